What follows belongs to an exercise in optimizing a design on an open flow for small area, a short achievable clock period and few clock cycles per item; a production flow would make more cautious choices.
Function was checked by simulation only, so behaviour that the tests miss may differ from the original.
Runs are listed by start time; runs that overlapped did not see each other's results, and the first one shown may already differ from the original design.
The series may have gaps, and a smaller design here may also do less where the tests do not look.
Power and IR drop assume default switching activity.

File: design.v
package sac_pkg;
    localparam int ADDR_W       = 16;
    localparam int MAX_SET_BITS = 4;
    localparam int MAX_WAY_BITS = 3;
    localparam int SET_W        = MAX_SET_BITS;
    localparam int WAY_W        = MAX_WAY_BITS;
    localparam int NUM_SETS     = 1 << MAX_SET_BITS;
    localparam int NUM_WAYS     = 1 << MAX_WAY_BITS;
    localparam int TAG_W        = 16;
    localparam int RANK_W       = 3;
    localparam int CNT_W        = 32;
    localparam int CFG_IDX_W    = 3;
    localparam int CFG_DATA_W   = 5;
endpackage
module sac_cfg_regs (
    input  logic                           i_clk,
    input  logic                           i_rst_n,
    input  logic                           i_cfg_we,
    input  logic [sac_pkg::CFG_IDX_W-1:0]  i_cfg_index,
    input  logic [sac_pkg::CFG_DATA_W-1:0] i_cfg_data,
    output logic [4:0]                     o_addr_bits,
    output logic [2:0]                     o_set_bits,
    output logic [1:0]                     o_way_bits,
    output logic [3:0]                     o_offset_bits,
    output logic                           o_policy
);
    logic [4:0]       r_addr_bits;
    logic [2:0]       r_set_bits;
    logic [1:0]       r_way_bits;
    logic [3:0]       r_offset_bits;
    logic             r_policy;
    always_ff @(posedge i_clk) begin
        if (!i_rst_n) begin
            r_addr_bits   <= 5'd16;
            r_set_bits    <= 3'd2;
            r_way_bits    <= 2'd1;
            r_offset_bits <= 4'd4;
            r_policy      <= 1'b0;
        end else if (i_cfg_we) begin
            case (i_cfg_index)
                3'd0: r_addr_bits   <= i_cfg_data[4:0];
                3'd1: r_set_bits    <= i_cfg_data[2:0];
                3'd2: r_way_bits    <= i_cfg_data[1:0];
                3'd3: r_offset_bits <= i_cfg_data[3:0];
                3'd4: r_policy      <= i_cfg_data[0];
                default: ;
            endcase
        end
    end
    assign o_addr_bits   = (r_addr_bits > 5'd16) ? 5'd16 : r_addr_bits;
    assign o_set_bits    = (r_set_bits > 3'd4) ? 3'd4 : r_set_bits;
    assign o_way_bits    = r_way_bits;
    assign o_offset_bits = r_offset_bits;
    assign o_policy      = r_policy;
endmodule
module set_assoc_cache_hit_miss_top (
    input  logic                           i_clk,
    input  logic                           i_rst_n,
    input  logic                           i_cfg_we,
    input  logic [sac_pkg::CFG_IDX_W-1:0]  i_cfg_index,
    input  logic [sac_pkg::CFG_DATA_W-1:0] i_cfg_data,
    input  logic                           start,
    output logic                           busy,
    input  logic [sac_pkg::ADDR_W-1:0]     i_address,
    output logic                           o_result_valid,
    output logic                           o_hit,
    output logic [sac_pkg::SET_W-1:0]      o_set_index,
    output logic [sac_pkg::TAG_W-1:0]      o_tag_value,
    output logic [sac_pkg::WAY_W-1:0]      o_way_used,
    output logic [sac_pkg::CNT_W-1:0]      o_hit_count,
    output logic [sac_pkg::CNT_W-1:0]      o_miss_count
);
    localparam int ADDR_W = sac_pkg::ADDR_W;
    localparam int SET_W  = sac_pkg::SET_W;
    localparam int TAG_W  = sac_pkg::TAG_W;
    localparam int WAY_W  = sac_pkg::WAY_W;
    localparam int CNT_W  = sac_pkg::CNT_W;
    localparam int NS     = sac_pkg::NUM_SETS;
    localparam int NW     = sac_pkg::NUM_WAYS;
    localparam int RW     = sac_pkg::RANK_W;
    localparam int ROW_W  = NW * (TAG_W + RW + 1);
    logic [4:0] cfg_addr_bits;
    logic [2:0] cfg_set_bits;
    logic [1:0] cfg_way_bits;
    logic [3:0] cfg_offset_bits;
    logic       cfg_policy;
    sac_cfg_regs u_cfg (
        .i_clk         (i_clk),
        .i_rst_n       (i_rst_n),
        .i_cfg_we      (i_cfg_we),
        .i_cfg_index   (i_cfg_index),
        .i_cfg_data    (i_cfg_data),
        .o_addr_bits   (cfg_addr_bits),
        .o_set_bits    (cfg_set_bits),
        .o_way_bits    (cfg_way_bits),
        .o_offset_bits (cfg_offset_bits),
        .o_policy      (cfg_policy)
    );
    logic [NW-1:0] act;
    assign act = {{4{cfg_way_bits == 2'd3}}, {2{cfg_way_bits[1]}},
                  cfg_way_bits != 2'd0, 1'b1};
    logic [NS-1:0][NW-1:0][TAG_W-1:0] r_tags;
    logic [NS-1:0][NW-1:0][RW-1:0]    r_ranks;
    logic [NS-1:0][NW-1:0]            r_valid;
    assign busy = 1'b0;
    logic              r1_v;
    logic [ADDR_W-1:0] r1_addr;
    always_ff @(posedge i_clk) begin
        r1_v    <= i_rst_n & start;
        r1_addr <= i_address;
    end
    logic [ADDR_W:0]   addr_mask;
    logic [ADDR_W-1:0] addr_cut;
    logic [ADDR_W-1:0] addr_shift;
    logic [SET_W:0]    set_mask;
    logic [4:0]        tag_shift;
    logic [SET_W-1:0]  s2_set;
    logic [TAG_W-1:0]  s2_tag;
    always_comb begin
        addr_mask  = ((ADDR_W+1)'(1) << cfg_addr_bits) - (ADDR_W+1)'(1);
        addr_cut   = r1_addr & addr_mask[ADDR_W-1:0];
        addr_shift = addr_cut >> cfg_offset_bits;
        set_mask   = ((SET_W+1)'(1) << cfg_set_bits) - (SET_W+1)'(1);
        s2_set     = addr_shift[SET_W-1:0] & set_mask[SET_W-1:0];
        tag_shift  = {1'b0, cfg_offset_bits} + {2'b0, cfg_set_bits};
        s2_tag     = TAG_W'(addr_cut >> tag_shift);
    end
    logic             r2_v;
    logic [SET_W-1:0] r2_set;
    logic [TAG_W-1:0] r2_tag;
    always_ff @(posedge i_clk) begin
        r2_v   <= i_rst_n & r1_v;
        r2_set <= s2_set;
        r2_tag <= s2_tag;
    end
    logic [NS-1:0][ROW_W-1:0] rows;
    logic [3:0][ROW_W-1:0]    rows_lo;
    logic [ROW_W-1:0]         row;
    logic [NW-1:0][TAG_W-1:0] row_tags;
    logic [NW-1:0][RW-1:0]    row_ranks;
    logic [NW-1:0]            row_valid;
    logic [NW-1:0]            s3_hv;
    always_comb begin
        for (int s = 0; s < NS; s++) begin
            rows[s] = {r_valid[s], r_ranks[s], r_tags[s]};
        end
        for (int g = 0; g < 4; g++) begin
            rows_lo[g] = r2_set[1] ? (r2_set[0] ? rows[4*g+3] : rows[4*g+2])
                                   : (r2_set[0] ? rows[4*g+1] : rows[4*g]);
        end
        row = r2_set[3] ? (r2_set[2] ? rows_lo[3] : rows_lo[2])
                        : (r2_set[2] ? rows_lo[1] : rows_lo[0]);
        {row_valid, row_ranks, row_tags} = row;
        for (int w = 0; w < NW; w++) begin
            s3_hv[w] = row_valid[w] && (row_tags[w] == r2_tag);
        end
    end
    logic                  r3_v;
    logic [SET_W-1:0]      r3_set;
    logic [TAG_W-1:0]      r3_tag;
    logic [NW-1:0]         r3_hv;
    logic [NW-1:0][RW-1:0] r3_ranks;
    logic [NW-1:0]         r3_valid;
    logic                  r3_fwd;
    logic                  r3_teq;
    always_ff @(posedge i_clk) begin
        r3_v     <= i_rst_n & r2_v;
        r3_set   <= r2_set;
        r3_tag   <= r2_tag;
        r3_hv    <= s3_hv;
        r3_ranks <= row_ranks;
        r3_valid <= row_valid;
        r3_fwd   <= r3_v && (r3_set == r2_set);
        r3_teq   <= (r3_tag == r2_tag);
    end
    logic [NW-1:0]         p_used;
    logic [NW-1:0][RW-1:0] p_ranks;
    logic [NW-1:0]         p_valid;
    logic [NW-1:0]         vl;
    logic [NW-1:0][RW-1:0] rk;
    logic [NW-1:0]         hit_vec;
    logic [NW-1:0]         emp_vec;
    logic [NW-1:0]         hit_oh;
    logic [NW-1:0]         emp_oh;
    logic [NW-1:0]         vic_oh;
    logic [NW-1:0]         used_oh;
    logic [NW-1:0][NW-1:0] gt;        
    logic [NW-1:0]         below;     
    logic [NW-1:0][RW-1:0] new_ranks;
    logic [NW-1:0]         new_valid;
    logic                  hit;
    logic                  empty;
    logic                  touch;
    logic                  vic_ok;
    logic [WAY_W-1:0]      used;
    logic [NW-1:0]         seen;
    always_comb begin
        vl = r3_fwd ? p_valid : r3_valid;
        rk = r3_fwd ? p_ranks : r3_ranks;
        for (int w = 0; w < NW; w++) begin
            hit_vec[w] = act[w] && ((r3_fwd && p_used[w]) ? r3_teq : r3_hv[w]);
            emp_vec[w] = act[w] && !vl[w];
        end
        hit   = |hit_vec;
        empty = |emp_vec;
        for (int w = 0; w < NW; w++) begin
            seen[w]   = 1'b0;
            for (int v = 0; v < w; v++) begin
                seen[w] = seen[w] | hit_vec[v];
            end
            hit_oh[w] = hit_vec[w] && !seen[w];
        end
        for (int w = 0; w < NW; w++) begin
            emp_oh[w] = emp_vec[w];
            for (int v = 0; v < w; v++) begin
                emp_oh[w] = emp_oh[w] && !emp_vec[v];
            end
        end
        for (int k = 0; k < NW; k++) begin
            for (int m = 0; m < NW; m++) begin
                gt[k][m] = rk[k] > rk[m];
            end
        end
        for (int w = 0; w < NW; w++) begin
            vic_ok = act[w];
            for (int v = 0; v < NW; v++) begin
                if (v < w) vic_ok = vic_ok && (!act[v] || gt[w][v]);
                if (v > w) vic_ok = vic_ok && (!act[v] || !gt[v][w]);
            end
            vic_oh[w] = vic_ok;
        end
        used_oh = hit ? hit_oh : (empty ? emp_oh : vic_oh);
        touch   = !hit || !cfg_policy;
        for (int k = 0; k < NW; k++) begin
            below[k] = !hit && empty;
            for (int m = 0; m < NW; m++) begin
                below[k] = below[k] || (used_oh[m] && gt[m][k]);
            end
        end
        for (int k = 0; k < NW; k++) begin
            new_ranks[k] = rk[k];
            if (touch) begin
                if (used_oh[k]) begin
                    new_ranks[k] = '0;
                end else if (act[k] && vl[k] && below[k] && (rk[k] != '1)) begin
                    new_ranks[k] = rk[k] + RW'(1);
                end
            end
        end
        new_valid = vl | used_oh;
        used = '0;
        for (int w = 0; w < NW; w++) begin
            if (used_oh[w]) used = used | WAY_W'(w);
        end
    end
    always_ff @(posedge i_clk) begin
        p_used  <= used_oh;
        p_ranks <= new_ranks;
        p_valid <= new_valid;
    end
    always_ff @(posedge i_clk) begin
        for (int s = 0; s < NS; s++) begin
            if (r3_v && (r3_set == SET_W'(s))) begin
                r_ranks[s] <= new_ranks;
                for (int w = 0; w < NW; w++) begin
                    if (!hit && used_oh[w]) begin
                        r_tags[s][w] <= r3_tag;
                    end
                end
            end
        end
    end
    always_ff @(posedge i_clk) begin
        if (!i_rst_n) begin
            r_valid <= '0;
        end else begin
            for (int s = 0; s < NS; s++) begin
                if (r3_v && (r3_set == SET_W'(s))) begin
                    r_valid[s] <= new_valid;
                end
            end
        end
    end
    logic [CNT_W-1:0] r_hits;
    logic [CNT_W-1:0] r_misses;
    logic             r_out_valid;
    logic             r_out_hit;
    logic [SET_W-1:0] r_out_set;
    logic [TAG_W-1:0] r_out_tag;
    logic [WAY_W-1:0] r_out_way;
    always_ff @(posedge i_clk) begin
        if (!i_rst_n) begin
            r_hits      <= '0;
            r_misses    <= '0;
            r_out_valid <= 1'b0;
        end else begin
            r_out_valid <= r3_v;
            if (r3_v) begin
                if (hit && (r_hits != '1)) r_hits <= r_hits + CNT_W'(1);
                if (!hit && (r_misses != '1)) r_misses <= r_misses + CNT_W'(1);
            end
        end
    end
    always_ff @(posedge i_clk) begin
        r_out_hit <= hit;
        r_out_set <= r3_set;
        r_out_tag <= r3_tag;
        r_out_way <= used;
    end
    assign o_result_valid = r_out_valid;
    assign o_hit          = r_out_hit;
    assign o_set_index    = r_out_set;
    assign o_tag_value    = r_out_tag;
    assign o_way_used     = r_out_way;
    assign o_hit_count    = r_hits;
    assign o_miss_count   = r_misses;
endmodule
File: run.sh
#!/bin/bash
# synth_recipe.tcl (not shown) runs the flow's synth.tcl, then flattens the netlist and writes it again
# the make line also repeats each setting of config.mk as NAME=value (left out here)
make -C /OpenROAD-flow-scripts/flow DESIGN_CONFIG=/design/flow/config.mk WORK_HOME=/design/flow/orfs CLKGATE_MAP_FILE= SYNTH_SCRIPT=/design/flow/synth_recipe.tcl finish
File: config.mk
export PLATFORM = sky130hd
export DESIGN_NAME = set_assoc_cache_hit_miss_top
export DESIGN_NICKNAME = set_assoc_cache_hit_miss_top
export VERILOG_FILES = /design/flow/design.v
export SDC_FILE = /design/flow/constraint.sdc
export NUM_CORES = 4
export LEC_CHECK = 0
export CAP_MARGIN = 20
export CORE_MARGIN = 2
export CORE_UTILIZATION = 40
export SLEW_MARGIN = 20
File: constraint.sdc
create_clock -name core_clock -period 13.0 [get_ports {i_clk}]
set_input_delay 2.6000 -clock core_clock [delete_from_list [all_inputs] [get_ports {i_clk}]]
set_output_delay 2.6000 -clock core_clock [all_outputs]
set_load 0.01 [all_outputs]
==> flow_summary.yaml, run 1 <==
status:
  outcome: "timing/DRC/antenna clean"
cts:
  hold_buffers: 0
  h-tree-depth: 5
  cts_tree: "built"
  clk_latency_ns: 0.87
  root_buffer: "clkbuf_16"
  clockBufferDepth: 4
  path_clk_slew_ns: 0.06
  cts.sinks: 2805
  cts_buffers: 295
  postCtsSetupRepairBufs: 0
  cts_resized: 0
detailed_routing:
  wirelength_um: 287000
  ant_nets: 0
  vias_per_cell: 5.70
  drc: 0
  drt-wirelength-per-cell_um: 28.6
  vias: 57226
  drt_iter0_drc: 6249
  first_pass_iters: 9
pwr:
  p_sw_mw: 4.68
  power_mw: 20.2
  p_sw_share_pct: 23.2
  cellPowerDensity_mw_per_mm2: 158
  p_comb_share_pct: 9.1
  seqPwrFrac_pct: 50.4
  clockPowerShare_pct: 40.5
  internal_power_mw: 15.5
  irDropWorstVdd_uv: 99.3
  leakage_nw: 42.6
critical_path:
  max_stage_delay_ns: 0.93
  crit_chain: "mux2i_1 > inv_1 > ha_1 > and3b_1 > o21ai_0 > nand3b_1 > o21ai_0 > a41oi_1 > o21bai_2 > a222oi_1 > a311o_1 > mux2i_1 > o21ai_1"
  cp_max_fo: 57
  critPathKind: "reg2reg"
  required_ns: 13.48
  cp_slowest_cell: "mux2i_1"
  crit_arrival_ns: 6.73
  end_kind: "register"
  start_kind: "register"
placement:
  place_congestion: 0.859
  dp_hpwl_um: 162000
  preCtsSetupSlack_ns: 6.36
  dpl.cell_count: 9486
  port_buffers: 116
synthesis:
  synth-seq-cells: 2805
  synth-seq-area-share_pct: 72.0
  syn_avg_cell_area_um2: 19.4
  synthMostInstantiatedCell: "edfxtp_1"
  synth.distinct_cells: 87
  synth_area_leaders: "edfxtp_1 (65%), mux4_2 (15%), dfxtp_1 (6.7%)"
  synth-async-reset-ratio_pct: 0
  syn_area_mm2: 0.112
  ys.flop_type: "edfxtp_1"
  ys_warn_count: 2
  synth_top_area_share_pct: 65.4
  yosysTopAreaCell: "edfxtp_1"
  syn-instance-count: 5746
  synth_edf_count: 2432
  netlist_top_cells_count: "edfxtp_1 (2432), mux4_2 (768), dfxtp_1 (373)"
  syn-num-nets: 5881
timing:
  worst_slack_ns: 6.75
  tightest_slew_ns: 1.15
  fmax_ghz: 0.160
  setup_viol_count_final: 0
  maxSlewHeadroom_pct: 22.4
  tns_ns: 0
  fin_skew_ns: 0.0627
  period_share_pct: 48.1
  hold_viol_final: 0
  finalHoldWorstSlack_ns: 0.435
  min_period_ns: 6.25
  rsz0062_at_grt: "no"
  maxSlewViolCount: 0
grt:
  grt_use_total_pct: 19.9
  antenna_found_initial: 9
  grt_pass1_vias: 57662
  grt_pass1_wl_um: 415000
  overflow: 0
  grt_max_degree: 129
finish:
  syn2layout_area_growth_pct: 14.4
  nets: 6204
  final_cell_count_no_fill: 10033
  drive_gt1_share_pct: 25.0
floorplan:
  die_h_um: 533
  placementRows: 194
  core-area_mm2: 0.279
  ioPinCount: 118
  start_util_pct: 40.1
  die_w_um: 533
  dieArea_mm2: 0.284
worst_hold_path:
  hold_path_class: "reg2reg"
job:
  maxCapViolations: 0
-- flip-flops by register name (all words and copies together) (netlist names), 4 cells and up --
register             count
p_ranks                 24
p_used                   8
p_valid                  8
r1_addr                 16
r2_set                   4
r2_tag                  16
r3_hv                    8
r3_ranks                24
r3_set                   4
r3_tag                  16
r3_valid                 8
r_hits                  32
r_misses                32
r_out_set                4
r_out_tag               16
r_ranks                384
r_tags                2048
r_valid                128
u_cfg.r_addr_bits        5
u_cfg.r_offset_bits      4
-- routing by layer --
metal  part of all wire (%)  wire [µm]  GRT usage (%)  vias to the layer above
li1                       -          -              -                    24081
met2                     47     135000           31.2                     2060
met3                    6.6      18800           3.08                      424
met1                     44     126000           29.1                    30657
met5                 0.0073         21              0                        -
met4                    2.6       7570           5.38                        4
-- placed cells by master, fill, tap and decap left out, drive strengths merged, types with 16 or more instances in the layout --
master / count
nand2: 231
dfxtp: 373
nand3: 83
edfxtp: 2432
buf: 226
mux2: 21
o211a: 131
xor2: 44
nor3: 22
a31oi: 16
bufinv: 16
o21ai: 58
ha: 106
nand3b: 30
a211oi: 45
inv: 78
xnor2: 164
and3: 47
or3: 16
clkbuf: 401
and2: 73
mux4: 768
clkinv: 97
nor4: 23
nor2b: 58
nor2: 228
a21oi: 93
mux2i: 101
clkdlybuf4s50: 115
nand4: 46
-- metrics by stage --
stage	util (%)	cell area, µm²
after CTS	45.8	128000
after global routing	45.9	128000
after global placement	42.4	118000
after detailed placement	42.4	118000
after floorplan	-	112000
final	45.9	128000
-- critical path: cells and delay by family, from the launching register on --
| kind | cells | cell delay [ns] |
|---|---|---|
| AO/OA/AOI/OAI | 7 | 2.94 |
| adder cells (fa/ha/maj) | 1 | 0.39 |
| buffers and inverters | 1 | 0.26 |
| flip-flops | 1 | 0.88 |
| multiplexers | 2 | 1.09 |
| AND/OR/NAND/NOR | 2 | 0.31 |
-- logic make-up after synthesis --
family	after synthesis	share of synthesized area, %
DFF	2805	72.0
buffers and inverters	385	1.39
adders and majority gates	107	1.20
xor gates and xnor gates	208	1.63
AOI/OAI and AO/OA	452	3.10
muxes	890	16.6
other	1	0.00336
and+or+nand+nor	898	4.03
-- power by group through the flow --
stage	Sequential, mW	Combinational, mW	Clock, mW
floorplan	10.4	1.16	0
global placement	10.4	1.82	0
detailed placement	10.4	1.84	0
CTS	10.2	1.85	8.36
global route	10.2	1.99	8.69
finish	10.2	1.84	8.19
-- worst paths after layout --
path	start	to	slack, ns	cells past startpoint
max	r3_fwd	r_ranks[0]	6.75	13
min	r1_v	r2_v	0.44	1
max reg2reg	r3_fwd	r_ranks[0]	6.75	13
min reg2reg	r1_v	r2_v	0.44	1
-- final cells by class --
cell class	instances	area (µm²)
antenna	4	10.0
multi-input combinational	2556	30000
inverter	65	244
tap	3724	4660
sequential	2805	80600
clock buffer	396	8210
clock inverter	137	1140
fill	23551	151000
timing repair buffer	346	3050
Testbench counts, summed over its fixed seeds: cycles 48,576, items 48,000.
==> run 2: changes to the inputs <==
--- a/design.v
+++ b/design.v
@@ -134,6 +134,14 @@
         r2_tag <= s2_tag;
     end
-    logic [NS-1:0][ROW_W-1:0] rows;
-    logic [3:0][ROW_W-1:0]    rows_lo;
+    logic [NS-1:0]            s2_set_oh;
+    logic [NS-1:0]            r2_set_oh;
+    always_comb begin
+        for (int s = 0; s < NS; s++) begin
+            s2_set_oh[s] = (s2_set == SET_W'(s));
+        end
+    end
+    always_ff @(posedge i_clk) begin
+        r2_set_oh <= s2_set_oh;
+    end
     logic [ROW_W-1:0]         row;
     logic [NW-1:0][TAG_W-1:0] row_tags;
@@ -142,13 +150,10 @@
     logic [NW-1:0]            s3_hv;
     always_comb begin
+        row = '0;
         for (int s = 0; s < NS; s++) begin
-            rows[s] = {r_valid[s], r_ranks[s], r_tags[s]};
-        end
-        for (int g = 0; g < 4; g++) begin
-            rows_lo[g] = r2_set[1] ? (r2_set[0] ? rows[4*g+3] : rows[4*g+2])
-                                   : (r2_set[0] ? rows[4*g+1] : rows[4*g]);
+            if (r2_set_oh[s]) begin
+                row = row | {r_valid[s], r_ranks[s], r_tags[s]};
+            end
         end
-        row = r2_set[3] ? (r2_set[2] ? rows_lo[3] : rows_lo[2])
-                        : (r2_set[2] ? rows_lo[1] : rows_lo[0]);
         {row_valid, row_ranks, row_tags} = row;
         for (int w = 0; w < NW; w++) begin
@@ -156,25 +161,34 @@
         end
     end
+    logic [NW-1:0]         used_oh;
+    logic [NW-1:0][RW-1:0] new_ranks;
+    logic [NW-1:0]         new_valid;
+    logic                  fwd;
+    logic                  teq;
     logic                  r3_v;
     logic [SET_W-1:0]      r3_set;
+    logic [NS-1:0]         r3_set_oh;
     logic [TAG_W-1:0]      r3_tag;
     logic [NW-1:0]         r3_hv;
     logic [NW-1:0][RW-1:0] r3_ranks;
     logic [NW-1:0]         r3_valid;
-    logic                  r3_fwd;
-    logic                  r3_teq;
+    assign fwd = r3_v && (r3_set == r2_set);
+    assign teq = (r3_tag == r2_tag);
     always_ff @(posedge i_clk) begin
-        r3_v     <= i_rst_n & r2_v;
-        r3_set   <= r2_set;
-        r3_tag   <= r2_tag;
-        r3_hv    <= s3_hv;
-        r3_ranks <= row_ranks;
-        r3_valid <= row_valid;
-        r3_fwd   <= r3_v && (r3_set == r2_set);
-        r3_teq   <= (r3_tag == r2_tag);
-    end
-    logic [NW-1:0]         p_used;
-    logic [NW-1:0][RW-1:0] p_ranks;
-    logic [NW-1:0]         p_valid;
+        r3_v      <= i_rst_n & r2_v;
+        r3_set    <= r2_set;
+        r3_set_oh <= r2_set_oh;
+        r3_tag    <= r2_tag;
+        if (fwd) begin
+            r3_hv    <= (s3_hv & ~used_oh) | (used_oh & {NW{teq}});
+            r3_ranks <= new_ranks;
+            r3_valid <= new_valid;
+        end else begin
+            r3_hv    <= s3_hv;
+            r3_ranks <= row_ranks;
+            r3_valid <= row_valid;
+        end
+    end
+    logic [NW-1:0]         hv;
     logic [NW-1:0]         vl;
     logic [NW-1:0][RW-1:0] rk;
@@ -184,9 +198,9 @@
     logic [NW-1:0]         emp_oh;
     logic [NW-1:0]         vic_oh;
-    logic [NW-1:0]         used_oh;
-    logic [NW-1:0][NW-1:0] gt;        
-    logic [NW-1:0]         below;     
-    logic [NW-1:0][RW-1:0] new_ranks;
-    logic [NW-1:0]         new_valid;
+    logic [NW-1:0][NW-1:0] gt;         
+    logic [NW-1:0]         below_hit;  
+    logic [NW-1:0]         below_vic;  
+    logic [NW-1:0]         below;      
+    logic [NW-1:0]         inc;
     logic                  hit;
     logic                  empty;
@@ -194,24 +208,17 @@
     logic                  vic_ok;
     logic [WAY_W-1:0]      used;
-    logic [NW-1:0]         seen;
     always_comb begin
-        vl = r3_fwd ? p_valid : r3_valid;
-        rk = r3_fwd ? p_ranks : r3_ranks;
-        for (int w = 0; w < NW; w++) begin
-            hit_vec[w] = act[w] && ((r3_fwd && p_used[w]) ? r3_teq : r3_hv[w]);
-            emp_vec[w] = act[w] && !vl[w];
-        end
-        hit   = |hit_vec;
-        empty = |emp_vec;
-        for (int w = 0; w < NW; w++) begin
-            seen[w]   = 1'b0;
-            for (int v = 0; v < w; v++) begin
-                seen[w] = seen[w] | hit_vec[v];
-            end
-            hit_oh[w] = hit_vec[w] && !seen[w];
-        end
+        hv = r3_hv;
+        vl = r3_valid;
+        rk = r3_ranks;
+        hit_vec = act & hv;
+        emp_vec = act & ~vl;
+        hit     = |hit_vec;
+        empty   = |emp_vec;
         for (int w = 0; w < NW; w++) begin
+            hit_oh[w] = hit_vec[w];
             emp_oh[w] = emp_vec[w];
             for (int v = 0; v < w; v++) begin
+                hit_oh[w] = hit_oh[w] && !hit_vec[v];
                 emp_oh[w] = emp_oh[w] && !emp_vec[v];
             end
@@ -230,20 +237,23 @@
             vic_oh[w] = vic_ok;
         end
-        used_oh = hit ? hit_oh : (empty ? emp_oh : vic_oh);
-        touch   = !hit || !cfg_policy;
         for (int k = 0; k < NW; k++) begin
-            below[k] = !hit && empty;
+            below_hit[k] = 1'b0;
+            below_vic[k] = 1'b0;
             for (int m = 0; m < NW; m++) begin
-                below[k] = below[k] || (used_oh[m] && gt[m][k]);
+                below_hit[k] = below_hit[k] || (hit_oh[m] && gt[m][k]);
+                below_vic[k] = below_vic[k] || (act[m] && gt[m][k]);
             end
+            below[k] = hit ? below_hit[k] : (empty || below_vic[k]);
+            inc[k]   = act[k] && vl[k] && below[k] && (rk[k] != '1);
         end
+        used_oh = hit ? hit_oh : (empty ? emp_oh : vic_oh);
+        touch   = !hit || !cfg_policy;
         for (int k = 0; k < NW; k++) begin
-            new_ranks[k] = rk[k];
-            if (touch) begin
-                if (used_oh[k]) begin
-                    new_ranks[k] = '0;
-                end else if (act[k] && vl[k] && below[k] && (rk[k] != '1)) begin
-                    new_ranks[k] = rk[k] + RW'(1);
-                end
+            if (touch && used_oh[k]) begin
+                new_ranks[k] = '0;
+            end else if (touch && inc[k]) begin
+                new_ranks[k] = rk[k] + RW'(1);
+            end else begin
+                new_ranks[k] = rk[k];
             end
         end
@@ -255,11 +265,6 @@
     end
     always_ff @(posedge i_clk) begin
-        p_used  <= used_oh;
-        p_ranks <= new_ranks;
-        p_valid <= new_valid;
-    end
-    always_ff @(posedge i_clk) begin
         for (int s = 0; s < NS; s++) begin
-            if (r3_v && (r3_set == SET_W'(s))) begin
+            if (r3_v && r3_set_oh[s]) begin
                 r_ranks[s] <= new_ranks;
                 for (int w = 0; w < NW; w++) begin
@@ -276,5 +281,5 @@
         end else begin
             for (int s = 0; s < NS; s++) begin
-                if (r3_v && (r3_set == SET_W'(s))) begin
+                if (r3_v && r3_set_oh[s]) begin
                     r_valid[s] <= new_valid;
                 end
==> flow_summary.yaml, run 2 <==
status:
  outcome: "timing/DRC/antenna clean"
critical_path:
  critPathKind: "reg2reg"
  startpoint: "r3_hv[0]"
  cp_max_fo: 18
  reg2reg_to: "r_ranks[129]"
  crit_arrival_ns: 5.49
  worstRegToRegCells: 8
  r2r_slack_ns: 8.06
  end_kind: "register"
  start_kind: "register"
  endpoint: "r_ranks[129]"
  required_ns: 13.55
  crit_chain: "or4_4 > a2bb2oi_4 > inv_2 > nand2_1 > o311ai_1 > nor2_1 > xnor2_1 > nor2_1"
  crit_top_cell: "nor2_1"
  max_stage_delay_ns: 0.79
  r2r-start: "r3_hv[0]"
  cp_slowest_cell: "nor2_1"
timing:
  fin_skew_ns: 0.113
  tightest_slew_ns: 1.16
  tns_ns: 0
  rsz0062_at_grt: "no"
  fmax_ghz: 0.202
  min_period_ns: 4.94
  setup_viol_count_final: 0
  period_share_pct: 38.0
  maxSlewViolCount: 0
  finalHoldWorstSlack_ns: 0.367
  hold_viol_final: 0
  maxSlewHeadroom_pct: 22.5
finish:
  final_cell_mix: "edfxtp_1 (2432), a221oi_1 (589), a22o_1 (588)"
  largest_reg_flops: 2048
  final_cell_count_no_fill: 10470
  syn2layout_area_growth_pct: 14.3
  fill_cells: 22378
  nets: 6867
  top_register: "r_tags"
  top_regs: "r_tags: 2048 flops, r_ranks: 384 flops, r_valid: 128 flops"
  finish.utilization_pct: 45.9
  drive_gt1_share_pct: 12.0
  finish.instance_area_mm2: 0.121
  final_common_cell: "edfxtp_1"
grt:
  overflow: 0
  grt_pass1_wl_um: 489000
  grt_pass1_vias: 63774
  antenna_found_initial: 10
  grt_use_total_pct: 25.2
  grt_max_degree: 106
synthesis:
  synthMostInstantiatedCell: "edfxtp_1"
  synth_edf_count: 2432
  syn-instance-count: 6531
  synth.distinct_cells: 97
  synth_area_leaders: "edfxtp_1 (69%), dfxtp_1 (6.8%), a221oi_1 (4.9%)"
  yosysTopAreaCell: "edfxtp_1"
  ys.flop_type: "edfxtp_1"
  synth_top_area_share_pct: 68.8
  syn_area_mm2: 0.106
  syn-num-nets: 6666
  synth-async-reset-ratio_pct: 0
  synth-seq-area-share_pct: 75.6
  syn_avg_cell_area_um2: 16.3
  netlist_top_cells_count: "edfxtp_1 (2432), a221oi_1 (589), a22o_1 (588)"
  synth-seq-cells: 2795
  ys_warn_count: 2
cts:
  clk_latency_ns: 0.97
  hold_buffers: 0
  cts_tree: "built"
  cts_buffers: 293
  root_buffer: "clkbuf_16"
  postCtsSetupRepairBufs: 0
  h-tree-depth: 5
  cts_resized: 0
  clockBufferDepth: 4
  cts.sinks: 2795
  path_clk_slew_ns: 0.06
placement:
  port_buffers: 116
  dpl_cell_area_mm2: 0.112
  place_congestion: 0.933
  dp_hpwl_um: 195000
  dpl.cell_count: 9968
floorplan:
  start_util_pct: 40.1
  dieArea_mm2: 0.270
  ioPinCount: 118
  die_w_um: 519
  core-area_mm2: 0.265
  die_h_um: 519
  placementRows: 189
job:
  maxCapViolations: 0
detailed_routing:
  vias_per_cell: 6.38
  drt_iter0_drc: 9800
  first_pass_iters: 8
  drt-wirelength-per-cell_um: 33.4
  ant_nets: 0
  wirelength_um: 350000
  drc: 0
  vias: 66831
pwr:
  leakage_nw: 39.7
  cellPowerDensity_mw_per_mm2: 163
  irDropWorstVdd_uv: 156
worst_hold_path:
  hold_path_class: "reg2reg"
==> run 2: kinds of logic (layout without fill, tap and decap cells) <==
group                    count (synthesis)  count (layout)  synth area share [%]
adder cells (fa/ha/maj)                107             107                  1.27
buffers and inverters                  496             896                  1.78
multiplexers                            59              59                 0.620
AND/OR/NAND/NOR                        990             990                  4.99
XOR/XNOR                               214             214                  1.76
AO/OA/AOI/OAI                         1869            1869                  14.0
other                                    1               7               0.00353
flip-flops                            2795            2795                  75.6
==> run 2: power breakdown <==
group | switching, mW | leakage (nW) | internal [mW]
registers | 0.220 | 25.7 | 10.0
logic | 1.20 | 9.71 | 0.485
clock network | 3.40 | 4.28 | 4.51
==> run 2: how the worst min path moves through the flow <==
stage,startpoint,to,cells past startpoint
global route,r2_set[3],r3_set[3],0
detailed placement,r2_set[3],r3_set[3],0
floorplan,r2_set_oh[0],r3_set_oh[0],0
global placement,r2_set[3],r3_set[3],0
finish,r2_set[3],r3_set[3],0
CTS,r2_set[3],r3_set[3],0
==> run 2: area by class of cell <==
cell class              count  area [µm²]  share of cell area, %
flip-flops and latches   2795       80400                   66.2
multi-input cells        3240       24600                   20.3
clock buffers             373        7780                   6.41
well taps                3533        4420                   3.64
repair buffers            329        2920                   2.40
clock inverters           121         970                  0.799
inverters                  73         274                  0.226
diodes                      6        15.0                 0.0124
==> run 2: routing by layer <==
layer	routed length (µm)	track usage, %	up-vias
li1	-	-	27327
met1	141000	35.2	34560
met2	159000	39.0	4217
met3	37000	5.32	720
met4	12600	8.33	7
met5	141	0.284	-
==> run 2: metrics by stage <==
| stage | setup WS, ns | power, mW |
|---|---|---|
| after floorplan | 9.44 | 11.3 |
| after global routing | 7.91 | 20.3 |
| after detailed placement | 8.17 | 12.1 |
| final | 8.06 | 19.8 |
| after global placement | 8.21 | 12.1 |
| after CTS | 8.25 | 19.9 |
==> run 2: worst max-delay path, delay by kind of cell (launching register included) <==
| family | cells | cell delay (ns) |
|---|---|---|
| AO/OA/AOI/OAI | 2 | 0.92 |
| buffers and inverters | 1 | 0.42 |
| AND/OR/NAND/NOR | 4 | 2.49 |
| flip-flops | 1 | 0.64 |
| XOR/XNOR | 1 | 0.10 |
Testbench counts for the RTL of run 2, summed over its fixed seeds: cycles 48,576, items 48,000.
==> run 3: changes to the inputs <==
==> flow/run.sh (new file) <==
#!/bin/bash
# The standard layout, with the timing repair steps aiming for a setup slack of
# SETUP_SLACK_MARGIN ns at the design's clock period (the constraints are unchanged).
set -euo pipefail
bash standard.sh SETUP_SLACK_MARGIN=9 finish > flow_make.log 2>&1
==> standard.sh (new file) <==
#!/bin/bash
# synth_recipe.tcl (not shown) runs the flow's synth.tcl, then flattens the netlist and writes it again
# the make line also repeats each setting of config.mk as NAME=value (left out here)
make -C /OpenROAD-flow-scripts/flow DESIGN_CONFIG=/design/flow/config.mk WORK_HOME=/design/flow/orfs CLKGATE_MAP_FILE= SYNTH_SCRIPT=/design/flow/synth_recipe.tcl "${@:-finish}"
removed: run.sh
==> flow_summary.yaml, run 3 <==
synthesis:
  syn-num-nets: 6666
  ys.flop_type: "edfxtp_1"
  yosysTopAreaCell: "edfxtp_1"
  synth_area_leaders: "edfxtp_1 (69%), dfxtp_1 (6.8%), a221oi_1 (4.9%)"
  synth-seq-cells: 2795
  synth-seq-area-share_pct: 75.6
  ys_warn_count: 2
  syn-instance-count: 6531
  syn_avg_cell_area_um2: 16.3
  synth.distinct_cells: 97
  netlist_top_cells_count: "edfxtp_1 (2432), a221oi_1 (589), a22o_1 (588)"
  synth_top_area_share_pct: 68.8
  syn_area_mm2: 0.106
  synth_edf_count: 2432
  synth-async-reset-ratio_pct: 0
  synthMostInstantiatedCell: "edfxtp_1"
timing:
  hold_viol_final: 0
  tns_ns: 0
  finalHoldWorstSlack_ns: 0.364
  fin_skew_ns: 0.111
  tightest_slew_ns: 1.14
  fmax_ghz: 0.247
  min_period_ns: 4.06
  worst_slack_ns: 8.94
  setup_viol_count_final: 0
  maxSlewHeadroom_pct: 23.6
  period_share_pct: 31.2
  maxSlewViolCount: 0
  rsz0062_at_grt: "yes"
critical_path:
  r2r_slack_ns: 8.97
  required_ns: 10.40
  start_kind: "register"
  r2r-start: "r3_hv[0]"
  end_kind: "primary output"
  critical-path-top-delay-family: "flip-flops"
  crit_arrival_ns: 1.46
  reg2reg_to: "r3_ranks[19]"
  cp_num_buf_inv: 1
  cp_slowest_cell: "dfxtp_4"
  max_stage_delay_ns: 0.41
  worstRegToRegCells: 8
  cp_max_fo: 1
  crit_chain: "buf_6"
  critPathKind: "reg2out"
floorplan:
  core-area_mm2: 0.265
  ioPinCount: 118
  die_w_um: 519
  start_util_pct: 40.1
  dieArea_mm2: 0.270
  die_h_um: 519
  placementRows: 189
grt:
  grt_max_degree: 106
  grt_pass1_wl_um: 492000
  overflow: 0
  grt_pass1_vias: 64342
  antenna_found_initial: 11
  grt_use_total_pct: 25.3
cts:
  clockBufferDepth: 4
  cts.sinks: 2795
  clk_latency_ns: 0.97
  cts_tree: "built"
  h-tree-depth: 5
  cts_buffers: 293
  hold_buffers: 0
  root_buffer: "clkbuf_16"
  path_clk_slew_ns: 0.06
detailed_routing:
  drt-wirelength-per-cell_um: 33.4
  drt_iter0_drc: 9512
  drc: 0
  wirelength_um: 353000
  vias_per_cell: 6.35
  vias: 67168
  ant_nets: 0
  first_pass_iters: 7
worst_hold_path:
  min_path_cells: 0
  worst_hold_path.endpoint: "r3_set[3]"
  hold_path_class: "reg2reg"
  worstHoldStart: "r2_set[3]"
finish:
  drive_gt1_share_pct: 16.1
  syn2layout_area_growth_pct: 16.0
  nets: 6971
  largest_reg_flops: 2048
  final_cell_mix: "edfxtp_1 (2432), a22o_1 (588), a221oi_1 (582)"
  top_regs: "r_tags: 2048 flops, r_ranks: 384 flops, r_valid: 128 flops"
  final_common_cell: "edfxtp_1"
  top_register: "r_tags"
  finish.instance_area_mm2: 0.123
placement:
  place_congestion: 0.933
  dpl_cell_area_mm2: 0.112
  dp_hpwl_um: 195000
  port_buffers: 116
  preCtsSetupSlack_ns: 8.17
pwr:
  leakage_nw: 40.7
  power_mw: 19.9
  cellPowerDensity_mw_per_mm2: 161
  irDropWorstVdd_uv: 156
job:
  maxCapViolations: 0
status:
  outcome: "timing/DRC/antenna clean"
-- run 3: changes by cell type in the layout (fill, tap and decap cells not counted), moves of 42 or more --
cell,delta
clkdlybuf4s50_1,-89
nor2_4,+47
dfxtp_1,-82
dfxtp_2,+51
buf_4,+61
buf_6,+71
nor2_2,-42
-- run 3: what timing repair did --
| action | in CTS | in global routing |
|---|---|---|
| setup buffers | 82 | 24 |
| pin swaps | 20 | 15 |
| endpoints found under the hold margin | 0 | 0 |
| setup endpoints to repair | 1737 | 908 |
| resized for setup | 603 | 76 |
-- run 3: area by class of cell --
cell class                      instances  area (µm²)
Fill cell                           22239      141000
Clock buffer                          373        7780
Timing Repair Buffer                  433        4150
Sequential cell                      2795       80600
Clock inverter                        121         970
Antenna cell                            5        12.5
Multi-Input combinational cell       3240       25000
Inverter                               73         278
Tap cell                             3533        4420
-- run 3: worst max path at each step --
stage                            start                   end  slack [ns]  depth (start not counted)
after floorplan               i_cfg_we  u_cfg.r_addr_bits[4]        9.44                          5
after global placement    r2_set_oh[3]              r3_hv[2]        8.21                         10
after detailed placement       i_rst_n           r_valid[62]        8.17                          5
after CTS                 r_out_way[1]         o_way_used[1]        8.70                          1
after global routing      r_out_way[1]         o_way_used[1]        8.91                          1
final                     r_out_way[0]         o_way_used[0]        8.94                          1
-- run 3: through the flow --
step           util (%)  cells
2_1_floorplan         -   6531
3_3_place_gp       42.4   9961
3_5_place_dp       42.5   9968
4_1_cts            46.3  10544
5_1_grt            46.6  10571
6_report           46.6  10573
-- run 3: cells by family (layout without fill, tap and decap cells) --
group | count (synthesis) | after routing | synth area share [%]
adders and majority gates | 107 | 107 | 1.27
xor gates and xnor gates | 214 | 214 | 1.76
and+or+nand+nor | 990 | 990 | 4.99
other | 1 | 6 | 0.00353
buffers and inverters | 496 | 1000 | 1.78
DFF | 2795 | 2795 | 75.6
AOI/OAI and AO/OA | 1869 | 1869 | 14.0
muxes | 59 | 59 | 0.620
-- run 3: power by group --
| group | total, mW | switching [mW] | internal, mW |
|---|---|---|---|
| clock | 7.90 | 3.39 | 4.51 |
| combinational | 1.72 | 1.22 | 0.500 |
| sequential | 10.2 | 0.219 | 10.0 |
| total | 19.9 | 4.83 | 15.0 |
-- run 3: routing by layer --
metal,part of all wire [%],vias up,GRT usage [%]
met2,45,4070,39.3
met3,11,717,5.31
met4,3.7,11,8.57
li1,-,27541,-
met1,40,34829,35.4
met5,0.048,-,0.284
==> run 4: changes to the inputs <==
--- a/design.v
+++ b/design.v
@@ -149,4 +149,18 @@
     logic [NW-1:0]            row_valid;
     logic [NW-1:0]            s3_hv;
+    logic [NW-1:0][RW-1:0]    mem_ranks;
+    logic [NW-1:0]            mem_valid;
+    logic [NW-1:0]            mem_hv;
+    logic                     r_out_valid;
+    logic [SET_W-1:0]         r_out_set;
+    logic [TAG_W-1:0]         r_out_tag;
+    logic                     r_out_hit;
+    logic [NW-1:0]            p_used;
+    logic [NW-1:0][RW-1:0]    p_ranks;
+    logic [NW-1:0]            p_valid;
+    logic                     fwd5;
+    logic                     teq5;
+    assign fwd5 = r_out_valid && (r_out_set == r2_set);
+    assign teq5 = (r_out_tag == r2_tag);
     always_comb begin
         row = '0;
@@ -156,7 +170,16 @@
             end
         end
-        {row_valid, row_ranks, row_tags} = row;
+        {mem_valid, mem_ranks, row_tags} = row;
         for (int w = 0; w < NW; w++) begin
-            s3_hv[w] = row_valid[w] && (row_tags[w] == r2_tag);
+            mem_hv[w] = mem_valid[w] && (row_tags[w] == r2_tag);
+        end
+        if (fwd5) begin
+            row_valid = p_valid;
+            row_ranks = p_ranks;
+            s3_hv     = (mem_hv & ~p_used) | (p_used & {NW{teq5}});
+        end else begin
+            row_valid = mem_valid;
+            row_ranks = mem_ranks;
+            s3_hv     = mem_hv;
         end
     end
@@ -168,5 +191,4 @@
     logic                  r3_v;
     logic [SET_W-1:0]      r3_set;
-    logic [NS-1:0]         r3_set_oh;
     logic [TAG_W-1:0]      r3_tag;
     logic [NW-1:0]         r3_hv;
@@ -178,6 +200,5 @@
         r3_v      <= i_rst_n & r2_v;
         r3_set    <= r2_set;
-        r3_set_oh <= r2_set_oh;
-        r3_tag    <= r2_tag;
+                r3_tag    <= r2_tag;
         if (fwd) begin
             r3_hv    <= (s3_hv & ~used_oh) | (used_oh & {NW{teq}});
@@ -265,10 +286,15 @@
     end
     always_ff @(posedge i_clk) begin
+        p_used  <= used_oh;
+        p_ranks <= new_ranks;
+        p_valid <= new_valid;
+    end
+    always_ff @(posedge i_clk) begin
         for (int s = 0; s < NS; s++) begin
-            if (r3_v && r3_set_oh[s]) begin
-                r_ranks[s] <= new_ranks;
+            if (r_out_valid && (r_out_set == SET_W'(s))) begin
+                r_ranks[s] <= p_ranks;
                 for (int w = 0; w < NW; w++) begin
-                    if (!hit && used_oh[w]) begin
-                        r_tags[s][w] <= r3_tag;
+                    if (!r_out_hit && p_used[w]) begin
+                        r_tags[s][w] <= r_out_tag;
                     end
                 end
@@ -281,6 +307,6 @@
         end else begin
             for (int s = 0; s < NS; s++) begin
-                if (r3_v && r3_set_oh[s]) begin
-                    r_valid[s] <= new_valid;
+                if (r_out_valid && (r_out_set == SET_W'(s))) begin
+                    r_valid[s] <= p_valid;
                 end
             end
@@ -289,8 +315,4 @@
     logic [CNT_W-1:0] r_hits;
     logic [CNT_W-1:0] r_misses;
-    logic             r_out_valid;
-    logic             r_out_hit;
-    logic [SET_W-1:0] r_out_set;
-    logic [TAG_W-1:0] r_out_tag;
     logic [WAY_W-1:0] r_out_way;
     always_ff @(posedge i_clk) begin
==> flow_summary.yaml, run 4 <==
synthesis:
  synth_area_leaders: "edfxtp_1 (68%), dfxtp_1 (7.2%), a221oi_1 (4.6%)"
  ys.flop_type: "edfxtp_1"
  syn_avg_cell_area_um2: 15.9
  syn-instance-count: 6747
  synth_top_area_share_pct: 68.1
  synth_edf_count: 2432
  ys_warn_count: 2
  synth-async-reset-ratio_pct: 0
  netlist_top_cells_count: "edfxtp_1 (2432), a221oi_1 (562), a22o_1 (554)"
  synth-seq-area-share_pct: 75.3
  synth-seq-cells: 2819
  syn-num-nets: 6882
  syn_area_mm2: 0.107
  yosysTopAreaCell: "edfxtp_1"
  synth.distinct_cells: 83
  synthMostInstantiatedCell: "edfxtp_1"
finish:
  final_cell_mix: "edfxtp_1 (2432), a221oi_1 (561), a22o_1 (554)"
  nets: 7233
  finish.instance_area_mm2: 0.125
  fill_cells: 22672
  top_regs: "r_tags: 2048 flops, r_ranks: 384 flops, r_valid: 128 flops"
  top_register: "r_tags"
  multi_input_area_mm2: 0.0250
  drive_gt1_share_pct: 16.2
  finish.utilization_pct: 46.8
  largest_reg_flops: 2048
  syn2layout_area_growth_pct: 16.6
  final_common_cell: "edfxtp_1"
  regArea_mm2: 0.0811
  final_cell_count_no_fill: 10895
grt:
  grt_use_total_pct: 26.2
  antenna_found_initial: 17
  grt_max_degree: 133
  overflow: 0
  grt_pass1_vias: 66085
  grt_pass1_wl_um: 508000
cts:
  clockBufferDepth: 4
  hold_buffers: 0
  path_clk_slew_ns: 0.06
  root_buffer: "clkbuf_16"
  cts_buffers: 305
  cts.sinks: 2819
  cts_tree: "built"
  h-tree-depth: 5
  clk_latency_ns: 0.96
worst_hold_path:
  min_path_cells: 0
  worstHoldStart: "r3_tag[8]"
  hold_path_class: "reg2reg"
  worst_hold_path.endpoint: "r_out_tag[8]"
critical_path:
  required_ns: 10.40
  r2r_slack_ns: 8.93
  start_kind: "register"
  critical-path-top-delay-family: "flip-flops"
  reg2reg_to: "r3_hv[7]"
  worstRegToRegCells: 10
  cp_max_fo: 3
  cp_slowest_cell: "dfxtp_4"
  max_stage_delay_ns: 0.42
  crit_chain: "buf_6"
  r2r-start: "r2_set_oh[8]"
  critPathKind: "reg2out"
  end_kind: "primary output"
  crit_arrival_ns: 1.50
  cp_num_buf_inv: 1
  startpoint: "r_out_tag[11]"
pwr:
  cellPowerDensity_mw_per_mm2: 164
  irDropWorstVdd_uv: 107
  leakage_nw: 40.6
  power_mw: 20.5
timing:
  fmax_ghz: 0.244
  finalHoldWorstSlack_ns: 0.320
  period_share_pct: 31.6
  rsz0062_at_grt: "yes"
  maxSlewHeadroom_pct: 19.1
  maxSlewViolCount: 0
  hold_viol_final: 0
  tightest_slew_ns: 1.21
  setup_viol_count_final: 0
  tns_ns: 0
  min_period_ns: 4.10
  fin_skew_ns: 0.0999
  worst_slack_ns: 8.90
floorplan:
  ioPinCount: 118
  dieArea_mm2: 0.272
  die_w_um: 522
  die_h_um: 522
  core-area_mm2: 0.267
  placementRows: 190
  start_util_pct: 40.1
placement:
  dp_hpwl_um: 193000
  dpl_cell_area_mm2: 0.114
  place_congestion: 0.873
  port_buffers: 116
  preCtsSetupSlack_ns: 8.32
  dpl.cell_count: 10224
detailed_routing:
  ant_nets: 0
  vias: 69018
  first_pass_iters: 6
  vias_per_cell: 6.33
  drt-wirelength-per-cell_um: 33.6
  drt_iter0_drc: 10092
  drc: 0
  wirelength_um: 366000
status:
  outcome: "timing/DRC/antenna clean"
job:
  maxCapViolations: 0
run 4: worst register-to-register path: cells and delay by family, from the launching register on:
family,cells,cell delay [ns]
buffers and inverters,3,1.46
AO/OA/AOI/OAI,4,1.24
flip-flops,1,0.70
AND/OR/NAND/NOR,3,0.61
run 4: worst max path at each step:
stage                            to  slack [ns]  depth (start not counted)
detailed placement      r_valid[84]        8.32                          3
global placement           r3_hv[7]        7.56                         11
floorplan            o_tag_value[0]        9.24                          0
CTS                 o_tag_value[11]        8.82                          1
global route        o_tag_value[11]        8.82                          1
finish              o_tag_value[11]        8.90                          1
run 4: logic make-up after synthesis:
kind of cell,share of synthesized area [%]
buffers and inverters,1.83
adder cells (fa/ha/maj),1.25
XOR/XNOR,1.95
multiplexers,0.457
AND/OR/NAND/NOR,5.93
other,0.00350
flip-flops,75.3
AO/OA/AOI/OAI,13.3
run 4: area by class of cell:
type                            instances  share of cell area [%]
Tap cell                             3552                    3.55
Antenna cell                           17                  0.0340
Clock buffer                          410                    6.81
Multi-Input combinational cell       3414                    20.0
Inverter                               79                   0.252
Sequential cell                      2819                    64.8
Clock inverter                        125                   0.865
Timing Repair Buffer                  479                    3.67
run 4: power breakdown:
group	switching (mW)	internal [mW]
clock network	3.48	4.91
logic	1.23	0.547
registers	0.200	10.1
run 4: per-layer routing:
metal | wire length [µm] | track usage (%) | up-vias
met5 | 30 | 0 | -
met4 | 15400 | 10.2 | 4
met3 | 42500 | 5.68 | 755
met2 | 167000 | 41.0 | 4573
met1 | 142000 | 35.6 | 35604
li1 | - | - | 28082
run 4: repair_timing:
action | CTS | global route
gates resized for setup | 583 | 21
setup endpoints to repair | 111 | 79
pin swaps | 1 | 0
cloned | 0 | 1
setup buffers | 108 | 7
Testbench counts for the RTL of run 4, summed over its fixed seeds: cycles 48,576, items 48,000.
==> run 5: changes to the inputs <==
--- a/config.mk
+++ b/config.mk
@@ -8,4 +8,5 @@
 export CAP_MARGIN = 20
 export CORE_MARGIN = 2
-export CORE_UTILIZATION = 40
+export CORE_UTILIZATION = 60
+export CTS_CLUSTER_SIZE = 30
 export SLEW_MARGIN = 20
==> flow_summary.yaml, run 5 <==
pwr:
  leakage_nw: 40.1
  cellPowerDensity_mw_per_mm2: 163
  irDropWorstVdd_uv: 157
timing:
  maxSlewHeadroom_pct: 21.2
  fmax_ghz: 0.243
  tightest_slew_ns: 1.18
  worst_slack_ns: 8.88
  rsz0062_at_grt: "yes"
  fin_skew_ns: 0.0542
  tns_ns: 0
  min_period_ns: 4.12
  hold_viol_final: 0
  setup_viol_count_final: 0
  period_share_pct: 31.7
  maxSlewViolCount: 0
synthesis:
  syn-instance-count: 6747
  syn_area_mm2: 0.107
  netlist_top_cells_count: "edfxtp_1 (2432), a221oi_1 (562), a22o_1 (554)"
  synth-async-reset-ratio_pct: 0
  syn_avg_cell_area_um2: 15.9
  synth_top_area_share_pct: 68.1
  yosysTopAreaCell: "edfxtp_1"
  ys_warn_count: 2
  ys.flop_type: "edfxtp_1"
  synthMostInstantiatedCell: "edfxtp_1"
  synth.distinct_cells: 83
  synth_area_leaders: "edfxtp_1 (68%), dfxtp_1 (7.2%), a221oi_1 (4.6%)"
  synth_edf_count: 2432
  syn-num-nets: 6882
  synth-seq-cells: 2819
  synth-seq-area-share_pct: 75.3
critical_path:
  r2r_slack_ns: 8.97
  reg2reg_to: "r3_hv[6]"
  end_kind: "primary output"
  cp_max_fo: 3
  critical-path-top-delay-family: "flip-flops"
  crit_chain: "buf_6"
  start_kind: "register"
  crit_arrival_ns: 1.52
  r2r-start: "r2_set_oh[7]"
  critPathKind: "reg2out"
  cp_slowest_cell: "dfxtp_4"
  cp_num_buf_inv: 1
  required_ns: 10.40
  worstRegToRegCells: 10
  max_stage_delay_ns: 0.46
cts:
  clk_latency_ns: 0.94
  hold_buffers: 0
  clockBufferDepth: 4
  cts.sinks: 2819
  root_buffer: "clkbuf_16"
  h-tree-depth: 5
  cts_tree: "built"
  path_clk_slew_ns: 0.06
  cts_buffers: 294
job:
  maxCapViolations: 0
finish:
  drive_gt1_share_pct: 15.6
  largest_reg_flops: 2048
  syn2layout_area_growth_pct: 14.3
  final_cell_count_no_fill: 9641
  final_common_cell: "edfxtp_1"
  nets: 7210
  fill_cells: 11905
  final_cell_mix: "edfxtp_1 (2432), a221oi_1 (562), a22o_1 (554)"
  top_regs: "r_tags: 2048 flops, r_ranks: 384 flops, r_valid: 128 flops"
  finish.instance_area_mm2: 0.123
  top_register: "r_tags"
grt:
  antenna_found_initial: 18
  grt_pass1_wl_um: 494000
  grt_use_total_pct: 38.7
  grt_pass1_vias: 65539
  overflow: 0
  grt_max_degree: 107
floorplan:
  ioPinCount: 118
  die_h_um: 427
  core-area_mm2: 0.178
  die_w_um: 427
  dieArea_mm2: 0.182
  start_util_pct: 60.3
  placementRows: 155
detailed_routing:
  wirelength_um: 356000
  vias: 69109
  drc: 0
  drt-wirelength-per-cell_um: 36.9
  first_pass_iters: 8
  vias_per_cell: 7.17
  drt_iter0_drc: 10883
  ant_nets: 0
placement:
  dpl.cell_count: 9021
  place_congestion: 0.902
  preCtsSetupSlack_ns: 8.26
  dp_hpwl_um: 186000
  port_buffers: 116
  dpl_cell_area_mm2: 0.112
worst_hold_path:
  worstHoldStart: "r3_tag[13]"
  min_path_cells: 0
  hold_path_class: "reg2reg"
  worst_hold_path.endpoint: "r_out_tag[13]"
status:
  outcome: "timing/DRC/antenna clean"
[run 5: cell types whose count changed in the layout (fill, tap and decap cells not counted), sizes merged]
cell / change
diode: -12
clkbuf: -20
buf: -11
inv: -1
clkinvlp: +3
bufinv: -1
clkinv: -15
[run 5: timing repair]
item                       4_1_cts  5_1_grt
resized for setup              560       13
setup endpoints to repair       94       90
setup buffers                  110        1
[run 5: power by group]
part / total (mW) / leakage [nW] / internal (mW) / switching, mW
Sequential: 10.3 / 25.0 / 10.1 / 0.214
Combinational: 1.74 / 10.8 / 0.537 / 1.20
Clock: 7.97 / 4.33 / 4.59 / 3.38
[run 5: per-layer routing]
metal	up-vias	global-route usage [%]	part of all wire, %
met4	18	17.9	5.1
met3	856	7.71	12
met5	-	0	0.083
met2	4766	59.6	46
met1	35493	53.8	37
li1	27976	-	-
[run 5: final cells by class]
cell class / instances / area (µm²) / share of cell area (%)
sequential: 2819 / 81100 / 66.1
timing repair buffer: 467 / 4340 / 3.54
tap: 2355 / 2950 / 2.40
clock buffer: 391 / 7980 / 6.51
inverter: 79 / 305 / 0.249
multi-input combinational: 3414 / 25000 / 20.4
clock inverter: 111 / 921 / 0.751
antenna: 5 / 12.5 / 0.0102
[run 5: per-stage QoR]
stage,total power [mW],util (%),hold slack [ns]
floorplan,11.4,-,0.329
global placement,12.1,63.0,0.341
detailed placement,12.1,63.1,0.344
CTS,20.0,68.8,0.350
global route,20.5,68.9,0.351
finish,20.0,68.9,0.346
[run 5: cells by family (layout without fill, tap and decap cells)]
group | count (synthesis) | count (layout) | share of synthesized area, %
AOI/OAI and AO/OA | 1737 | 1737 | 13.3
buffers and inverters | 514 | 1048 | 1.83
xor gates and xnor gates | 239 | 239 | 1.95
adders and majority gates | 107 | 107 | 1.25
other | 1 | 6 | 0.00350
muxes | 45 | 45 | 0.457
DFF | 2819 | 2819 | 75.3
and+or+nand+nor | 1285 | 1285 | 5.93
[run 5: worst max path at each step]
stage                  from             endpoint  slack (ns)  cells after the start
6_report       r_out_tag[3]       o_tag_value[3]        8.88                      1
4_1_cts        r_out_tag[3]       o_tag_value[3]        8.84                      1
3_3_place_gp        i_rst_n  u_cfg.r_way_bits[0]        8.31                      4
5_1_grt        r_out_tag[3]       o_tag_value[3]        8.85                      1
3_5_place_dp        i_rst_n          r_valid[27]        8.26                      4
2_1_floorplan  r_out_tag[0]       o_tag_value[0]        9.24                      0
==> run 6: changes to the inputs <==
--- a/design.v
+++ b/design.v
@@ -104,10 +104,4 @@
     logic [NS-1:0][NW-1:0]            r_valid;
     assign busy = 1'b0;
-    logic              r1_v;
-    logic [ADDR_W-1:0] r1_addr;
-    always_ff @(posedge i_clk) begin
-        r1_v    <= i_rst_n & start;
-        r1_addr <= i_address;
-    end
     logic [ADDR_W:0]   addr_mask;
     logic [ADDR_W-1:0] addr_cut;
@@ -119,5 +113,5 @@
     always_comb begin
         addr_mask  = ((ADDR_W+1)'(1) << cfg_addr_bits) - (ADDR_W+1)'(1);
-        addr_cut   = r1_addr & addr_mask[ADDR_W-1:0];
+        addr_cut   = i_address & addr_mask[ADDR_W-1:0];
         addr_shift = addr_cut >> cfg_offset_bits;
         set_mask   = ((SET_W+1)'(1) << cfg_set_bits) - (SET_W+1)'(1);
@@ -130,5 +124,5 @@
     logic [TAG_W-1:0] r2_tag;
     always_ff @(posedge i_clk) begin
-        r2_v   <= i_rst_n & r1_v;
+        r2_v   <= i_rst_n & start;
         r2_set <= s2_set;
         r2_tag <= s2_tag;
@@ -149,18 +143,4 @@
     logic [NW-1:0]            row_valid;
     logic [NW-1:0]            s3_hv;
-    logic [NW-1:0][RW-1:0]    mem_ranks;
-    logic [NW-1:0]            mem_valid;
-    logic [NW-1:0]            mem_hv;
-    logic                     r_out_valid;
-    logic [SET_W-1:0]         r_out_set;
-    logic [TAG_W-1:0]         r_out_tag;
-    logic                     r_out_hit;
-    logic [NW-1:0]            p_used;
-    logic [NW-1:0][RW-1:0]    p_ranks;
-    logic [NW-1:0]            p_valid;
-    logic                     fwd5;
-    logic                     teq5;
-    assign fwd5 = r_out_valid && (r_out_set == r2_set);
-    assign teq5 = (r_out_tag == r2_tag);
     always_comb begin
         row = '0;
@@ -170,16 +150,7 @@
             end
         end
-        {mem_valid, mem_ranks, row_tags} = row;
+        {row_valid, row_ranks, row_tags} = row;
         for (int w = 0; w < NW; w++) begin
-            mem_hv[w] = mem_valid[w] && (row_tags[w] == r2_tag);
-        end
-        if (fwd5) begin
-            row_valid = p_valid;
-            row_ranks = p_ranks;
-            s3_hv     = (mem_hv & ~p_used) | (p_used & {NW{teq5}});
-        end else begin
-            row_valid = mem_valid;
-            row_ranks = mem_ranks;
-            s3_hv     = mem_hv;
+            s3_hv[w] = row_valid[w] && (row_tags[w] == r2_tag);
         end
     end
@@ -191,4 +162,5 @@
     logic                  r3_v;
     logic [SET_W-1:0]      r3_set;
+    logic [NS-1:0]         r3_set_oh;
     logic [TAG_W-1:0]      r3_tag;
     logic [NW-1:0]         r3_hv;
@@ -200,5 +172,6 @@
         r3_v      <= i_rst_n & r2_v;
         r3_set    <= r2_set;
-                r3_tag    <= r2_tag;
+        r3_set_oh <= r2_set_oh;
+        r3_tag    <= r2_tag;
         if (fwd) begin
             r3_hv    <= (s3_hv & ~used_oh) | (used_oh & {NW{teq}});
@@ -286,15 +259,10 @@
     end
     always_ff @(posedge i_clk) begin
-        p_used  <= used_oh;
-        p_ranks <= new_ranks;
-        p_valid <= new_valid;
-    end
-    always_ff @(posedge i_clk) begin
         for (int s = 0; s < NS; s++) begin
-            if (r_out_valid && (r_out_set == SET_W'(s))) begin
-                r_ranks[s] <= p_ranks;
+            if (r3_v && r3_set_oh[s]) begin
+                r_ranks[s] <= new_ranks;
                 for (int w = 0; w < NW; w++) begin
-                    if (!r_out_hit && p_used[w]) begin
-                        r_tags[s][w] <= r_out_tag;
+                    if (!hit && used_oh[w]) begin
+                        r_tags[s][w] <= r3_tag;
                     end
                 end
@@ -307,6 +275,6 @@
         end else begin
             for (int s = 0; s < NS; s++) begin
-                if (r_out_valid && (r_out_set == SET_W'(s))) begin
-                    r_valid[s] <= p_valid;
+                if (r3_v && r3_set_oh[s]) begin
+                    r_valid[s] <= new_valid;
                 end
             end
@@ -315,4 +283,8 @@
     logic [CNT_W-1:0] r_hits;
     logic [CNT_W-1:0] r_misses;
+    logic             r_out_valid;
+    logic             r_out_hit;
+    logic [SET_W-1:0] r_out_set;
+    logic [TAG_W-1:0] r_out_tag;
     logic [WAY_W-1:0] r_out_way;
     always_ff @(posedge i_clk) begin
--- a/config.mk
+++ b/config.mk
@@ -8,5 +8,4 @@
 export CAP_MARGIN = 20
 export CORE_MARGIN = 2
-export CORE_UTILIZATION = 60
-export CTS_CLUSTER_SIZE = 30
+export CORE_UTILIZATION = 40
 export SLEW_MARGIN = 20
==> flow_summary.yaml, run 6 <==
finish:
  top_register: "r_tags"
  top_regs: "r_tags: 2048 flops, r_ranks: 384 flops, r_valid: 128 flops"
  final_cell_mix: "edfxtp_1 (2432), a221oi_1 (571), a22o_1 (565)"
  finish.utilization_pct: 46.8
  syn2layout_area_growth_pct: 16.0
  finish.instance_area_mm2: 0.123
  nets: 6967
  final_common_cell: "edfxtp_1"
  largest_reg_flops: 2048
  drive_gt1_share_pct: 17.1
synthesis:
  yosysTopAreaCell: "edfxtp_1"
  ys.flop_type: "edfxtp_1"
  synth-async-reset-ratio_pct: 0
  synthMostInstantiatedCell: "edfxtp_1"
  syn_area_mm2: 0.106
  synth_edf_count: 2432
  synth_area_leaders: "edfxtp_1 (69%), dfxtp_1 (6.5%), a221oi_1 (4.7%)"
  ys_warn_count: 2
  synth.distinct_cells: 96
  synth_top_area_share_pct: 68.9
  syn-num-nets: 6641
  synth-seq-cells: 2778
  synth-seq-area-share_pct: 75.4
  syn-instance-count: 6506
  syn_avg_cell_area_um2: 16.3
  netlist_top_cells_count: "edfxtp_1 (2432), a221oi_1 (572), a22o_1 (565)"
floorplan:
  core-area_mm2: 0.263
  ioPinCount: 118
  dieArea_mm2: 0.269
  die_w_um: 519
  start_util_pct: 40.3
  die_h_um: 519
  placementRows: 188
timing:
  maxSlewViolCount: 0
  finalHoldWorstSlack_ns: 0.366
  rsz0062_at_grt: "yes"
  tns_ns: 0
  period_share_pct: 30.9
  fin_skew_ns: 0.0793
  fmax_ghz: 0.249
  hold_viol_final: 0
  setup_viol_count_final: 0
  tightest_slew_ns: 1.19
  min_period_ns: 4.02
  maxSlewHeadroom_pct: 20.6
pwr:
  internal_power_mw: 15.3
  p_comb_share_pct: 8.8
  leakage_nw: 41.0
  cellPowerDensity_mw_per_mm2: 164
  clockPowerShare_pct: 40.3
  seqPwrFrac_pct: 50.8
  irDropWorstVdd_uv: 167
  power_mw: 20.2
  p_sw_share_pct: 24.1
  p_sw_mw: 4.87
detailed_routing:
  first_pass_iters: 6
  vias_per_cell: 6.33
  vias: 66888
  drc: 0
  ant_nets: 0
  drt_iter0_drc: 9137
  drt-wirelength-per-cell_um: 32.9
  wirelength_um: 347000
critical_path:
  worstRegToRegCells: 7
  cp_num_buf_inv: 1
  start_kind: "register"
  cp_slowest_cell: "dfxtp_4"
  critical-path-top-delay-family: "flip-flops"
  crit_chain: "buf_6"
  reg2reg_to: "r_ranks[85]"
  r2r_slack_ns: 9.00
  crit_arrival_ns: 1.42
  critPathKind: "reg2out"
  r2r-start: "r3_hv[0]"
  required_ns: 10.40
  cp_max_fo: 1
  max_stage_delay_ns: 0.37
  end_kind: "primary output"
cts:
  h-tree-depth: 5
  cts_buffers: 293
  clockBufferDepth: 4
  hold_buffers: 0
  cts.sinks: 2778
  cts_tree: "built"
  root_buffer: "clkbuf_16"
  path_clk_slew_ns: 0.06
  clk_latency_ns: 0.94
worst_hold_path:
  worstHoldStart: "r3_set[1]"
  hold_path_class: "reg2reg"
  worst_hold_path.endpoint: "r_out_set[1]"
  min_path_cells: 0
grt:
  grt_max_degree: 114
  antenna_found_initial: 6
  overflow: 0
  grt_use_total_pct: 24.8
  grt_pass1_wl_um: 484000
  grt_pass1_vias: 64055
placement:
  dp_hpwl_um: 180000
  dpl_cell_area_mm2: 0.112
  port_buffers: 116
  place_congestion: 0.904
job:
  maxCapViolations: 0
status:
  outcome: "timing/DRC/antenna clean"
run 6: cell types whose count changed after synthesis, moves of 13 or more:
cell	change
a21boi_0	-126
a21oi_1	+89
a22oi_1	-21
a32oi_1	+14
clkbuf_1	-15
clkinv_1	-17
dfxtp_1	-41
nand2_1	-201
nor2_1	-46
nor2b_1	-13
o211a_1	+65
o21ai_0	+42
o32ai_1	-15
xor2_1	-16
run 6: how the worst max path moves through the flow:
stage / slack, ns / cells after the start / start / to
global route: 8.94 / 1 / r_out_tag[7] / o_tag_value[7]
finish: 8.98 / 1 / r_out_tag[7] / o_tag_value[7]
global placement: 7.56 / 8 / i_address[8] / r2_set_oh[11]
CTS: 8.93 / 1 / r_out_tag[7] / o_tag_value[7]
floorplan: 8.80 / 9 / i_address[4] / r2_set_oh[2]
detailed placement: 7.60 / 9 / i_address[4] / r2_set_oh[0]
run 6: final cells by class:
cell class	count	area [µm²]
diodes	3	7.51
multi-input cells	3233	24900
well taps	3515	4400
flip-flops and latches	2778	80300
inverters	66	260
fillers	22483	140000
clock buffers	373	7900
clock inverters	137	1270
repair buffers	460	4010
run 6: logic make-up (layout without fill, tap and decap cells):
group	Yosys count	count (layout)	share of synthesized area, %
AO/OA/AOI/OAI	1815	1815	13.9
XOR/XNOR	213	213	1.76
adder cells (fa/ha/maj)	107	107	1.27
buffers and inverters	495	1036	1.83
flip-flops	2778	2778	75.4
multiplexers	54	54	0.596
other	1	4	0.00354
AND/OR/NAND/NOR	1043	1043	5.20
run 6: power groups by stage:
stage                     Combinational, mW  Clock, mW  Sequential [mW]
after global placement                 1.65          0             10.4
after CTS                              1.74       8.21             10.3
after detailed placement               1.70          0             10.5
after global routing                   1.90       8.55             10.3
final                                  1.79       8.14             10.3
after floorplan                       0.960          0             10.4
run 6: metrics by stage:
step	setup WS, ns	instances
finish	8.98	10565
global route	8.94	10562
CTS	8.93	10552
detailed placement	7.60	9969
global placement	7.56	9969
floorplan	8.80	6506
run 6: what timing repair did:
item	in CTS	in global routing
endpoints found under the hold margin	0	0
pin swaps	10	4
setup buffers	72	9
resized for setup	595	54
cloned	1	1
endpoints found under the setup margin	630	917
run 6: per-layer routing:
metal | GRT usage (%) | vias up | part of all wire, %
li1 | - | 27505 | -
met1 | 34.3 | 34812 | 40
met2 | 39.3 | 3889 | 46
met3 | 4.96 | 676 | 10
met4 | 8.03 | 6 | 3.5
met5 | 0 | - | 0.019
Testbench counts for the RTL of run 6, summed over its fixed seeds: cycles 48,432, items 48,000.
==> run 7: changes to the inputs <==
--- a/design.v
+++ b/design.v
@@ -162,5 +162,4 @@
     logic                  r3_v;
     logic [SET_W-1:0]      r3_set;
-    logic [NS-1:0]         r3_set_oh;
     logic [TAG_W-1:0]      r3_tag;
     logic [NW-1:0]         r3_hv;
@@ -172,5 +171,4 @@
         r3_v      <= i_rst_n & r2_v;
         r3_set    <= r2_set;
-        r3_set_oh <= r2_set_oh;
         r3_tag    <= r2_tag;
         if (fwd) begin
@@ -260,5 +258,5 @@
     always_ff @(posedge i_clk) begin
         for (int s = 0; s < NS; s++) begin
-            if (r3_v && r3_set_oh[s]) begin
+            if (r3_v && (r3_set == SET_W'(s))) begin
                 r_ranks[s] <= new_ranks;
                 for (int w = 0; w < NW; w++) begin
@@ -275,5 +273,5 @@
         end else begin
             for (int s = 0; s < NS; s++) begin
-                if (r3_v && r3_set_oh[s]) begin
+                if (r3_v && (r3_set == SET_W'(s))) begin
                     r_valid[s] <= new_valid;
                 end
--- a/config.mk
+++ b/config.mk
@@ -9,3 +9,4 @@
 export CORE_MARGIN = 2
 export CORE_UTILIZATION = 40
+export CTS_BUF_LIST = sky130_fd_sc_hd__clkbuf_8
 export SLEW_MARGIN = 20
==> flow_summary.yaml, run 7 <==
worst_hold_path:
  worstHoldStart: "r2_set[1]"
  hold_path_class: "reg2reg"
  worst_hold_path.endpoint: "r3_set[1]"
  min_path_cells: 0
cts:
  cts_tree: "built"
  clockBufferDepth: 4
  h-tree-depth: 5
  path_clk_slew_ns: 0.06
  clk_latency_ns: 1.14
  hold_buffers: 0
  cts.sinks: 2762
  root_buffer: "clkbuf_8"
  cts_buffers: 442
pwr:
  irDropWorstVdd_uv: 94.3
  cellPowerDensity_mw_per_mm2: 155
  leakage_nw: 39.1
timing:
  tightest_slew_ns: 1.21
  rsz0062_at_grt: "yes"
  period_share_pct: 32.3
  maxSlewViolCount: 0
  setup_viol_count_final: 0
  hold_viol_final: 0
  tns_ns: 0
  maxSlewHeadroom_pct: 17.9
  min_period_ns: 4.20
  fin_skew_ns: 0.168
  fmax_ghz: 0.238
critical_path:
  worstRegToRegCells: 8
  cp_max_fo: 1
  critPathKind: "reg2out"
  startpoint: "r_out_tag[13]"
  crit_chain: "buf_6"
  reg2reg_to: "r3_hv[5]"
  cp_slowest_cell: "dfxtp_4"
  cp_num_buf_inv: 1
  max_stage_delay_ns: 0.36
  r2r-start: "r2_set_oh[0]"
  start_kind: "register"
  required_ns: 10.40
  crit_arrival_ns: 1.60
  end_kind: "primary output"
  critical-path-top-delay-family: "flip-flops"
  r2r_slack_ns: 9.00
finish:
  top_regs: "r_tags: 2048 flops, r_ranks: 384 flops, r_valid: 128 flops"
  finish.utilization_pct: 46.2
  drive_gt1_share_pct: 18.4
  fill_cells: 22515
  final_common_cell: "edfxtp_1"
  syn2layout_area_growth_pct: 15.1
  largest_reg_flops: 2048
  top_register: "r_tags"
  nets: 7088
  final_cell_mix: "edfxtp_1 (2432), a22o_1 (558), a221oi_1 (557)"
synthesis:
  synth_top_area_share_pct: 69.3
  ys.flop_type: "edfxtp_1"
  synth-async-reset-ratio_pct: 0
  synthMostInstantiatedCell: "edfxtp_1"
  yosysTopAreaCell: "edfxtp_1"
  ys_warn_count: 2
  syn_area_mm2: 0.105
  synth.distinct_cells: 97
  synth-seq-area-share_pct: 75.6
  synth-seq-cells: 2762
  syn-num-nets: 6620
  synth_edf_count: 2432
  synth_area_leaders: "edfxtp_1 (69%), dfxtp_1 (6.3%), a221oi_1 (4.6%)"
  netlist_top_cells_count: "edfxtp_1 (2432), a221oi_1 (559), a22o_1 (558)"
  syn_avg_cell_area_um2: 16.2
  syn-instance-count: 6485
grt:
  grt_pass1_wl_um: 481000
  overflow: 0
  grt_max_degree: 98
  grt_pass1_vias: 65323
  grt_use_total_pct: 25.0
  antenna_found_initial: 13
detailed_routing:
  ant_nets: 0
  wirelength_um: 344000
  vias: 67303
  drc: 0
  drt-wirelength-per-cell_um: 31.8
  vias_per_cell: 6.23
  drt_iter0_drc: 8774
  first_pass_iters: 6
placement:
  place_congestion: 0.916
  port_buffers: 116
  dp_hpwl_um: 183000
job:
  maxCapViolations: 0
floorplan:
  start_util_pct: 40.2
  core-area_mm2: 0.262
  placementRows: 188
  die_w_um: 517
  ioPinCount: 118
  die_h_um: 517
  dieArea_mm2: 0.268
status:
  outcome: "timing/DRC/antenna clean"
## run 7: changes by cell type after synthesis, moves of 22 or more
cell      delta
nor2_1     +145
xnor2_1     -23
a21oi_1     -22
xor2_1      +22
and2_1      -61
o211a_1     -61
a211oi_1    +63
nand2_1     -63
## run 7: layout make-up
type	instances	area, µm²	area share (%)
Inverter	69	262	0.216
Antenna cell	5	12.5	0.0103
Timing Repair Buffer	450	4020	3.31
Sequential cell	2762	80000	65.9
Multi-Input combinational cell	3228	24600	20.3
Clock buffer	469	6450	5.32
Clock inverter	313	1580	1.30
Tap cell	3515	4400	3.63
## run 7: what timing repair did
action | 4_1_cts | 5_1_grt
endpoints found under the setup margin | 790 | 480
gates cloned | 0 | 1
pin swaps | 4 | 7
setup buffers | 71 | 14
gates resized for setup | 646 | 56
## run 7: kinds of logic (layout without fill, tap and decap cells)
| family | after synthesis | after routing | synth area share [%] |
|---|---|---|---|
| DFF | 2762 | 2762 | 75.6 |
| other | 1 | 6 | 0.00356 |
| AOI/OAI and AO/OA | 1789 | 1790 | 13.8 |
| adders and majority gates | 107 | 107 | 1.28 |
| and+or+nand+nor | 1053 | 1053 | 5.14 |
| xor gates and xnor gates | 212 | 212 | 1.76 |
| buffers and inverters | 496 | 1301 | 1.81 |
| muxes | 65 | 65 | 0.672 |
## run 7: how the worst max path moves through the flow
stage               slack (ns)  cells after the start               to
finish                    8.80                      1  o_tag_value[13]
CTS                       8.69                      1  o_tag_value[13]
floorplan                 8.77                      8     r2_set_oh[3]
global placement          7.67                      8    r2_set_oh[15]
detailed placement        7.74                      7    r2_set_oh[10]
global route              8.71                      1  o_tag_value[13]
## run 7: power by group
| part | switching [mW] | leakage (nW) | internal, mW |
|---|---|---|---|
| clock | 3.37 | 4.69 | 3.53 |
| sequential | 0.230 | 24.3 | 9.95 |
| combinational | 1.20 | 10.0 | 0.522 |
## run 7: per-layer routing
| metal | GRT usage, % | share of wire [%] | up-vias |
|---|---|---|---|
| li1 | - | - | 27792 |
| met1 | 34.1 | 40 | 34737 |
| met2 | 39.7 | 46 | 4059 |
| met3 | 5.43 | 11 | 701 |
| met4 | 8.47 | 3.4 | 14 |
| met5 | 0 | 0.028 | - |
## run 7: through the flow
stage	hold WS [ns]	total power, mW	instances	worst slack, ns	area [µm²]
floorplan	0.329	11.3	6485	8.77	105000
detailed placement	0.360	12.0	9937	7.74	112000
global placement	0.360	12.0	9937	7.67	112000
CTS	0.369	18.8	10790	8.69	121000
global route	0.379	19.4	10809	8.71	121000
finish	0.366	18.8	10811	8.80	121000
Testbench counts for the RTL of run 7, summed over its fixed seeds: cycles 48,432, items 48,000.
==> run 8: changes to the inputs <==
--- a/config.mk
+++ b/config.mk
@@ -8,5 +8,4 @@
 export CAP_MARGIN = 20
 export CORE_MARGIN = 2
-export CORE_UTILIZATION = 40
-export CTS_BUF_LIST = sky130_fd_sc_hd__clkbuf_8
+export CORE_UTILIZATION = 60
 export SLEW_MARGIN = 20
==> flow_summary.yaml, run 8 <==
timing:
  tns_ns: 0
  rsz0062_at_grt: "yes"
  fin_skew_ns: 0.0700
  finalHoldWorstSlack_ns: 0.364
  tightest_slew_ns: 1.11
  setup_viol_count_final: 0
  maxSlewHeadroom_pct: 26.3
  min_period_ns: 4.08
  worst_slack_ns: 8.92
  hold_viol_final: 0
  period_share_pct: 31.4
  fmax_ghz: 0.245
  maxSlewViolCount: 0
cts:
  cts_buffers: 290
  cts.sinks: 2762
  path_clk_slew_ns: 0.06
  cts_tree: "built"
  h-tree-depth: 5
  hold_buffers: 0
  clk_latency_ns: 0.94
  clockBufferDepth: 4
  root_buffer: "clkbuf_16"
grt:
  grt_use_total_pct: 36.9
  antenna_found_initial: 7
  grt_pass1_vias: 63567
  grt_pass1_wl_um: 471000
  grt_max_degree: 100
  overflow: 0
synthesis:
  syn_area_mm2: 0.105
  synth-seq-area-share_pct: 75.6
  netlist_top_cells_count: "edfxtp_1 (2432), a221oi_1 (559), a22o_1 (558)"
  syn-instance-count: 6485
  ys_warn_count: 2
  synthMostInstantiatedCell: "edfxtp_1"
  synth_edf_count: 2432
  yosysTopAreaCell: "edfxtp_1"
  syn_avg_cell_area_um2: 16.2
  synth_area_leaders: "edfxtp_1 (69%), dfxtp_1 (6.3%), a221oi_1 (4.6%)"
  syn-num-nets: 6620
  synth_top_area_share_pct: 69.3
  synth-seq-cells: 2762
  ys.flop_type: "edfxtp_1"
  synth.distinct_cells: 97
  synth-async-reset-ratio_pct: 0
placement:
  dp_hpwl_um: 177000
  place_congestion: 0.902
  preCtsSetupSlack_ns: 7.89
  port_buffers: 116
detailed_routing:
  drc: 0
  first_pass_iters: 6
  ant_nets: 0
  wirelength_um: 335000
  vias_per_cell: 7.15
  drt-wirelength-per-cell_um: 35.8
  vias: 66742
  drt_iter0_drc: 9449
critical_path:
  critPathKind: "in2reg"
  end_kind: "register"
  crit_arrival_ns: 4.83
  cp_slowest_cell: "clkdlybuf4s50_1"
  start_kind: "input port"
  worstRegToRegCells: 9
  cp_max_fo: 6
  crit_chain: "clkdlybuf4s50_1 > mux2_4 > a32oi_4 > o22a_1 > o21ai_1 > a311oi_2 > a2111o_1 > buf_4 > nor4_1"
  r2r-start: "r3_ranks[18]"
  reg2reg_to: "r_ranks[290]"
  required_ns: 13.75
  max_stage_delay_ns: 0.55
  r2r_slack_ns: 8.95
pwr:
  leakage_nw: 38.7
  irDropWorstVdd_uv: 169
  power_mw: 19.8
  cellPowerDensity_mw_per_mm2: 164
floorplan:
  ioPinCount: 118
  core-area_mm2: 0.174
  start_util_pct: 60.5
  die_h_um: 423
  placementRows: 153
  die_w_um: 423
  dieArea_mm2: 0.179
finish:
  top_register: "r_tags"
  drive_gt1_share_pct: 16.9
  top_regs: "r_tags: 2048 flops, r_ranks: 384 flops, r_valid: 128 flops"
  final_common_cell: "edfxtp_1"
  largest_reg_flops: 2048
  syn2layout_area_growth_pct: 14.4
  nets: 6937
  final_cell_mix: "edfxtp_1 (2432), a22o_1 (558), a221oi_1 (558)"
  finish.utilization_pct: 69.2
worst_hold_path:
  worstHoldStart: "r2_set[3]"
  worst_hold_path.endpoint: "r3_set[3]"
  hold_path_class: "reg2reg"
  min_path_cells: 0
status:
  outcome: "timing/DRC/antenna clean"
job:
  maxCapViolations: 0
[run 8: cell counts after synthesis]
No cell type changed its count.
[run 8: cell type report]
cell class / count / area [µm²]
Fill cell: 11637 / 53700
Sequential cell: 2762 / 79900
Antenna cell: 1 / 2.50
Inverter: 69 / 264
Multi-Input combinational cell: 3229 / 24600
Clock inverter: 109 / 970
Clock buffer: 395 / 7990
Tap cell: 2325 / 2910
Timing Repair inverter: 1 / 5.00
Timing Repair Buffer: 449 / 3810
[run 8: what timing repair did]
| action | in CTS | in global routing |
|---|---|---|
| endpoints found under the hold margin | 0 | 0 |
| setup buffers | 63 | 15 |
| setup endpoints to repair | 698 | 636 |
| gates cloned | 0 | 3 |
| resized for setup | 558 | 69 |
| pin swaps | 6 | 10 |
[run 8: worst max-delay path by stage]
stage                  start          endpoint  slack [ns]  cells after the start
4_1_cts         r_misses[23]  o_miss_count[23]        8.74                      1
3_5_place_dp    i_address[2]      r2_set_oh[7]        7.89                      7
3_3_place_gp    i_address[4]     r2_set_oh[10]        7.91                      8
2_1_floorplan   i_address[4]      r2_set_oh[3]        8.77                      8
6_report       i_address[11]     r2_set_oh[12]        8.92                      9
5_1_grt          r3_ranks[9]       r_ranks[48]        8.79                      9
[run 8: metrics by stage]
stage	cell area, µm²	std cells
after detailed placement	110000	8752
after global routing	121000	9340
final	121000	9340
after floorplan	105000	6485
after global placement	110000	8751
after CTS	120000	9319
[run 8: routing by layer]
layer  part of all wire, %  vias up  track usage (%)
met2                    47     4263             57.8
met3                    11      737             7.35
met1                    38    34313             51.3
li1                      -    27423                -
met4                   4.4        6             14.9
met5                 0.053        -                0
[run 8: cells by family after synthesis]
logic type | count (synthesis) | synth area share [%]
buf+inv | 496 | 1.81
other cells | 1 | 0.00356
mux | 65 | 0.672
simple gates | 1053 | 5.14
flops | 2762 | 75.6
xor+xnor | 212 | 1.76
compound gates | 1789 | 13.8
fa+ha+maj | 107 | 1.28
[run 8: power breakdown]
part | internal [mW] | switching (mW)
clock network | 4.62 | 3.32
registers | 9.95 | 0.224
logic | 0.514 | 1.18
total | 15.1 | 4.72
[run 8: worst max-delay path: cells and delay by family]
kind | cells | cell delay (ns)
compound gates | 5 | 0.95
simple gates | 1 | 0.33
buf+inv | 2 | 0.75
mux | 1 | 0.19
==> run 9: changes to the inputs <==
--- a/config.mk
+++ b/config.mk
@@ -8,4 +8,6 @@
 export CAP_MARGIN = 20
 export CORE_MARGIN = 2
-export CORE_UTILIZATION = 60
+export CORE_UTILIZATION = 40
+export CTS_CLUSTER_DIAMETER = 120
+export CTS_CLUSTER_SIZE = 24
 export SLEW_MARGIN = 20
==> flow_summary.yaml, run 9 <==
status:
  outcome: "timing/DRC/antenna clean"
synthesis:
  synth_edf_count: 2432
  synth-seq-area-share_pct: 75.6
  ys.flop_type: "edfxtp_1"
  syn_area_mm2: 0.105
  synth-async-reset-ratio_pct: 0
  syn-instance-count: 6485
  syn_avg_cell_area_um2: 16.2
  synth_area_leaders: "edfxtp_1 (69%), dfxtp_1 (6.3%), a221oi_1 (4.6%)"
  ys_warn_count: 2
  netlist_top_cells_count: "edfxtp_1 (2432), a221oi_1 (559), a22o_1 (558)"
  yosysTopAreaCell: "edfxtp_1"
  synth_top_area_share_pct: 69.3
  synthMostInstantiatedCell: "edfxtp_1"
  syn-num-nets: 6620
  synth.distinct_cells: 97
  synth-seq-cells: 2762
grt:
  grt_pass1_wl_um: 472000
  grt_use_total_pct: 24.6
  grt_max_degree: 98
  grt_pass1_vias: 62406
  antenna_found_initial: 17
  overflow: 0
detailed_routing:
  wirelength_um: 338000
  vias: 64984
  first_pass_iters: 5
  drt-wirelength-per-cell_um: 33.0
  drc: 0
  vias_per_cell: 6.35
  ant_nets: 0
  drt_iter0_drc: 9279
pwr:
  p_sw_mw: 4.18
  p_comb_share_pct: 10.3
  power_mw: 16.6
  p_sw_share_pct: 25.1
  seqPwrFrac_pct: 61.0
  clockPowerShare_pct: 28.7
  irDropWorstVdd_uv: 123
  cellPowerDensity_mw_per_mm2: 143
  internal_power_mw: 12.5
  leakage_nw: 36.1
critical_path:
  cp_slowest_cell: "nand4_1"
  crit_chain: "clkbuf_8 > buf_8 > buf_8 > a221oi_1 > nand3_1 > nor2_1 > nor2_1 > nand4_1 > o31ai_1"
  max_stage_delay_ns: 0.62
  r2r_slack_ns: 8.84
  worstRegToRegCells: 9
  r2r-start: "r2_set_oh[5]"
  critPathKind: "reg2reg"
  end_kind: "register"
  crit_arrival_ns: 4.89
  required_ns: 13.73
  start_kind: "register"
  cp.depth: 9
  critical-path-top-delay-family: "buffers and inverters"
  cp_num_buf_inv: 3
  reg2reg_to: "r3_hv[5]"
  cp_max_fo: 37
placement:
  place_congestion: 0.916
  preCtsSetupSlack_ns: 7.74
  dp_hpwl_um: 183000
  port_buffers: 116
timing:
  hold_viol_final: 0
  fmax_ghz: 0.240
  tightest_slew_ns: 1.20
  period_share_pct: 32.0
  maxSlewViolCount: 0
  min_period_ns: 4.16
  worst_slack_ns: 8.84
  tns_ns: 0
  maxSlewHeadroom_pct: 18.8
  setup_viol_count_final: 0
  rsz0062_at_grt: "yes"
  fin_skew_ns: 0.0419
floorplan:
  die_h_um: 517
  ioPinCount: 118
  dieArea_mm2: 0.268
  die_w_um: 517
  core-area_mm2: 0.262
  placementRows: 188
  start_util_pct: 40.2
cts:
  clockBufferDepth: 3
  cts_buffers: 134
  cts.sinks: 2762
  h-tree-depth: 4
  clk_latency_ns: 0.84
  cts_tree: "built"
  root_buffer: "clkbuf_16"
  path_clk_slew_ns: 0.10
worst_hold_path:
  worst_hold_path.endpoint: "r3_set[1]"
  min_path_cells: 0
  hold_path_class: "reg2reg"
  worstHoldStart: "r2_set[1]"
finish:
  syn2layout_area_growth_pct: 10.6
  top_regs: "r_tags: 2048 flops, r_ranks: 384 flops, r_valid: 128 flops"
  drive_gt1_share_pct: 14.0
  final_common_cell: "edfxtp_1"
  largest_reg_flops: 2048
  nets: 6763
  top_register: "r_tags"
  final_cell_mix: "edfxtp_1 (2432), a22o_1 (558), a221oi_1 (558)"
job:
  maxCapViolations: 0
run 9: cell count changes in the layout (fill, tap and decap cells not counted), sizes merged:
cell | before | now
dlygate4sd2 | 1 | 3
o22a | 2 | 3
nor4 | 60 | 59
diode | 1 | 4
buf | 423 | 406
clkdlybuf4s50 | 24 | 22
inv | 73 | 77
bufinv | 16 | 0
o21a | 8 | 7
clkinvlp | 4 | 0
clkbuf | 395 | 216
clkinv | 86 | 6
run 9: final cells by class:
type                    count  area (µm²)
clock inverters            14         173
multi-input cells        3228       24700
inverters                  69         264
repair buffers            433        3410
clock buffers             215        3730
fillers                 22731      146000
flip-flops and latches   2762       79900
diodes                      4        10.0
well taps                3515        4400
run 9: per-stage QoR:
| step | hold WS [ns] | instances | util (%) | area [µm²] |
|---|---|---|---|---|
| 2_1_floorplan | 0.329 | 6485 | - | 105000 |
| 3_3_place_gp | 0.360 | 9937 | 42.6 | 112000 |
| 3_5_place_dp | 0.360 | 9937 | 42.6 | 112000 |
| 4_1_cts | 0.374 | 10227 | 44.3 | 116000 |
| 5_1_grt | 0.387 | 10237 | 44.4 | 117000 |
| 6_report | 0.372 | 10240 | 44.4 | 117000 |
run 9: logic make-up after synthesis:
group                    count (synthesis)  share of synthesized area, %
AO/OA/AOI/OAI                         1789                          13.8
XOR/XNOR                               212                          1.76
adder cells (fa/ha/maj)                107                          1.28
buffers and inverters                  496                          1.81
flip-flops                            2762                          75.6
multiplexers                            65                         0.672
other                                    1                       0.00356
AND/OR/NAND/NOR                       1053                          5.14
run 9: timing repair:
item / 4_1_cts / 5_1_grt
pin swaps: 11 / 6
setup endpoints to repair: 813 / 383
gates cloned: 0 / 1
setup buffers: 61 / 7
gates resized for setup: 541 / 53
hold buffers: 0 / 0
run 9: worst max-delay path by stage:
stage            startpoint             to  slack, ns
5_1_grt        r2_set_oh[5]       r3_hv[5]       8.78
2_1_floorplan  i_address[4]   r2_set_oh[3]       8.77
6_report       r2_set_oh[5]       r3_hv[5]       8.84
3_5_place_dp   i_address[2]  r2_set_oh[10]       7.74
3_3_place_gp   i_address[4]  r2_set_oh[15]       7.67
4_1_cts        r2_set_oh[5]       r3_hv[5]       8.77
run 9: metal layers:
layer	wire [µm]	vias to the layer above	GRT usage [%]
met1	135000	33976	34.0
li1	-	26915	-
met3	34500	515	4.80
met2	157000	3566	39.6
met4	10600	12	7.09
met5	82	-	0
run 9: power by group through the flow:
stage,Sequential [mW],Clock (mW),Combinational (mW)
floorplan,10.3,0,0.923
global placement,10.4,0,1.61
detailed placement,10.4,0,1.65
CTS,10.2,4.82,1.66
global route,10.2,5.13,1.82
finish,10.2,4.78,1.71
==> run 10: changes to the inputs <==
==> flow/run.sh (replaced) <==
#!/bin/bash
# The standard layout, with the timing repair steps aiming for a setup slack of
# SETUP_SLACK_MARGIN ns at the design's clock period (the constraints are unchanged).
set -euo pipefail
bash standard.sh SETUP_SLACK_MARGIN=8.85 finish > flow_make.log 2>&1
--- a/config.mk
+++ b/config.mk
@@ -9,5 +9,3 @@
 export CORE_MARGIN = 2
 export CORE_UTILIZATION = 40
-export CTS_CLUSTER_DIAMETER = 120
-export CTS_CLUSTER_SIZE = 24
 export SLEW_MARGIN = 20
==> flow_summary.yaml, run 10 <==
finish:
  nets: 6893
  fill_cells: 22239
  final_cell_mix: "edfxtp_1 (2432), a22o_1 (558), a221oi_1 (558)"
  final_cell_count_no_fill: 10491
  finish.utilization_pct: 46.4
  top_register: "r_tags"
  drive_gt1_share_pct: 15.9
  final_common_cell: "edfxtp_1"
  syn2layout_area_growth_pct: 15.6
  top_regs: "r_tags: 2048 flops, r_ranks: 384 flops, r_valid: 128 flops"
  largest_reg_flops: 2048
critical_path:
  cp_max_fo: 21
  crit_arrival_ns: 4.89
  startpoint: "r3_hv[0]"
  start_kind: "register"
  critPathKind: "reg2reg"
  r2r-start: "r3_hv[0]"
  required_ns: 13.56
  end_kind: "register"
timing:
  tns_ns: 0
  min_period_ns: 4.33
  setup_viol_count_final: 0
  rsz0062_at_grt: "yes"
  maxSlewViolCount: 0
  hold_viol_final: 0
  fin_skew_ns: 0.105
  period_share_pct: 33.3
  maxSlewHeadroom_pct: 24.3
  tightest_slew_ns: 1.14
  fmax_ghz: 0.231
detailed_routing:
  drt_iter0_drc: 9434
  drt-wirelength-per-cell_um: 32.8
  wirelength_um: 345000
  drc: 0
  first_pass_iters: 6
  ant_nets: 0
  vias: 66496
  vias_per_cell: 6.34
cts:
  clk_latency_ns: 0.96
  clockBufferDepth: 4
  root_buffer: "clkbuf_16"
  cts_buffers: 294
  cts_tree: "built"
  path_clk_slew_ns: 0.06
  cts.sinks: 2762
  h-tree-depth: 5
synthesis:
  synth-async-reset-ratio_pct: 0
  syn-num-nets: 6620
  synth-seq-area-share_pct: 75.6
  synth_area_leaders: "edfxtp_1 (69%), dfxtp_1 (6.3%), a221oi_1 (4.6%)"
  ys.flop_type: "edfxtp_1"
  synthMostInstantiatedCell: "edfxtp_1"
  yosysTopAreaCell: "edfxtp_1"
  syn-instance-count: 6485
  ys_warn_count: 2
  synth_top_area_share_pct: 69.3
  synth_edf_count: 2432
  synth-seq-cells: 2762
  synth.distinct_cells: 97
  netlist_top_cells_count: "edfxtp_1 (2432), a221oi_1 (559), a22o_1 (558)"
  syn_avg_cell_area_um2: 16.2
  syn_area_mm2: 0.105
worst_hold_path:
  hold_path_class: "reg2reg"
  worstHoldStart: "r2_set[2]"
job:
  maxCapViolations: 0
pwr:
  irDropWorstVdd_uv: 120
  power_mw: 20.0
  leakage_nw: 38.5
  cellPowerDensity_mw_per_mm2: 164
floorplan:
  start_util_pct: 40.2
  dieArea_mm2: 0.268
  core-area_mm2: 0.262
  ioPinCount: 118
  die_w_um: 517
  placementRows: 188
  die_h_um: 517
grt:
  grt_pass1_vias: 63985
  grt_pass1_wl_um: 480000
  overflow: 0
  grt_max_degree: 113
  antenna_found_initial: 12
  grt_use_total_pct: 25.0
placement:
  place_congestion: 0.939
  port_buffers: 116
  dpl.cell_count: 9937
  dp_hpwl_um: 182000
status:
  outcome: "timing/DRC/antenna clean"
## run 10: per-stage QoR
| step | hold slack (ns) | instance area (µm²) | setup slack [ns] |
|---|---|---|---|
| 2_1_floorplan | 0.329 | 105000 | 8.77 |
| 3_3_place_gp | 0.361 | 112000 | 7.69 |
| 3_5_place_dp | 0.358 | 112000 | 7.75 |
| 4_1_cts | 0.326 | 121000 | 8.70 |
| 5_1_grt | 0.337 | 122000 | 8.57 |
| 6_report | 0.315 | 122000 | 8.67 |
## run 10: cell type report
type	count	area [µm²]	area share, %
Timing Repair Buffer	401	3570	2.93
Multi-Input combinational cell	3229	24500	20.1
Tap cell	3515	4400	3.61
Clock inverter	129	1120	0.918
Inverter	69	264	0.217
Timing Repair inverter	1	7.51	0.00616
Clock buffer	381	8040	6.60
Sequential cell	2762	79900	65.6
Antenna cell	4	10.0	0.00822
## run 10: where the power goes
group | leakage [nW] | internal [mW] | switching, mW | total, mW
Sequential | 24.3 | 9.95 | 0.199 | 10.1
Clock | 4.50 | 4.71 | 3.38 | 8.09
Combinational | 9.73 | 0.510 | 1.21 | 1.72
## run 10: timing repair
action	4_1_cts	5_1_grt
setup buffers	7	27
hold buffers	0	0
resized for setup	382	70
cloned	1	4
pin swaps	2	18
setup endpoints to repair	434	688
## run 10: worst paths after layout
kind,slack [ns],cells past startpoint,to
max,8.67,8,r_ranks[162]
min,0.31,0,r3_set[2]
max reg2reg,8.67,8,r_ranks[162]
min reg2reg,0.31,0,r3_set[2]
## run 10: kinds of logic after synthesis
| group | synth area share [%] |
|---|---|
| flops | 75.6 |
| compound gates | 13.8 |
| simple gates | 5.14 |
| buf+inv | 1.81 |
| xor+xnor | 1.76 |
| fa+ha+maj | 1.28 |
| mux | 0.672 |
| other cells | 0.00356 |
## run 10: metal layers
layer	GRT usage [%]	vias up	routed length, µm
met5	0	-	67
met2	39.5	3874	158000
li1	-	27322	-
met1	34.3	34622	138000
met4	8.28	10	12000
met3	5.31	668	36100
## run 10: critical path: stages, from the launching register on
cell      delay, ns
dfxtp_1        0.80
a211oi_1       0.22
o22a_4         0.37
inv_2          0.37
nor2_1         0.13
and3_1         0.28
nand2_2        0.80
a21oi_2        0.27
nor2_1         0.72
==> run 11: changes to the inputs <==
==> flow/run.sh (replaced) <==
#!/bin/bash
# The standard layout, with the timing repair steps aiming for a setup slack of
# SETUP_SLACK_MARGIN ns at the design's clock period (the constraints are unchanged).
set -euo pipefail
bash standard.sh SETUP_SLACK_MARGIN=9.3 finish > flow_make.log 2>&1
--- a/config.mk
+++ b/config.mk
@@ -9,3 +9,5 @@
 export CORE_MARGIN = 2
 export CORE_UTILIZATION = 40
+export CTS_CLUSTER_DIAMETER = 135
+export CTS_CLUSTER_SIZE = 27
 export SLEW_MARGIN = 20
==> flow_summary.yaml, run 11 <==
status:
  outcome: "timing/DRC/antenna clean"
finish:
  final_common_cell: "edfxtp_1"
  final_cell_count_no_fill: 10305
  drive_gt1_share_pct: 15.3
  final_cell_mix: "edfxtp_1 (2432), a22o_1 (558), a221oi_1 (557)"
  top_register: "r_tags"
  finish.instance_area_mm2: 0.118
  finish.utilization_pct: 44.9
  syn2layout_area_growth_pct: 11.8
  nets: 6823
  top_regs: "r_tags: 2048 flops, r_ranks: 384 flops, r_valid: 128 flops"
  largest_reg_flops: 2048
critical_path:
  critical-path-top-delay-family: "flip-flops"
  r2r_slack_ns: 9.31
  cp_slowest_cell: "dfxtp_4"
  max_stage_delay_ns: 0.38
  critPathKind: "reg2out"
  start_kind: "register"
  cp_max_fo: 1
  end_kind: "primary output"
  cp_num_buf_inv: 1
  required_ns: 10.40
  crit_chain: "buf_6"
  crit_arrival_ns: 1.36
synthesis:
  synth_adder_area_share_pct: 1.28
  yosysTopAreaCell: "edfxtp_1"
  synth_comb_area_leader: "compound AO/OA/AOI/OAI gates"
  netlist_top_cells_count: "edfxtp_1 (2432), a221oi_1 (559), a22o_1 (558)"
  syn_avg_cell_area_um2: 16.2
  synth-compound-area-share_pct: 13.8
  synth_mux_area_share_pct: 0.672
  syn_area_mm2: 0.105
  syn-num-nets: 6620
  synth-seq-cells: 2762
  synthMostInstantiatedCell: "edfxtp_1"
  synthSimpleGateAreaFrac_pct: 5.14
  synth_area_leaders: "edfxtp_1 (69%), dfxtp_1 (6.3%), a221oi_1 (4.6%)"
  synth.distinct_cells: 97
  synth-async-reset-ratio_pct: 0
  synth-seq-area-share_pct: 75.6
  synth_top_area_share_pct: 69.3
  synth_edf_count: 2432
  ys.flop_type: "edfxtp_1"
  ys_warn_count: 2
  syn-instance-count: 6485
  synth_xor_area_share_pct: 1.76
detailed_routing:
  ant_nets: 0
  drt-wirelength-per-cell_um: 32.6
  wl_met3_um: 32200
  wl_met2_um: 158000
  top_layer: "met5"
  met1_length_um: 135000
  wirelength_um: 336000
  vias: 65412
  drc: 0
  drt_iter0_drc: 9369
  vias_per_cell: 6.35
  first_pass_iters: 8
grt:
  antenna_found_initial: 12
  overflow: 0
  grt_use_total_pct: 24.4
  grt_max_degree: 98
  grt_pass1_wl_um: 469000
  grt_pass1_vias: 62040
cts:
  clk_latency_ns: 0.87
  h-tree-depth: 3
  cts.sinks: 2762
  root_buffer: "clkbuf_16"
  path_clk_slew_ns: 0.11
  cts_tree: "built"
  cts_buffers: 113
  clockBufferDepth: 3
  hold_buffers: 0
floorplan:
  placementRows: 188
  ioPinCount: 118
  die_w_um: 517
  die_h_um: 517
  dieArea_mm2: 0.268
  core-area_mm2: 0.262
  start_util_pct: 40.2
placement:
  dpl.cell_count: 9929
  place_congestion: 0.904
  dp_hpwl_um: 180000
  port_buffers: 116
  dpl_cell_area_mm2: 0.112
  preCtsSetupSlack_ns: 7.92
timing:
  min_period_ns: 3.96
  maxSlewViolCount: 0
  period_share_pct: 30.5
  setup_viol_count_final: 0
  fin_skew_ns: 0.106
  worst_slack_ns: 9.04
  tns_ns: 0
  tightest_slew_ns: 1.13
  fmax_ghz: 0.252
  maxSlewHeadroom_pct: 24.6
  finalHoldWorstSlack_ns: 0.382
  hold_viol_final: 0
  rsz0062_at_grt: "yes"
pwr:
  irDropWorstVdd_uv: 121
  power_mw: 16.3
  leakage_nw: 36.5
  cellPowerDensity_mw_per_mm2: 138
job:
  maxCapViolations: 0
worst_hold_path:
  hold_path_class: "reg2reg"
-- run 11: cell types whose count changed in the layout (fill, tap and decap cells not counted), moves of 30 or more --
cell,before,now
buf_6,21,118
clkdlybuf4s15_2,33,1
dfxtp_1,230,200
clkbuf_16,305,114
buf_4,236,325
clkinv_2,47,1
clkinv_1,49,2
buf_2,36,4
nor2_4,25,58
-- run 11: power breakdown --
part	internal, mW	switching (mW)
logic	0.542	1.21
registers	9.94	0.202
clock network	1.69	2.71
total	12.2	4.12
-- run 11: cell families after synthesis --
group / Yosys count
XOR/XNOR: 212
AND/OR/NAND/NOR: 1053
adder cells (fa/ha/maj): 107
AO/OA/AOI/OAI: 1789
multiplexers: 65
buffers and inverters: 496
other: 1
flip-flops: 2762
-- run 11: what timing repair did --
item	in CTS	in global routing
setup buffers	104	49
gates resized for setup	756	80
setup endpoints to repair	1211	940
pin swaps	36	27
gates cloned	4	1
-- run 11: cell type report --
type	instances	area (µm²)
timing repair buffer	511	4810
inverter	69	278
clock inverter	10	165
multi-input combinational	3228	25000
timing repair inverter	3	23.8
fill	22606	144000
tap	3515	4400
sequential	2762	79900
clock buffer	203	3170
antenna	4	10.0
-- run 11: path summary, 6_finish.rpt --
kind,from,end,cells after the start
setup / recovery,r_out_tag[3],o_tag_value[3],1
hold / removal,r2_set[1],r3_set[1],0
setup reg to reg,r2_set_oh[5],r3_hv[6],8
hold reg to reg,r2_set[1],r3_set[1],0
-- run 11: routing by layer --
metal	vias up	GRT usage [%]
met1	34237	33.8
met2	3564	39.3
li1	27051	-
met4	10	7.44
met5	-	0
met3	550	4.04
==> run 12: changes to the inputs <==
==> flow/run.sh (replaced) <==
#!/bin/bash
# The standard layout, with the timing repair steps aiming for a setup slack of
# SETUP_SLACK_MARGIN ns at the design's clock period (the constraints are unchanged).
set -euo pipefail
bash standard.sh SETUP_SLACK_MARGIN=9 finish > flow_make.log 2>&1
==> flow_summary.yaml, run 12 <==
timing:
  period_share_pct: 31.7
  tns_ns: 0
  fmax_ghz: 0.242
  min_period_ns: 4.13
  fin_skew_ns: 0.124
  rsz0062_at_grt: "yes"
  maxSlewViolCount: 0
  tightest_slew_ns: 1.17
  hold_viol_final: 0
  maxSlewHeadroom_pct: 20.8
  setup_viol_count_final: 0
grt:
  grt_pass1_wl_um: 472000
  overflow: 0
  grt_max_degree: 98
  antenna_found_initial: 15
  grt_use_total_pct: 24.6
  grt_pass1_vias: 62323
synthesis:
  synth-seq-area-share_pct: 75.6
  synthMostInstantiatedCell: "edfxtp_1"
  ys.flop_type: "edfxtp_1"
  synth_edf_count: 2432
  syn_area_mm2: 0.105
  synth_top_area_share_pct: 69.3
  syn_avg_cell_area_um2: 16.2
  synth_area_leaders: "edfxtp_1 (69%), dfxtp_1 (6.3%), a221oi_1 (4.6%)"
  syn-instance-count: 6485
  synth.distinct_cells: 97
  synth-seq-cells: 2762
  ys_warn_count: 2
  synth-async-reset-ratio_pct: 0
  netlist_top_cells_count: "edfxtp_1 (2432), a221oi_1 (559), a22o_1 (558)"
  syn-num-nets: 6620
  yosysTopAreaCell: "edfxtp_1"
floorplan:
  die_w_um: 517
  die_h_um: 517
  ioPinCount: 118
  placementRows: 188
  core-area_mm2: 0.262
  dieArea_mm2: 0.268
  start_util_pct: 40.2
critical_path:
  start_kind: "register"
  critPathKind: "reg2reg"
  crit_chain: "clkbuf_8 > buf_8 > buf_8 > a221oi_1 > nand3_1 > nor2_1 > nor2_1 > nand4_1 > o31ai_1"
  r2r-start: "r2_set_oh[5]"
  crit_arrival_ns: 4.85
  endpoint: "r3_hv[5]"
  r2r_slack_ns: 8.87
  cp_slowest_cell: "nand4_1"
  required_ns: 13.72
  max_stage_delay_ns: 0.61
  worstRegToRegCells: 9
  startpoint: "r2_set_oh[5]"
  end_kind: "register"
  reg2reg_to: "r3_hv[5]"
  cp_max_fo: 37
pwr:
  p_comb_share_pct: 10.5
  power_mw: 16.3
  p_sw_share_pct: 25.4
  irDropWorstVdd_uv: 128
  leakage_nw: 35.9
  cellPowerDensity_mw_per_mm2: 140
  clockPowerShare_pct: 27.1
  p_sw_mw: 4.13
  internal_power_mw: 12.2
  seqPwrFrac_pct: 62.3
detailed_routing:
  vias_per_cell: 6.35
  wl_met2_um: 157000
  met1_length_um: 137000
  drt_iter0_drc: 8842
  drt-wirelength-per-cell_um: 33.0
  wirelength_um: 338000
  first_pass_iters: 6
  drc: 0
  ant_nets: 0
  top_layer: "met5"
  wl_met3_um: 33600
  vias: 64963
placement:
  place_congestion: 0.916
  dp_hpwl_um: 183000
  port_buffers: 116
cts:
  cts_buffers: 113
  h-tree-depth: 3
  path_clk_slew_ns: 0.11
  clockBufferDepth: 3
  cts_tree: "built"
  root_buffer: "clkbuf_16"
  clk_latency_ns: 0.88
  cts.sinks: 2762
finish:
  largest_reg_flops: 2048
  nets: 6752
  syn2layout_area_growth_pct: 10.3
  top_regs: "r_tags: 2048 flops, r_ranks: 384 flops, r_valid: 128 flops"
  drive_gt1_share_pct: 13.8
  final_cell_mix: "edfxtp_1 (2432), a22o_1 (558), a221oi_1 (558)"
  final_common_cell: "edfxtp_1"
  fill_cells: 22782
  top_register: "r_tags"
job:
  maxCapViolations: 0
status:
  outcome: "timing/DRC/antenna clean"
worst_hold_path:
  min_path_cells: 0
  hold_path_class: "reg2reg"
-- run 12: cell counts after synthesis --
Identical to the previous run, type by type.
-- run 12: per-layer routing --
| metal | vias up | global-route usage, % |
|---|---|---|
| met5 | - | 0 |
| met4 | 12 | 6.63 |
| met3 | 504 | 4.71 |
| li1 | 26879 | - |
| met1 | 34039 | 34.0 |
| met2 | 3529 | 39.6 |
-- run 12: worst max-delay path, delay by kind of cell (launching register included) --
family                 cells  cell delay, ns
AND/OR/NAND/NOR            4            1.15
flip-flops                 1            0.60
AO/OA/AOI/OAI              2            0.74
buffers and inverters      3            1.44
-- run 12: stage by stage --
stage	hold WS (ns)	instances	util (%)	worst slack (ns)	instance area (µm²)
finish	0.374	10237	44.3	8.87	116000
detailed placement	0.360	9937	42.6	7.74	112000
floorplan	0.329	6485	-	8.77	105000
global route	0.392	10234	44.3	8.79	116000
global placement	0.360	9937	42.6	7.67	112000
CTS	0.378	10218	44.2	8.78	116000
-- run 12: area by class of cell --
cell class | count | area, µm² | share of cell area, %
sequential | 2762 | 79900 | 68.8
multi-input combinational | 3228 | 24700 | 21.2
tap | 3515 | 4400 | 3.78
timing repair buffer | 443 | 3550 | 3.06
clock buffer | 205 | 3190 | 2.75
inverter | 69 | 267 | 0.229
clock inverter | 11 | 188 | 0.161
antenna | 4 | 10.0 | 0.00861
-- run 12: what timing repair did --
item,4_1_cts,5_1_grt
setup buffers,65,13
pin swaps,10,6
setup endpoints to repair,876,462
gates resized for setup,509,80
hold buffers,0,0
cloned,0,1
-- run 12: worst min path at each step --
| stage | slack (ns) | to | start |
|---|---|---|---|
| 4_1_cts | 0.38 | r3_set[0] | r2_set[0] |
| 3_5_place_dp | 0.36 | r3_set[1] | r2_set[1] |
| 3_3_place_gp | 0.36 | r3_set[3] | r2_set[3] |
| 5_1_grt | 0.39 | r3_set[0] | r2_set[0] |
| 6_report | 0.37 | r3_set[0] | r2_set[0] |
| 2_1_floorplan | 0.33 | r3_tag[0] | r2_tag[0] |
-- run 12: cell families after synthesis --
family | after synthesis | synth area share, %
XOR/XNOR | 212 | 1.76
AO/OA/AOI/OAI | 1789 | 13.8
multiplexers | 65 | 0.672
AND/OR/NAND/NOR | 1053 | 5.14
flip-flops | 2762 | 75.6
adder cells (fa/ha/maj) | 107 | 1.28
other | 1 | 0.00356
buffers and inverters | 496 | 1.81
-- run 12: power by group through the flow --
| stage | clock (mW) | combinational, mW | sequential, mW |
|---|---|---|---|
| 2_1_floorplan | 0 | 0.923 | 10.3 |
| 3_3_place_gp | 0 | 1.61 | 10.4 |
| 3_5_place_dp | 0 | 1.65 | 10.4 |
| 4_1_cts | 4.46 | 1.66 | 10.2 |
| 5_1_grt | 4.75 | 1.83 | 10.2 |
| 6_report | 4.42 | 1.71 | 10.2 |
==> run 13: changes to the inputs <==
==> flow/run.sh (replaced) <==
#!/bin/bash
# The standard layout, with the timing repair steps aiming for a setup slack of
# SETUP_SLACK_MARGIN ns at the design's clock period (the constraints are unchanged).
set -euo pipefail
bash standard.sh SETUP_SLACK_MARGIN=9.6 finish > flow_make.log 2>&1
==> flow_summary.yaml, run 13 <==
timing:
  tns_ns: 0
  min_period_ns: 3.90
  setup_viol_count_final: 0
  fmax_ghz: 0.256
  fin_skew_ns: 0.0594
  period_share_pct: 30.0
  hold_viol_final: 0
  tightest_slew_ns: 1.20
  maxSlewViolCount: 0
  maxSlewHeadroom_pct: 19.6
  rsz0062_at_grt: "yes"
placement:
  dpl.cell_count: 9948
  port_buffers: 116
  dp_hpwl_um: 180000
  dpl_cell_area_mm2: 0.112
  place_congestion: 0.903
pwr:
  cellPowerDensity_mw_per_mm2: 137
  irDropWorstVdd_uv: 111
  power_mw: 16.4
  leakage_nw: 37.2
detailed_routing:
  vias: 66054
  vias_per_cell: 6.35
  drt_iter0_drc: 9618
  first_pass_iters: 5
  drt-wirelength-per-cell_um: 33.6
  wirelength_um: 349000
  ant_nets: 0
  drc: 0
synthesis:
  synth-seq-area-share_pct: 75.6
  synth-seq-cells: 2762
  synth_top_area_share_pct: 69.3
  synth-async-reset-ratio_pct: 0
  syn_avg_cell_area_um2: 16.2
  ys_warn_count: 2
  syn_area_mm2: 0.105
  synthSimpleGateAreaFrac_pct: 5.14
  syn-instance-count: 6485
  synth_mux_area_share_pct: 0.672
  synth_adder_area_share_pct: 1.28
  synth_edf_count: 2432
  synth_comb_area_leader: "compound AO/OA/AOI/OAI gates"
  synth_area_leaders: "edfxtp_1 (69%), dfxtp_1 (6.3%), a221oi_1 (4.6%)"
  netlist_top_cells_count: "edfxtp_1 (2432), a221oi_1 (559), a22o_1 (558)"
  synth.distinct_cells: 97
  syn-num-nets: 6620
  synth-compound-area-share_pct: 13.8
  ys.flop_type: "edfxtp_1"
  synthMostInstantiatedCell: "edfxtp_1"
  synth_xor_area_share_pct: 1.76
  yosysTopAreaCell: "edfxtp_1"
finish:
  final_cell_count_no_fill: 10396
  nets: 6913
  top_register: "r_tags"
  largest_reg_flops: 2048
  drive_gt1_share_pct: 17.2
  finish.utilization_pct: 45.6
  final_cell_mix: "edfxtp_1 (2432), a22o_1 (558), a221oi_1 (555)"
  finish.instance_area_mm2: 0.120
  final_common_cell: "edfxtp_1"
  top_regs: "r_tags: 2048 flops, r_ranks: 384 flops, r_valid: 128 flops"
  syn2layout_area_growth_pct: 13.4
grt:
  grt_max_degree: 98
  grt_pass1_wl_um: 481000
  grt_pass1_vias: 62647
  overflow: 0
  antenna_found_initial: 12
  grt_use_total_pct: 25.2
floorplan:
  ioPinCount: 118
  die_w_um: 517
  dieArea_mm2: 0.268
  die_h_um: 517
  core-area_mm2: 0.262
  placementRows: 188
  start_util_pct: 40.2
worst_hold_path:
  min_path_cells: 0
  worst_hold_path.endpoint: "r3_set[1]"
  worstHoldStart: "r2_set[1]"
  hold_path_class: "reg2reg"
cts:
  path_clk_slew_ns: 0.12
  cts_tree: "built"
  root_buffer: "clkbuf_16"
  clk_latency_ns: 0.83
  h-tree-depth: 3
  hold_buffers: 0
  cts_buffers: 112
  cts.sinks: 2762
  clockBufferDepth: 3
critical_path:
  cp_slowest_cell: "dfxtp_4"
  required_ns: 10.40
  r2r_slack_ns: 9.48
  max_stage_delay_ns: 0.39
  reg2reg_to: "r2_set_oh[9]"
  start_kind: "register"
  critical-path-top-delay-family: "flip-flops"
  cp_max_fo: 1
  critPathKind: "reg2out"
  r2r-start: "u_cfg.r_addr_bits[4]"
  crit_arrival_ns: 1.30
  crit_chain: "buf_6"
  end_kind: "primary output"
  worstRegToRegCells: 12
  cp_num_buf_inv: 1
job:
  maxCapViolations: 0
status:
  outcome: "timing/DRC/antenna clean"
## run 13: cell counts after synthesis
No cell type changed its count.
## run 13: timing repair
action	4_1_cts	5_1_grt
pin swaps	64	41
cloned	8	3
endpoints found under the setup margin	2785	1972
setup buffers	156	64
resized for setup	864	127
## run 13: layer usage
layer / vias up / global-route usage (%) / wire (µm)
met2: 3874 / 40.1 / 161000
met5: - / 0 / 37
met4: 6 / 8.72 / 13600
met1: 34389 / 34.9 / 138000
met3: 579 / 4.46 / 36900
li1: 27206 / - / -
## run 13: logic make-up after synthesis
family | Yosys count
buf+inv | 496
compound gates | 1789
mux | 65
fa+ha+maj | 107
xor+xnor | 212
other cells | 1
simple gates | 1053
flops | 2762
## run 13: power breakdown
part           internal, mW  switching (mW)
clock network          1.70            2.68
registers              9.94           0.201
logic                 0.595            1.29
## run 13: how the worst max path moves through the flow
stage / from / end / slack, ns / depth (start not counted)
2_1_floorplan: i_address[4] / r2_set_oh[3] / 8.77 / 8
3_3_place_gp: i_address[4] / r2_set_oh[7] / 7.81 / 8
3_5_place_dp: i_address[4] / r2_set_oh[15] / 7.83 / 8
4_1_cts: r_out_tag[8] / o_tag_value[8] / 9.04 / 1
5_1_grt: r_out_way[2] / o_way_used[2] / 9.04 / 1
6_report: r_out_way[2] / o_way_used[2] / 9.10 / 1
## run 13: area by class of cell
class,count,area (µm²)
timing repair buffer,604,6270
timing repair inverter,1,7.51
clock inverter,5,92.6
sequential,2762,80000
fill,22601,143000
multi-input combinational,3228,25300
inverter,69,285
tap,3515,4400
antenna,7,17.5
clock buffer,205,3220
## run 13: worst register-to-register path, cell delays in order, from the launching register on
cell and delay [ns]:
dfxtp_1 0.31, buf_4 0.23, nor2_2 0.20, nand2_1 0.13
ha_2 0.33, or4_1 0.48, a21oi_1 0.23, o21ai_0 0.23
mux2i_1 0.22, a2111oi_2 0.09, a2111o_1 0.47, buf_4 0.22
nor4_4 0.28
## run 13: through the flow
step / worst slack (ns) / hold slack [ns]
after floorplan: 8.77 / 0.329
after global placement: 7.81 / 0.377
after detailed placement: 7.83 / 0.369
after CTS: 9.04 / 0.363
after global routing: 9.04 / 0.369
final: 9.10 / 0.354

## static timing again, ports no longer ideal
How much do the figures lean on ideal ports? The routed layouts below were timed once more, with nothing changed but the port constraints. Step 1, drivers: a clkbuf_16 drives i_clk and a buf_2 each remaining input, both assumed. Step 2 adds t to the input delays and takes it off the output delays; t is the mean of the earliest and latest rising clock arrival at the registers after step 1. Input paths then give back, and output paths get back, about the clock's delay inside the block. Three values: no drivers, after step 1, after step 2; two values: the first two.
run	shift t [ns]	setup WS [ns]	worst setup path at the end	slew at the worst register clock pin (ns)
run 1	0.939	6.753 / 6.753 / 6.753	register to register	0.06 / 0.06
run 2	1.010	8.061 / 8.061 / 8.061	register to register	0.07 / 0.07
run 3	1.010	8.945 / 8.850 / 8.331	input to register	0.07 / 0.07
run 4	1.005	8.898 / 8.804 / 8.507	input to register	0.07 / 0.07
run 5	1.007	8.882 / 8.792 / 8.353	input to register	0.07 / 0.07
run 6	0.999	8.977 / 8.882 / 8.137	input to register	0.07 / 0.07
run 7	1.143	8.801 / 8.715 / 7.917	input to register	0.07 / 0.07
run 8	1.000	8.921 / 8.934 / 7.993	input to register	0.08 / 0.08
run 9	0.931	8.838 / 8.838 / 8.182	input to register	0.10 / 0.10
run 10	0.998	8.672 / 8.672 / 7.918	input to register	0.07 / 0.07
run 11	0.910	9.037 / 8.944 / 8.266	input to register	0.11 / 0.11
run 12	0.922	8.874 / 8.874 / 8.142	input to register	0.12 / 0.12
run 13	0.891	9.097 / 9.008 / 8.326	input to register	0.12 / 0.12
After both steps every run listed still meets setup and hold. The setup slack of run 8, which loses most, moves by +0.013 ns with the drivers and by -0.928 ns with both steps.
